Background: an optimization exercise with open tools, aiming at small area and few clock cycles. Do not read the settings as production practice. Where RTL was checked, it was by simulation tests only, not by an equivalence proof against the original. Runs are listed by start time; runs that overlapped did not see each other's results, and the first one shown may already differ from the original design. Some runs may be left out. An edit can pass the tests and still lose a function that they never use. For runs 8, 10 and 15, only the layout was checked, not whether the RTL still works.

File: flow/design.v
`default_nettype none
package rpre_pkg;
  localparam int IDX_W    = 3;
  localparam int REPLY_W  = 24;
  localparam int QDEPTH   = 2;
  localparam int JOB_W    = 2 + IDX_W + REPLY_W + 1;   
  localparam logic [7:0] LEN_CODE   = 8'h07;
  localparam logic [2:0] LAST_BYTE  = 3'd6;    
  localparam logic [2:0] LAST_REPLY = 3'd5;    
  localparam logic [2:0] CFG_FRAME_CODES   = 3'd0;
  localparam logic [2:0] CFG_POLL_INTERVAL = 3'd1;
  localparam logic [2:0] CFG_REPLY_TIMEOUT = 3'd2;
  localparam logic [2:0] CFG_ADDR_LOW      = 3'd3;
  localparam logic [2:0] CFG_ADDR_HIGH     = 3'd4;
  localparam logic [2:0] CFG_SKIP_MASK     = 3'd5;
  localparam logic REQ_TICK = 1'b0;
  localparam logic REQ_BYTE = 1'b1;
  typedef enum logic [1:0] {
    KIND_REQ   = 2'd0,
    KIND_VALID = 2'd1,
    KIND_FAIL  = 2'd2
  } kind_t;
  typedef struct packed {
    kind_t              kind;
    logic [IDX_W-1:0]   item;
    logic [REPLY_W-1:0] reading;
    logic               round_done;
  } job_t;
  typedef struct packed {
    kind_t              kind;
    logic [7:0]         tx_byte;
    logic [IDX_W-1:0]   item;
    logic [REPLY_W-1:0] reading;
    logic               round_done;
    logic               last;
  } res_t;
  typedef struct packed {
    logic [15:0] poll_interval;
    logic [15:0] reply_timeout;
    logic [7:0]  skip_mask;
    logic [7:0]  ack_code;
  } front_cfg_t;
  typedef struct packed {
    logic [31:0] frame_codes;
    logic [63:0] addr_low;
    logic [63:0] addr_high;
  } back_cfg_t;
endpackage
`default_nettype wire
`default_nettype none
import rpre_pkg::*;
module rpre_front #(
  parameter int ITEM_COUNT    = 8,
  parameter int SEND_ATTEMPTS = 2
) (
  input  wire                     clk,
  input  wire                     rst_n,
  input  wire rpre_pkg::front_cfg_t cfg,
  input  wire                     in_valid,
  output logic                    in_ready,
  input  wire                     req_type,
  input  wire  [7:0]              rx_byte,
  input  wire                     q_full,
  output logic                    push,
  output rpre_pkg::job_t          job
);
  localparam int RCW = $clog2(SEND_ATTEMPTS + 1);
  typedef enum logic [1:0] {
    PH_IDLE = 2'b01,
    PH_WAIT = 2'b10
  } phase_t;
  phase_t           phase_r, phase_nxt;
  logic [IDX_W-1:0] ptr_r, ptr_nxt;
  logic [RCW-1:0]   retry_r, retry_nxt;
  logic [15:0]      rtimer_r, rtimer_nxt;
  logic [15:0]      itimer_r, itimer_nxt;
  logic [2:0]       rcount_r, rcount_nxt;
  logic             round_r, round_nxt;
  logic [7:0]       rbuf_r [0:4];
  logic             accept;
  logic             buf_we;
  logic [IDX_W:0]   ptr_inc;
  logic             wrap;
  logic [IDX_W-1:0] ptr_adv;
  logic             round_adv;
  logic [15:0]      itimer_inc;
  logic [15:0]      rtimer_inc;
  logic [RCW-1:0]   retry_inc;
  logic [7:0]       sum5;
  logic             good;
  assign in_ready = !q_full;
  assign accept   = in_valid && !q_full;
  assign ptr_inc   = {1'b0, ptr_r} + {{IDX_W{1'b0}}, 1'b1};
  assign wrap      = ptr_inc >= (IDX_W+1)'(ITEM_COUNT);
  assign ptr_adv   = wrap ? '0 : ptr_inc[IDX_W-1:0];
  assign round_adv = round_r || wrap;
  assign itimer_inc = (itimer_r == 16'hFFFF) ? itimer_r : itimer_r + 16'd1;
  assign rtimer_inc = (rtimer_r == 16'hFFFF) ? rtimer_r : rtimer_r + 16'd1;
  assign retry_inc  = retry_r + RCW'(1);
  assign sum5 = rbuf_r[0] + rbuf_r[1] + rbuf_r[2] + rbuf_r[3] + rbuf_r[4];
  assign good = (rbuf_r[0] == cfg.ack_code) && (8'(8'd0 - sum5) == rx_byte);
  always_comb begin
    phase_nxt  = phase_r;
    ptr_nxt    = ptr_r;
    retry_nxt  = retry_r;
    rtimer_nxt = rtimer_r;
    itimer_nxt = itimer_r;
    rcount_nxt = rcount_r;
    round_nxt  = round_r;
    push       = 1'b0;
    buf_we     = 1'b0;
    job.kind       = KIND_REQ;
    job.item       = ptr_r;
    job.reading    = '0;
    job.round_done = round_r;
    if (accept) begin
      unique case (phase_r)
        PH_IDLE: begin
          if (req_type == REQ_TICK) begin
            itimer_nxt = itimer_inc;
            if (itimer_inc >= cfg.poll_interval) begin
              if (cfg.skip_mask[ptr_r]) begin
                ptr_nxt    = ptr_adv;
                round_nxt  = round_adv;
                itimer_nxt = '0;
              end else begin
                push       = 1'b1;
                phase_nxt  = PH_WAIT;
                retry_nxt  = '0;
                rtimer_nxt = '0;
                rcount_nxt = '0;
              end
            end
          end
        end
        PH_WAIT: begin
          if (req_type == REQ_BYTE) begin
            if (rcount_r == LAST_REPLY) begin
              rcount_nxt = '0;
              if (good) begin
                push           = 1'b1;
                job.kind       = KIND_VALID;
                job.reading    = {rbuf_r[4], rbuf_r[3], rbuf_r[2]};
                job.round_done = round_adv;
                ptr_nxt        = ptr_adv;
                round_nxt      = round_adv;
                itimer_nxt     = '0;
                phase_nxt      = PH_IDLE;
              end
            end else begin
              buf_we     = 1'b1;
              rcount_nxt = rcount_r + 3'd1;
            end
          end else begin
            rtimer_nxt = rtimer_inc;
            if (rtimer_inc >= cfg.reply_timeout) begin
              if (retry_inc < RCW'(SEND_ATTEMPTS)) begin
                push       = 1'b1;
                retry_nxt  = retry_inc;
                rtimer_nxt = '0;
                rcount_nxt = '0;
              end else begin
                push           = 1'b1;
                job.kind       = KIND_FAIL;
                job.round_done = round_adv;
                ptr_nxt        = ptr_adv;
                round_nxt      = round_adv;
                itimer_nxt     = '0;
                phase_nxt      = PH_IDLE;
                rcount_nxt     = '0;
                retry_nxt      = '0;
              end
            end
          end
        end
        default: phase_nxt = PH_IDLE;
      endcase
    end
  end
  always_ff @(posedge clk) begin
    if (!rst_n) begin
      phase_r  <= PH_IDLE;
      ptr_r    <= '0;
      retry_r  <= '0;
      rtimer_r <= '0;
      itimer_r <= '0;
      rcount_r <= '0;
      round_r  <= 1'b0;
    end else begin
      phase_r  <= phase_nxt;
      ptr_r    <= ptr_nxt;
      retry_r  <= retry_nxt;
      rtimer_r <= rtimer_nxt;
      itimer_r <= itimer_nxt;
      rcount_r <= rcount_nxt;
      round_r  <= round_nxt;
    end
  end
  always_ff @(posedge clk) begin
    if (buf_we) begin
      rbuf_r[rcount_r] <= rx_byte;
    end
  end
endmodule
`default_nettype wire
`default_nettype none
import rpre_pkg::*;
module rpre_queue (
  input  wire              clk,
  input  wire              rst_n,
  input  wire              push,
  input  wire rpre_pkg::job_t push_job,
  output logic             full,
  input  wire              pop,
  output logic             head_valid,
  output rpre_pkg::job_t   head_job
);
  logic [JOB_W-1:0] mem_r [0:QDEPTH-1];
  logic       wr_ptr_r, rd_ptr_r;
  logic [1:0] count_r;
  assign full       = count_r == 2'(QDEPTH);
  assign head_valid = count_r != 2'd0;
  assign head_job   = mem_r[rd_ptr_r];
  always_ff @(posedge clk) begin
    if (!rst_n) begin
      wr_ptr_r <= 1'b0;
      rd_ptr_r <= 1'b0;
      count_r  <= '0;
    end else begin
      if (push) wr_ptr_r <= !wr_ptr_r;
      if (pop)  rd_ptr_r <= !rd_ptr_r;
      if (push && !pop)      count_r <= count_r + 2'd1;
      else if (pop && !push) count_r <= count_r - 2'd1;
    end
  end
  always_ff @(posedge clk) begin
    if (push) begin
      mem_r[wr_ptr_r] <= push_job;
    end
  end
endmodule
`default_nettype wire
`default_nettype none
import rpre_pkg::*;
module rpre_back (
  input  wire                    clk,
  input  wire                    rst_n,
  input  wire rpre_pkg::back_cfg_t cfg,
  input  wire                    q_valid,
  input  wire rpre_pkg::job_t    q_job,
  output logic                   q_pop,
  output logic                   res_valid,
  input  wire                    res_ready,
  output rpre_pkg::res_t         res
);
  logic       busy_r;
  rpre_pkg::job_t       job_r;
  logic [2:0] cnt_r;
  logic       out_valid_r;
  rpre_pkg::res_t       res_r;
  rpre_pkg::job_t       cur;
  logic [2:0] cur_cnt;
  logic       have;
  logic       out_load;
  logic       emit;
  logic       cur_last;
  logic [63:0] aword;
  logic [15:0] addr;
  logic [7:0]  csum;
  logic [7:0]  fbyte;
  assign cur      = busy_r ? job_r : q_job;
  assign cur_cnt  = busy_r ? cnt_r : 3'd0;
  assign have     = busy_r || q_valid;
  assign out_load = !out_valid_r || res_ready;
  assign emit     = have && out_load;
  assign q_pop    = emit && !busy_r;
  assign cur_last = (cur.kind != KIND_REQ) || (cur_cnt == LAST_BYTE);
  assign aword = cur.item[2] ? cfg.addr_high : cfg.addr_low;
  assign addr  = aword[cur.item[1:0]*16 +: 16];
  assign csum  = 8'(8'd0 - (cfg.frame_codes[7:0] + LEN_CODE + cfg.frame_codes[15:8]
                            + addr[7:0] + addr[15:8] + cfg.frame_codes[23:16]));
  always_comb begin
    case (cur_cnt)
      3'd0:    fbyte = cfg.frame_codes[7:0];
      3'd1:    fbyte = LEN_CODE;
      3'd2:    fbyte = cfg.frame_codes[15:8];
      3'd3:    fbyte = addr[7:0];
      3'd4:    fbyte = addr[15:8];
      3'd5:    fbyte = cfg.frame_codes[23:16];
      default: fbyte = csum;
    endcase
  end
  always_ff @(posedge clk) begin
    if (!rst_n) begin
      busy_r <= 1'b0;
      cnt_r  <= '0;
    end else if (emit) begin
      busy_r <= !cur_last;
      cnt_r  <= cur_cnt + 3'd1;
    end
  end
  always_ff @(posedge clk) begin
    if (q_pop) begin
      job_r <= q_job;
    end
  end
  always_ff @(posedge clk) begin
    if (!rst_n) begin
      out_valid_r <= 1'b0;
    end else if (out_load) begin
      out_valid_r <= have;
    end
  end
  always_ff @(posedge clk) begin
    if (emit) begin
      res_r.kind       <= cur.kind;
      res_r.tx_byte    <= (cur.kind == KIND_REQ) ? fbyte : 8'd0;
      res_r.item       <= cur.item;
      res_r.reading    <= cur.reading;
      res_r.round_done <= cur.round_done;
      res_r.last       <= cur_last;
    end
  end
  assign res_valid = out_valid_r;
  assign res       = res_r;
endmodule
`default_nettype wire
`default_nettype none
import rpre_pkg::*;
module register_poll_read_engine #(
  parameter int ITEM_COUNT    = 8,
  parameter int SEND_ATTEMPTS = 2
) (
  input  wire         clk,
  input  wire         rst_n,
  input  wire         in_tvalid,
  output logic        in_tready,
  input  wire  [7:0]  in_tdata,    
  input  wire         in_tuser,    
  output logic        out_tvalid,
  input  wire         out_tready,
  output logic [39:0] out_tdata,   
  output logic [1:0]  out_tuser,   
  output logic        out_tlast,
  input  wire         cfg_we,
  input  wire  [2:0]  cfg_index,
  input  wire  [63:0] cfg_wdata
);
  logic [31:0] frame_codes_r;
  logic [15:0] poll_interval_r;
  logic [15:0] reply_timeout_r;
  logic [63:0] addr_low_r;
  logic [63:0] addr_high_r;
  logic [7:0]  skip_mask_r;
  rpre_pkg::front_cfg_t fcfg;
  rpre_pkg::back_cfg_t  bcfg;
  logic       q_full, push, pop, q_valid;
  rpre_pkg::job_t       push_job, head_job;
  rpre_pkg::res_t       res;
  always_ff @(posedge clk) begin
    if (!rst_n) begin
      frame_codes_r   <= '0;
      poll_interval_r <= 16'd1000;
      reply_timeout_r <= 16'd50;
      addr_low_r      <= '0;
      addr_high_r     <= '0;
      skip_mask_r     <= 8'h30;
    end else if (cfg_we) begin
      unique case (cfg_index)
        CFG_FRAME_CODES:   frame_codes_r   <= cfg_wdata[31:0];
        CFG_POLL_INTERVAL: poll_interval_r <= cfg_wdata[15:0];
        CFG_REPLY_TIMEOUT: reply_timeout_r <= cfg_wdata[15:0];
        CFG_ADDR_LOW:      addr_low_r      <= cfg_wdata;
        CFG_ADDR_HIGH:     addr_high_r     <= cfg_wdata;
        CFG_SKIP_MASK:     skip_mask_r     <= cfg_wdata[7:0];
        default: ;
      endcase
    end
  end
  assign fcfg.poll_interval = poll_interval_r;
  assign fcfg.reply_timeout = reply_timeout_r;
  assign fcfg.skip_mask     = skip_mask_r;
  assign fcfg.ack_code      = frame_codes_r[31:24];
  assign bcfg.frame_codes   = frame_codes_r;
  assign bcfg.addr_low      = addr_low_r;
  assign bcfg.addr_high     = addr_high_r;
  rpre_front #(
    .ITEM_COUNT    (ITEM_COUNT),
    .SEND_ATTEMPTS (SEND_ATTEMPTS)
  ) u_front (
    .clk      (clk),
    .rst_n    (rst_n),
    .cfg      (fcfg),
    .in_valid (in_tvalid),
    .in_ready (in_tready),
    .req_type (in_tuser),
    .rx_byte  (in_tdata),
    .q_full   (q_full),
    .push     (push),
    .job      (push_job)
  );
  rpre_queue u_queue (
    .clk        (clk),
    .rst_n      (rst_n),
    .push       (push),
    .push_job   (push_job),
    .full       (q_full),
    .pop        (pop),
    .head_valid (q_valid),
    .head_job   (head_job)
  );
  rpre_back u_back (
    .clk       (clk),
    .rst_n     (rst_n),
    .cfg       (bcfg),
    .q_valid   (q_valid),
    .q_job     (head_job),
    .q_pop     (pop),
    .res_valid (out_tvalid),
    .res_ready (out_tready),
    .res       (res)
  );
  assign out_tdata = {4'd0, res.round_done, res.reading, res.item, res.tx_byte};
  assign out_tuser = res.kind;
  assign out_tlast = res.last;
endmodule
`default_nettype wire
File: flow/run.sh
#!/bin/bash
# synth_recipe.tcl (not shown) runs the flow's synth.tcl, then flattens the netlist and writes it again
# the make line also repeats each setting of config.mk as NAME=value (left out here)
make -C /OpenROAD-flow-scripts/flow DESIGN_CONFIG=/design/flow/config.mk WORK_HOME=/design/flow/orfs CLKGATE_MAP_FILE= SYNTH_SCRIPT=/design/flow/synth_recipe.tcl finish
File: flow/config.mk
export PLATFORM = sky130hd
export DESIGN_NAME = register_poll_read_engine
export DESIGN_NICKNAME = register_poll_read_engine
export VERILOG_FILES = /design/flow/design.v
export SDC_FILE = /design/flow/constraint.sdc
export NUM_CORES = 4
export LEC_CHECK = 0
export CAP_MARGIN = 20
export CORE_MARGIN = 2
export CORE_UTILIZATION = 40
export SLEW_MARGIN = 20
File: flow/constraint.sdc
create_clock -name core_clock -period 8.0 [get_ports {clk}]
set_input_delay 1.6000 -clock core_clock [delete_from_list [all_inputs] [get_ports {clk}]]
set_output_delay 1.6000 -clock core_clock [all_outputs]
set_load 0.01 [all_outputs]
==> results of run 1 <==
## worst max path at each step
stage | startpoint | endpoint | cells after the start
floorplan | u_front.rbuf_r[0][2] | u_queue.mem_r[0][0] | 16
global placement | flop | u_back.res_r[36] | 19
detailed placement | flop | u_back.res_r[36] | 19
CTS | flop | u_back.res_r[36] | 19
global route | flop | u_back.res_r[36] | 19
finish | flop | u_back.res_r[36] | 19
## flip-flops by register name, indices dropped and copies added (netlist names), 16 cells and up, named ones only
| name | count |
|---|---|
| addr_high_r | 64 |
| u_front.rtimer_r | 16 |
| reply_timeout_r | 16 |
| poll_interval_r | 16 |
| frame_codes_r | 32 |
| u_front.rbuf_r | 40 |
| addr_low_r | 64 |
| u_back.job_r | 30 |
| u_queue.mem_r | 60 |
| u_front.itimer_r | 16 |
| u_back.res_r | 39 |
## Yosys cell counts (15+ instances only)
library cell / number / area, um2
buf_2: 15 / 75.1
and2_1: 21 / 131
clkbuf_1: 77 / 289
dfxtp_1: 252 / 5040
inv_1: 144 / 541
nor2_1: 37 / 139
o21ai_0: 22 / 110
a21boi_0: 200 / 1500
nand3_1: 57 / 285
fa_1: 40 / 801
mux4_2: 30 / 676
a21oi_1: 40 / 200
nor2b_1: 15 / 93.8
ha_1: 69 / 863
nand4_1: 22 / 138
mux2_2: 56 / 631
mux2i_1: 22 / 220
edfxtp_1: 169 / 5070
nor3_1: 27 / 135
xnor2_1: 52 / 455
nand2_1: 475 / 1780
## worst max-delay path, stage by stage (launching register included)
cell and delay, ns:
dfxtp_1 0.31, buf_4 0.38, mux2_2 0.42, mux2i_4 0.71, buf_4 0.43, inv_1 0.17
mux4_2 0.44, mux2i_1 0.22, fa_1 0.45, inv_1 0.08, fa_1 0.45, fa_1 0.55
inv_1 0.04, ha_1 0.33, a21oi_1 0.12, o21ai_0 0.11, xnor2_1 0.21, xnor2_1 0.11
or4b_1 0.47, o211ai_1 0.10
## final cells by class
type / count / area [um2] / area share [%]
flip-flops and latches: 421 / 10100 / 42.1
multi-input cells: 1358 / 9620 / 40.0
repair buffers: 145 / 1400 / 5.82
clock buffers: 64 / 1340 / 5.57
well taps: 680 / 851 / 3.54
inverters: 146 / 548 / 2.28
clock inverters: 20 / 188 / 0.780
diodes: 1 / 2.50 / 0.0104
## placed cells by master (no fill, tap or decap), types with 7 or more instances in the layout
cell / n
fa_1: 40
and2_1: 22
and3_1: 11
clkdlybuf4s50_1: 120
nand3_1: 55
o211ai_1: 11
o21a_1: 8
mux2_2: 56
dfxtp_1: 251
edfxtp_1: 169
nand2_1: 475
nor2_1: 36
nor3_1: 26
ha_1: 69
nor2b_1: 14
clkinv_2: 9
nand2b_1: 7
inv_1: 144
clkbuf_16: 48
clkbuf_1: 8
mux4_2: 30
mux2i_1: 22
a21o_1: 11
xor2_1: 10
o21ai_0: 22
a31oi_1: 10
a21oi_1: 40
a21boi_0: 200
nand4_1: 22
xnor2_1: 52
or3_1: 9
buf_4: 23
clkbuf_8: 8
## per-stage QoR
step           area [um2]  hold slack (ns)  std cells  worst slack (ns)
3_3_place_gp        22500            0.442       2749              1.77
2_1_floorplan       20700            0.427       2035              2.43
4_1_cts             24100            0.457       2834              1.62
5_1_grt             24100            0.489       2834              1.19
3_5_place_dp        22500            0.447       2750              1.65
6_report            24100            0.456       2835              1.71
## metal layers
layer / GRT usage [%] / up-vias / wire length [um]
met2: 32.2 / 368 / 24500
met5: 0 / - / 0
met1: 26.5 / 7244 / 23600
li1: - / 7156 / -
met3: 3.11 / 96 / 2700
met4: 7.00 / 0 / 1630
## cell families after synthesis
group / count (synthesis) / share of synthesized area, %
muxes: 113 / 7.88
buffers and inverters: 256 / 4.92
DFF: 421 / 48.9
other: 1 / 0.0181
AOI/OAI and AO/OA: 359 / 12.5
and+or+nand+nor: 710 / 15.0
adders and majority gates: 109 / 8.04
xor gates and xnor gates: 63 / 2.73
==> results_dict.tcl, run 1 <==
set metrics [dict create \
    crit_type "flop to flop" \
    area_growth_pct 16.3 \
    final.setup.tns_ns 0 \
    cts_tree "built" \
    dp_hpwl_um 36300 \
    critPathRequiredTime_ns 8.41 \
    drive_above_1_share_pct 9.89 \
    seq_area_frac_synth_pct 48.9 \
    max_freq_mhz 159 \
    hp-start "u_front.round_r" \
    final_nets 2308 \
    cts-root-buf "clkbuf_16" \
    fin_crit_sh_pct 78.6 \
    utilization_pct 47.0 \
    arrival_ns 6.69 \
    routed_via_density 5.24 \
    gp_congestion 0.878 \
    hold_buffers 0 \
    h-tree-depth 2 \
    initial_core_util_pct 40.4 \
    start_kind "flop" \
    maxCapViolCount 0 \
    synth_area_um2 20700 \
    postCtsResizedCells 0 \
    cts_buffer_depth 3 \
    wl_per_cell_um 18.5 \
    placementRows 83 \
    worst_pin_slew_ns 1.05 \
    io_pins 126 \
    synth_edf_count 169 \
    setup-violations-final 0 \
    dieArea_um2 53600 \
    drt-pass1-iter-count 5 \
    yosys.cell_types.count 75 \
    min_to "u_front.round_r" \
    antenna_found_initial 0 \
    cts.sinks 421 \
    rrSetupSlack_ns 1.71 \
    grt_pass1_vias 14800 \
    ant_nets 0 \
    rsz0062_at_grt "no" \
    ys_ff_latch 421 \
    status "no timing/DRC/antenna violations" \
    drv_slew 0 \
    syn_avg_cell_area_um2 10.2 \
    drtIter0Drc 927 \
    synth_ff_type "dfxtp_1" \
    critPathCaptureType "flop" \
    syn_inst 2032 \
    gr-total-overflow 0 \
    r2r_end "u_back.res_r[36]" \
    hold_path.class "flop to flop" \
    grt_start_max_net_pins 119 \
    clock_latency_ns 0.58 \
    fill_cells 4720 \
    relSlewSlack_pct 30.2 \
    clk_pin_slew_ns 0.06 \
    min_path_cells 2 \
    track_usage_pct 19.7 \
    yosysWarnings 4 \
    worstPathMaxFanout 30 \
    skew_ns 0.0159 \
    hold_viol 0 \
    grt_pass1_wl_um 82700 \
    wirelength_um 52400 \
    period_needed_ns 6.29 \
    vias 14900 \
    post_cts_buffers 0 \
    cts_buffers 46 \
    die_y_um 231 \
    r2r_cells 19 \
    die_w_um 231 \
    synthArstFlopShare_pct 0 \
    core-area_um2 51200 \
    port_buffers 121 \
    drc_errors 0 \
]
Testbench counts, summed over its fixed seeds: cycles 32,595.
Power of run 1 is not shown: the default activity estimate is doubtful for this run.
==> inputs of run 2 (changes only) <==
==> flow/design.v (replaced) <==
`default_nettype none
package rpre_pkg;
  localparam logic [1:0] KIND_REQ   = 2'd0;
  localparam logic [1:0] KIND_VALID = 2'd1;
  localparam logic [1:0] KIND_FAIL  = 2'd2;
endpackage
`default_nettype wire
`default_nettype none
module register_poll_read_engine #(
  parameter int QD = 3             
) (
  input  wire         clk,
  input  wire         rst_n,
  input  wire         in_tvalid,
  output logic        in_tready,
  input  wire  [7:0]  in_tdata,
  input  wire         in_tuser,
  output logic        out_tvalid,
  input  wire         out_tready,
  output logic [39:0] out_tdata,
  output logic [1:0]  out_tuser,
  output logic        out_tlast,
  input  wire         cfg_we,
  input  wire  [2:0]  cfg_index,
  input  wire  [63:0] cfg_wdata
);
  localparam logic [1:0] KIND_REQ   = 2'd0;
  localparam logic [1:0] KIND_VALID = 2'd1;
  localparam logic [1:0] KIND_FAIL  = 2'd2;
  logic [31:0] codes_r;
  logic [63:0] alo_r, ahi_r;
  logic        codes_f, alo_f, ahi_f;
  logic [15:0] poll_r, tmo_r;
  logic [7:0]  skip_r;
  always_ff @(posedge clk) begin
    if (cfg_we && cfg_index == 3'd0) codes_r <= cfg_wdata[31:0];
    if (cfg_we && cfg_index == 3'd3) alo_r   <= cfg_wdata;
    if (cfg_we && cfg_index == 3'd4) ahi_r   <= cfg_wdata;
  end
  always_ff @(posedge clk) begin
    if (!rst_n) begin
      codes_f <= 1'b0;
      alo_f   <= 1'b0;
      ahi_f   <= 1'b0;
      poll_r  <= 16'd1000;
      tmo_r   <= 16'd50;
      skip_r  <= 8'h30;
    end else if (cfg_we) begin
      case (cfg_index)
        3'd0: codes_f <= 1'b1;
        3'd1: poll_r  <= cfg_wdata[15:0];
        3'd2: tmo_r   <= cfg_wdata[15:0];
        3'd3: alo_f   <= 1'b1;
        3'd4: ahi_f   <= 1'b1;
        3'd5: skip_r  <= cfg_wdata[7:0];
        default: ;
      endcase
    end
  end
  wire [31:0] codes = codes_r & {32{codes_f}};
  logic        wait_r;           
  logic        send_r;           
  logic        round_r;
  logic [2:0]  p_r;
  logic [2:0]  rc_r;             
  logic [15:0] c_r;              
  logic [7:0]  b0_r;             
  logic [7:0]  ns_r;             
  logic [23:0] rd_r;             
  wire [16:0] c_inc  = {1'b0, c_r} + 17'd1;
  wire [15:0] thr    = wait_r ? tmo_r : poll_r;
  wire        hit    = c_inc >= {1'b0, thr};
  wire        skip_p = skip_r[p_r];
  wire        p_wrap = p_r == 3'd7;
  wire        good   = (b0_r == codes[31:24]) && (in_tdata == ns_r);
  wire        rc5    = rc_r == 3'd5;
  logic [5:0]           q_r [0:QD-1];    
  logic [$clog2(QD+1)-1:0] qn_r;
  logic [2:0]           cnt_r;           
  logic [7:0]           acc_r;           
  wire [1:0] h_kind  = q_r[0][5:4];
  wire [2:0] h_item  = q_r[0][3:1];
  wire       h_round = q_r[0][0];
  wire       h_req   = h_kind == KIND_REQ;
  wire       h_last  = !h_req || cnt_r == 3'd6;
  wire       deliver = out_tvalid && out_tready;
  wire       pop     = deliver && h_last;
  wire       q_full  = qn_r == ($clog2(QD+1))'(QD);
  logic valid_pend;
  always_comb begin
    valid_pend = 1'b0;
    for (int i = 0; i < QD; i++)
      if (($clog2(QD+1))'(i) < qn_r && q_r[i][5:4] == KIND_VALID) valid_pend = 1'b1;
  end
  wire tick_push = hit && (wait_r || !skip_p);
  wire byte_push = wait_r && rc5;
  wire rd_block  = valid_pend && !(pop && h_kind == KIND_VALID) && wait_r && (rc_r == 3'd2 || rc_r == 3'd3 || rc_r == 3'd4);
  wire q_stall = q_full && !pop;
  assign in_tready = in_tuser ? !(rd_block || (q_stall && byte_push))
                              : !(q_stall && tick_push);
  wire accept = in_tvalid && in_tready;
  logic       push;
  logic [1:0] push_kind;
  logic       push_round;
  always_comb begin
    push       = 1'b0;
    push_kind  = KIND_REQ;
    push_round = round_r;
    if (accept) begin
      if (!wait_r) begin
        if (!in_tuser && hit && !skip_p) push = 1'b1;
      end else if (in_tuser) begin
        if (rc5 && good) begin
          push       = 1'b1;
          push_kind  = KIND_VALID;
          push_round = round_r || p_wrap;
        end
      end else if (hit) begin
        push = 1'b1;
        if (send_r) begin
          push_kind  = KIND_FAIL;
          push_round = round_r || p_wrap;
        end
      end
    end
  end
  always_ff @(posedge clk) begin
    if (!rst_n) begin
      wait_r  <= 1'b0;
      send_r  <= 1'b0;
      round_r <= 1'b0;
      p_r     <= 3'd0;
      rc_r    <= 3'd0;
      c_r     <= 16'd0;
    end else if (accept) begin
      if (!wait_r) begin
        if (!in_tuser) begin
          if (hit) begin
            c_r <= 16'd0;
            if (skip_p) begin
              p_r     <= p_r + 3'd1;
              round_r <= round_r || p_wrap;
            end else begin
              wait_r <= 1'b1;
              send_r <= 1'b0;
              rc_r   <= 3'd0;
            end
          end else begin
            c_r <= c_inc[15:0];
          end
        end
      end else if (in_tuser) begin
        if (rc5) begin
          rc_r <= 3'd0;
          if (good) begin
            p_r     <= p_r + 3'd1;
            round_r <= round_r || p_wrap;
            c_r     <= 16'd0;
            wait_r  <= 1'b0;
          end
        end else begin
          rc_r <= rc_r + 3'd1;
        end
      end else begin
        if (hit) begin
          c_r  <= 16'd0;
          rc_r <= 3'd0;
          if (!send_r) begin
            send_r <= 1'b1;
          end else begin
            send_r  <= 1'b0;
            p_r     <= p_r + 3'd1;
            round_r <= round_r || p_wrap;
            wait_r  <= 1'b0;
          end
        end else begin
          c_r <= c_inc[15:0];
        end
      end
    end
  end
  always_ff @(posedge clk) begin
    if (accept && wait_r && in_tuser && !rc5) begin
      ns_r <= ((rc_r == 3'd0) ? 8'd0 : ns_r) - in_tdata;
      if (rc_r == 3'd0) b0_r         <= in_tdata;
      if (rc_r == 3'd2) rd_r[7:0]    <= in_tdata;
      if (rc_r == 3'd3) rd_r[15:8]   <= in_tdata;
      if (rc_r == 3'd4) rd_r[23:16]  <= in_tdata;
    end
  end
  always_ff @(posedge clk) begin
    if (!rst_n) qn_r <= '0;
    else qn_r <= qn_r + ($clog2(QD+1))'(push) - ($clog2(QD+1))'(pop);
  end
  always_ff @(posedge clk) begin
    for (int i = 0; i < QD; i++) begin
      if (pop) begin
        if (push && ($clog2(QD+1))'(i + 1) == qn_r) q_r[i] <= {push_kind, p_r, push_round};
        else if (i + 1 < QD) q_r[i] <= q_r[i+1];
      end else if (push && ($clog2(QD+1))'(i) == qn_r) begin
        q_r[i] <= {push_kind, p_r, push_round};
      end
    end
  end
  wire [63:0] aword = h_item[2] ? ahi_r : alo_r;
  wire        aflag = h_item[2] ? ahi_f : alo_f;
  wire [15:0] addr  = aword[h_item[1:0]*16 +: 16] & {16{aflag}};
  logic [7:0] fbyte;
  always_comb begin
    case (cnt_r)
      3'd0:    fbyte = codes[7:0];
      3'd1:    fbyte = 8'h07;
      3'd2:    fbyte = codes[15:8];
      3'd3:    fbyte = addr[7:0];
      3'd4:    fbyte = addr[15:8];
      3'd5:    fbyte = codes[23:16];
      default: fbyte = acc_r;
    endcase
  end
  always_ff @(posedge clk) begin
    if (!rst_n) begin
      cnt_r <= 3'd0;
    end else if (deliver) begin
      cnt_r <= h_last ? 3'd0 : cnt_r + 3'd1;
    end
  end
  always_ff @(posedge clk) begin
    if (deliver) acc_r <= ((cnt_r == 3'd0) ? 8'd0 : acc_r) - fbyte;
  end
  assign out_tvalid = qn_r != '0;
  assign out_tuser  = h_kind;
  assign out_tlast  = h_last;
  assign out_tdata  = {4'd0, h_round, (h_kind == KIND_VALID) ? rd_r : 24'd0, h_item,
                       h_req ? fbyte : 8'd0};
endmodule
`default_nettype wire
==> run 2 against run 1 <==
  * Core utilization grew 1.6 points
  * Worst hold slack gained 0.00093 ns
  * Die area fell by 33%
  * Synthesized cell count is 47% lower
  * Setup slack improved by 0.53 ns
  * Critical path depth is 10 lower
  * Critical path type is now primary input to output pin
  * Wire length decreased by 39%
==> results_dict.tcl, run 2 <==
set metrics [dict create \
    clock_latency_ns 0.58 \
    fill_cells 2971 \
    yosys.cell_types.count 77 \
    ys_ff_latch 299 \
    post_cts_buffers 0 \
    synth_area_um2 13700 \
    worstPathMaxFanout 12 \
    wirelength_um 32100 \
    critPathRequiredTime_ns 6.40 \
    grt_pass1_wl_um 49200 \
    dieArea_um2 35700 \
    met3_usage_pct 2.34 \
    synth_ff_type "edfxtp_1" \
    cts-root-buf "clkbuf_16" \
    cts.sinks 299 \
    synthArstFlopShare_pct 0 \
    cts_buffers 31 \
    cp_top_family "buffers and inverters" \
    final_common_cell "edfxtp_1" \
    use_met1_pct 24.4 \
    syn_avg_cell_area_um2 12.6 \
    drtIter0Drc 679 \
    hold_viol 0 \
    regArea_um2 8190 \
    syn_inst 1087 \
    multi_input_area_um2 5150 \
    gr-total-overflow 0 \
    track_usage_pct 17.7 \
    area_growth_pct 19.3 \
    setup-violations-final 0 \
    skew_ns 0.0114 \
    hold_path.class "flop to flop" \
    fin_crit_sh_pct 72.0 \
    die_y_um 189 \
    synth_most_common_cell "edfxtp_1" \
    final.setup.tns_ns 0 \
    drt-pass1-iter-count 5 \
    worst_pin_slew_ns 1.05 \
    synthTopCellsByArea "edfxtp_1 (48%), dfxtp_1 (12%), mux4_2 (5.3%), nand2_1 (4.0%), ha_1 (3.7%)" \
    grt_pass1_vias 8606 \
    dp_hpwl_um 22000 \
    die_w_um 189 \
    drive_above_1_share_pct 10.3 \
    period_needed_ns 5.76 \
    max_freq_mhz 174 \
    routed_via_density 5.18 \
    synth_top_area_share_pct 48.2 \
    path_cells "clkdlybuf4s50_1 > nand2_1 > inv_2 > nand2_1 > inv_2 > or3_1 > nor3_1 > nor3_1 > clkdlybuf4s50_1" \
    dpl_worst_slack_ns 2.25 \
    crit_type "primary input to output pin" \
    initial_core_util_pct 40.7 \
    top_regs "ahi_r: 64 flops, alo_r: 64 flops, codes_r: 32 flops" \
    yosysWarnings 2 \
    h-tree-depth 1 \
    hold_buffers 0 \
    critPathMaxStageDelay_ns 0.52 \
    final_nets 1322 \
    placementRows 67 \
    arrival_ns 4.16 \
    start_kind "primary input" \
    core-area_um2 33600 \
    fin_ws_ns 2.24 \
    antenna_found_initial 0 \
    critical_path_buf_inv_count 4 \
    clk_pin_slew_ns 0.06 \
    grt_start_max_net_pins 76 \
    antenna_cells 0 \
    status "no timing/DRC/antenna violations" \
    grt_use_met2_pct 30.0 \
    io_pins 126 \
    relSlewSlack_pct 29.6 \
    busiest_layer "met2" \
    critPathCaptureType "output pin" \
    postCtsResizedCells 0 \
    vias 8642 \
    rsz0062_at_grt "no" \
    maxCapViolCount 0 \
    gp_congestion 0.807 \
    ant_nets 0 \
    yosysTopAreaCell "edfxtp_1" \
    port_buffers 121 \
    drv_slew 0 \
    drc_errors 0 \
    final_cell_mix "edfxtp_1 (220), nand2_1 (146), clkdlybuf4s50_1 (120)" \
    critPathSlowestCell "clkdlybuf4s50_1" \
    seq_area_frac_synth_pct 59.8 \
    cts_tree "built" \
    netlist_top_cells_count "edfxtp_1 (220), nand2_1 (146), dfxtp_1 (79)" \
    cts_buffer_depth 3 \
    synth_edf_count 220 \
    wl_per_cell_um 19.3 \
    whs_ns 0.457 \
]
## run 2: cell types whose count changed after synthesis, moves of 28 or more
cell,before,now
clkbuf_1,77,35
fa_1,40,2
ha_1,69,41
dfxtp_1,252,79
inv_1,144,36
nand2_1,475,146
edfxtp_1,169,220
mux2_2,56,16
a21boi_0,200,32
## run 2: final timing paths
path	from	endpoint	slack, ns	cells past startpoint
max	out_tready	in_tready	2.24	9
min	c_r[15]	c_r[15]	0.46	2
max reg2reg	q_r[0][3]	acc_r[7]	3.62	16
min reg2reg	c_r[15]	c_r[15]	0.46	2
## run 2: cell type report
cell class	count	area share (%)
Tap cell	448	3.43
Multi-Input combinational cell	698	31.5
Sequential cell	299	50.1
Clock inverter	22	1.43
Timing Repair Buffer	130	7.80
Inverter	38	0.873
Clock buffer	33	4.79
## run 2: cell families (layout without fill, tap and decap cells)
group | count (synthesis) | after routing | share of synthesized area [%]
simple gates | 352 | 352 | 12.5
flops | 299 | 299 | 59.8
compound gates | 174 | 174 | 8.86
buf+inv | 93 | 223 | 2.92
mux | 85 | 85 | 9.34
fa+ha+maj | 43 | 43 | 4.04
xor+xnor | 40 | 40 | 2.56
other cells | 1 | 4 | 0.0274
## run 2: worst reg2reg max path, stage by stage, from the launching register on
cell and delay, ns:
edfxtp_1 0.32, buf_4 0.57, mux4_2 0.63, mux2_2 0.29, nand2_1 0.06, o21ai_0 0.09
a221o_1 0.42, o21ai_0 0.18, ha_1 0.30, nor2b_1 0.12, o21ai_0 0.22, a21boi_0 0.16
o21ai_0 0.18, nand2b_1 0.11, a21o_1 0.19, a21oi_1 0.19, xnor2_1 0.10
## run 2: layer usage
metal	wire, um	vias to the layer above
met2	15400	191
met5	0	-
met4	536	0
met1	14800	4205
met3	1390	37
li1	-	4209
## run 2: per-stage QoR
| step | std cells | area [um2] | utilization [%] |
|---|---|---|---|
| 2_1_floorplan | 1090 | 13700 | - |
| 3_3_place_gp | 1613 | 15300 | 45.6 |
| 3_5_place_dp | 1613 | 15300 | 45.6 |
| 4_1_cts | 1668 | 16300 | 48.6 |
| 5_1_grt | 1668 | 16300 | 48.6 |
| 6_report | 1668 | 16300 | 48.6 |
Testbench counts for the RTL of run 2, summed over its fixed seeds: cycles 31,555.
Power of run 2 is not shown: the default activity estimate is doubtful for this run.
==> inputs of run 3 (changes only) <==
--- a/flow/config.mk
+++ b/flow/config.mk
@@ -9,3 +9,5 @@
 export CORE_MARGIN = 2
-export CORE_UTILIZATION = 40
+export CORE_UTILIZATION = 70
+export CTS_BUF_LIST = sky130_fd_sc_hd__clkbuf_4
+export CTS_CLUSTER_SIZE = 30
 export SLEW_MARGIN = 20
==> run 3 against run 2 <==
  * Critical path depth grew 5
  * Maximum frequency increased by 0.21%
  * Register-to-register slack got worse by 0.09 ns
  * Global-route usage up 11 points
  * Die area is 42% lower
  * Synthesized cell count stayed put
  * Critical path type is now flop to output pin
  * Largest cell class unchanged
==> results_dict.tcl, run 3 <==
set metrics [dict create \
    status "no timing/DRC/antenna violations" \
    arrival_ns 4.14 \
    cts_buffer_depth 3 \
    placementRows 51 \
    hold_buffers 0 \
    maxCapViolCount 0 \
    gp_congestion 0.874 \
    fill_cells 1105 \
    track_usage_pct 29.2 \
    port_buffers 121 \
    synth_most_common_cell "edfxtp_1" \
    ant_nets 0 \
    drive_above_1_share_pct 15.5 \
    setup-violations-final 0 \
    synthArstFlopShare_pct 0 \
    syn_avg_cell_area_um2 12.6 \
    start_kind "flop" \
    area_growth_pct 17.3 \
    cp_top_family "simple AND/OR/NAND/NOR gates" \
    io_pins 126 \
    dieArea_um2 20700 \
    cts_tree "built" \
    wl_per_cell_um 19.1 \
    final_common_cell "edfxtp_1" \
    synth_top_area_share_pct 48.2 \
    synth_ff_type "edfxtp_1" \
    hold_path.class "flop to flop" \
    yosysWarnings 2 \
    hold_viol 0 \
    grt_start_max_net_pins 76 \
    postCtsResizedCells 0 \
    rsz0062_at_grt "no" \
    die_y_um 144 \
    yosys.cell_types.count 77 \
    h-tree-depth 3 \
    worstPathMaxFanout 6 \
    period_needed_ns 5.74 \
    grt_pass1_vias 8635 \
    cts-root-buf "clkbuf_4" \
    crit_type "flop to output pin" \
    yosysTopAreaCell "edfxtp_1" \
    critPathCaptureType "output pin" \
    grt_pass1_wl_um 45500 \
    gr-total-overflow 0 \
    final_nets 1366 \
    critPathRequiredTime_ns 6.40 \
    syn_inst 1087 \
    fin_crit_sh_pct 71.8 \
    core-area_um2 19300 \
    drt-pass1-iter-count 7 \
    max_freq_mhz 174 \
    path_cells "nand3_1 > nor2_1 > and3_1 > nand2_1 > nor2_1 > xor2_1 > ha_1 > nand4_1 > nor4_1 > o22ai_1 > and4_4 > nor3_1 > nor3_1 > clkdlybuf4s50_1" \
    routed_via_density 5.82 \
    final_cell_mix "edfxtp_1 (220), nand2_1 (146), clkdlybuf4s50_1 (120)" \
    relSlewSlack_pct 35.9 \
    die_w_um 144 \
    critical_path_buf_inv_count 1 \
    synthTopCellsByArea "edfxtp_1 (48%), dfxtp_1 (12%), mux4_2 (5.3%), nand2_1 (4.0%), ha_1 (3.7%)" \
    drv_slew 0 \
    worst_pin_slew_ns 0.962 \
    ys_ff_latch 299 \
    skew_ns 0.0622 \
    seq_area_frac_synth_pct 59.8 \
    final.setup.tns_ns 0 \
    wirelength_um 29900 \
    initial_core_util_pct 70.8 \
    cts.sinks 299 \
    critPathSlowestCell "clkdlybuf4s50_1" \
    drtIter0Drc 719 \
    top_regs "ahi_r: 64 flops, alo_r: 64 flops, codes_r: 32 flops" \
    vias 9109 \
    synth_area_um2 13700 \
    dp_hpwl_um 20000 \
    post_cts_buffers 0 \
    critPathMaxStageDelay_ns 0.58 \
    netlist_top_cells_count "edfxtp_1 (220), nand2_1 (146), dfxtp_1 (79)" \
    antenna_found_initial 1 \
    clock_latency_ns 0.69 \
    drc_errors 0 \
    cts_buffers 75 \
    clk_pin_slew_ns 0.06 \
    synth_edf_count 220 \
]
[run 3: cell counts after synthesis]
No cell type changed its count.
[run 3: logic make-up (layout without fill, tap and decap cells)]
kind of cell             count (synthesis)  in the layout  synth area share (%)
other                                    1              5                0.0274
flip-flops                             299            299                  59.8
buffers and inverters                   93            301                  2.92
adder cells (fa/ha/maj)                 43             43                  4.04
AND/OR/NAND/NOR                        352            352                  12.5
multiplexers                            85             85                  9.34
XOR/XNOR                                40             40                  2.56
AO/OA/AOI/OAI                          174            174                  8.86
[run 3: area by class of cell]
cell class                 instances  area [um2]  area share, %
antenna                            1        2.50         0.0156
timing repair buffer             130        1280           7.94
inverter                          38         143          0.888
sequential                       299        8190           50.9
clock buffer                     110         826           5.14
multi-input combinational        698        5150           32.0
tap                              265         332           2.06
clock inverter                    23         156          0.973
[run 3: metrics by stage]
step	setup slack [ns]	hold WS [ns]	std cells	area (um2)	util, %
final	2.26	0.459	1564	16100	83.1
after CTS	2.22	0.460	1563	16100	83.1
after detailed placement	2.37	0.447	1430	15100	78.0
after global routing	1.92	0.479	1564	16100	83.1
after global placement	2.37	0.438	1430	15100	78.0
after floorplan	3.01	0.431	1090	13700	-
[run 3: worst paths after layout]
check / start / endpoint / slack [ns] / cells after the start
worst max-delay path: c_r[2] / in_tready / 2.26 / 14
worst min register to register: c_r[15] / c_r[15] / 0.46 / 2
worst min-delay path: c_r[15] / c_r[15] / 0.46 / 2
worst max register to register: q_r[0][3] / acc_r[7] / 3.53 / 16
[run 3: routing by layer]
metal / share of wire [%] / vias up / global-route usage (%)
met5: 0 / - / 0
met4: 2.4 / 0 / 10.0
met3: 6.2 / 57 / 5.73
met2: 50 / 329 / 48.1
met1: 41 / 4386 / 39.2
li1: - / 4337 / -
[run 3: worst reg2reg max path, cell delays in order (launching register included)]
cell	delay (ns)
edfxtp_1	0.32
buf_4	0.56
mux4_2	0.63
mux2_2	0.30
nand2_1	0.06
o21ai_0	0.09
a221o_1	0.36
o21ai_0	0.21
ha_1	0.33
nor2b_1	0.13
o21ai_0	0.25
a21boi_0	0.18
o21ai_0	0.20
nand2b_1	0.11
a21o_1	0.19
a21oi_1	0.22
xnor2_1	0.10
Power of run 3 is not shown: the default activity estimate is doubtful for this run.
==> inputs of run 4 (changes only) <==
==> flow/flow/run.sh (new file) <==
#!/bin/bash
# Standard ORFS layout with two changes: ports are buffered with buf_1 cells (instead of
# the buffer_ports default), and CTS inserts no dummy loads.
set -euo pipefail
cd "$(dirname "$0")/.."
cat >> config.mk <<'EOM'
export BUFFER_PORTS_ARGS = -buffer_cell sky130_fd_sc_hd__buf_1
export CTS_ARGS = -sink_clustering_enable -repair_clock_nets -dont_use_dummy_load -buf_list sky130_fd_sc_hd__clkbuf_4 -sink_clustering_size 30
EOM
bash standard.sh finish > flow_make.log 2>&1
==> flow/standard.sh (new file) <==
#!/bin/bash
# synth_recipe.tcl (not shown) runs the flow's synth.tcl, then flattens the netlist and writes it again
# the make line also repeats each setting of config.mk as NAME=value (left out here)
make -C /OpenROAD-flow-scripts/flow DESIGN_CONFIG=/design/flow/config.mk WORK_HOME=/design/flow/orfs CLKGATE_MAP_FILE= SYNTH_SCRIPT=/design/flow/synth_recipe.tcl "${@:-finish}"
--- a/flow/config.mk
+++ b/flow/config.mk
@@ -13 +13,3 @@
 export SLEW_MARGIN = 20
+export BUFFER_PORTS_ARGS = -buffer_cell sky130_fd_sc_hd__buf_1
+export CTS_ARGS = -sink_clustering_enable -repair_clock_nets -dont_use_dummy_load -buf_list sky130_fd_sc_hd__clkbuf_4 -sink_clustering_size 30
removed: flow/run.sh
==> run 4 against run 3 <==
  * Global-route usage decreased by 0.69 points
  * Sequential cell count is the same
  * Clock skew fell by 0.013 ns
  * Synthesized cell count is the same
  * Critical endpoint unchanged
  * Still clean on timing, DRC and antenna
  * Area after synthesis is the same
  * Sequential share of layout area rose by 4.0 points
  * Register-to-register slack barely moved
  * Critical path depth is the same
  * Count of clock-buffer cells in the layout down 36
  * Worst hold slack improved by 0.0017 ns
  * Largest cell class unchanged
  * Non-clock buffer count is 1 higher
==> results_dict.tcl, run 4 <==
set metrics [dict create \
    status "no timing/DRC/antenna violations" \
    dieArea_um2 20700 \
    drtIter0Drc 559 \
    vias 8952 \
    fin_ws_ns 2.72 \
    maxCapViolCount 0 \
    place_area_um2 14300 \
    met3_usage_pct 6.10 \
    synthArstFlopShare_pct 0 \
    drt-pass1-iter-count 5 \
    synth_edf_count 220 \
    skew_ns 0.0495 \
    netlist_top_cells_count "edfxtp_1 (220), nand2_1 (146), dfxtp_1 (79)" \
    drv_slew 0 \
    seq_area_frac_synth_pct 59.8 \
    h-tree-depth 3 \
    gr-total-overflow 0 \
    synth_top_area_share_pct 48.2 \
    worst_pin_slew_ns 0.979 \
    yosys.cell_types.count 77 \
    dp_hpwl_um 19900 \
    final_common_cell "edfxtp_1" \
    dpl_worst_slack_ns 3.05 \
    synth_area_um2 13700 \
    wl_per_cell_um 19.1 \
    initial_core_util_pct 70.8 \
    syn_inst 1087 \
    hold_buffers 0 \
    io_pins 126 \
    place_inst 1431 \
    placementRows 51 \
    worstPathMaxFanout 6 \
    rsz0062_at_grt "no" \
    synth_most_common_cell "edfxtp_1" \
    gp_congestion 0.852 \
    hold_viol 0 \
    core-area_um2 19300 \
    cts.sinks 299 \
    grt_pass1_vias 8705 \
    clk_pin_slew_ns 0.05 \
    arrival_ns 3.68 \
    antenna_found_initial 1 \
    yosysTopAreaCell "edfxtp_1" \
    syn_avg_cell_area_um2 12.6 \
    relSlewSlack_pct 34.7 \
    critPathRequiredTime_ns 6.40 \
    setup-violations-final 0 \
    start_kind "flop" \
    final.setup.tns_ns 0 \
    critPathCaptureType "output pin" \
    cts_buffers 74 \
    wirelength_um 28800 \
    grt_use_met2_pct 46.1 \
    crit_type "flop to output pin" \
    final_cell_mix "edfxtp_1 (220), nand2_1 (146), buf_1 (120)" \
    postCtsResizedCells 0 \
    final_area_um2 14900 \
    synth_ff_type "edfxtp_1" \
    fin_crit_sh_pct 66.0 \
    port_buffers 121 \
    grt_pass1_wl_um 44800 \
    routed_via_density 5.94 \
    die_y_um 144 \
    cts_buffer_depth 3 \
    top_regs "ahi_r: 64 flops, alo_r: 64 flops, codes_r: 32 flops" \
    period_needed_ns 5.28 \
    synthTopCellsByArea "edfxtp_1 (48%), dfxtp_1 (12%), mux4_2 (5.3%), nand2_1 (4.0%), ha_1 (3.7%)" \
    ys_ff_latch 299 \
    ant_nets 0 \
    cts-root-buf "clkbuf_4" \
    grt_start_max_net_pins 76 \
    drive_above_1_share_pct 12.3 \
    yosysWarnings 2 \
    clock_latency_ns 0.65 \
    final_cell_count_no_fill 1506 \
    track_usage_pct 28.5 \
    die_w_um 144 \
    max_freq_mhz 189 \
    use_met1_pct 38.1 \
    busiest_layer "met2" \
    post_cts_buffers 0 \
    cts_tree "built" \
    drc_errors 0 \
    final_nets 1366 \
    hold_path.class "flop to flop" \
    area_growth_pct 8.78 \
]
[run 4: cell counts after synthesis]
No cell type changed its count.
[run 4: worst max-delay path, stage by stage (launching register included)]
cell and delay [ns]:
dfxtp_1 0.40, nand3_1 0.21, nor2_1 0.25, and3_1 0.30
nand2_1 0.10, nor2_1 0.15, xor2_1 0.22, ha_1 0.28
nand4_1 0.10, nor4_1 0.07, o22ai_1 0.25, and4_4 0.31
nor3_1 0.05, nor3_1 0.19, buf_1 0.18
[run 4: final timing paths]
path | startpoint | to | cells past startpoint | slack (ns)
min | c_r[15] | c_r[15] | 2 | 0.46
min reg2reg | c_r[15] | c_r[15] | 2 | 0.46
max | c_r[2] | in_tready | 14 | 2.72
max reg2reg | q_r[0][3] | acc_r[7] | 15 | 3.53
[run 4: cells by family (layout without fill, tap and decap cells)]
| logic type | Yosys count | after routing | synth area share, % |
|---|---|---|---|
| other | 1 | 5 | 0.0274 |
| adder cells (fa/ha/maj) | 43 | 43 | 4.04 |
| flip-flops | 299 | 299 | 59.8 |
| AO/OA/AOI/OAI | 174 | 174 | 8.86 |
| XOR/XNOR | 40 | 40 | 2.56 |
| buffers and inverters | 93 | 243 | 2.92 |
| AND/OR/NAND/NOR | 352 | 352 | 12.5 |
| multiplexers | 85 | 85 | 9.34 |
[run 4: area by class of cell]
type	instances	area (um2)
Antenna cell	1	2.50
Inverter	38	143
Multi-Input combinational cell	698	5150
Clock buffer	74	556
Fill cell	1312	4440
Sequential cell	299	8190
Tap cell	265	332
Timing Repair Buffer	131	531
[run 4: stage by stage]
| step | hold slack, ns | utilization, % |
|---|---|---|
| global route | 0.492 | 77.1 |
| global placement | 0.439 | 74.2 |
| floorplan | 0.431 | - |
| finish | 0.461 | 77.1 |
| CTS | 0.460 | 77.0 |
| detailed placement | 0.453 | 74.2 |
[run 4: layer usage]
layer	part of all wire [%]	vias to the layer above
li1	-	4297
met1	43	4311
met2	49	295
met3	5.2	49
met4	2.4	0
met5	0	-
Power of run 4 is not shown: the default activity estimate is doubtful for this run.
==> inputs of run 5 (changes only) <==
--- a/flow/flow/run.sh
+++ b/flow/flow/run.sh
@@ -7,3 +7,3 @@
 export BUFFER_PORTS_ARGS = -buffer_cell sky130_fd_sc_hd__buf_1
-export CTS_ARGS = -sink_clustering_enable -repair_clock_nets -dont_use_dummy_load -buf_list sky130_fd_sc_hd__clkbuf_4 -sink_clustering_size 30
+export CTS_ARGS = -sink_clustering_enable -repair_clock_nets -dont_use_dummy_load -buf_list sky130_fd_sc_hd__clkbuf_8 -sink_clustering_size 20 -sink_clustering_max_diameter 80
 EOM
--- a/flow/config.mk
+++ b/flow/config.mk
@@ -14,2 +14,2 @@
 export BUFFER_PORTS_ARGS = -buffer_cell sky130_fd_sc_hd__buf_1
-export CTS_ARGS = -sink_clustering_enable -repair_clock_nets -dont_use_dummy_load -buf_list sky130_fd_sc_hd__clkbuf_4 -sink_clustering_size 30
+export CTS_ARGS = -sink_clustering_enable -repair_clock_nets -dont_use_dummy_load -buf_list sky130_fd_sc_hd__clkbuf_8 -sink_clustering_size 20 -sink_clustering_max_diameter 80
==> run 5 against run 4 <==
  * Still clean
  * First-iteration DRC count up 25%
  * Count of clock-buffer cells in the layout down 56
  * Critical endpoint unchanged
  * Critical path depth unchanged
  * Highest routed layer unchanged
  * Maximum frequency up 1.8%
  * Clock skew down 0.024 ns
  * Core utilization down 1.6 points
==> results_dict.tcl, run 5 <==
set metrics [dict create \
    met3_length_um 1440 \
    worst_pin_slew_ns 0.990 \
    gp_congestion 0.852 \
    syn_avg_cell_area_um2 12.6 \
    routed_via_density 5.96 \
    hold_path.class "flop to flop" \
    vias 8643 \
    hold_buffers 0 \
    clk_pin_slew_ns 0.12 \
    grt_start_max_net_pins 76 \
    cts-root-buf "clkbuf_8" \
    wirelength_um 28400 \
    clock_latency_ns 0.53 \
    seq_area_frac_synth_pct 59.8 \
    worstPathMaxFanout 6 \
    path_cells "nand3_1 > nor2_1 > and3_1 > nand2_1 > nor2_1 > xor2_1 > ha_1 > nand4_1 > nor4_1 > o22ai_1 > and4_4 > nor3_1 > nor3_1 > buf_1" \
    top_layer "met4" \
    postCtsResizedCells 0 \
    fin_crit_sh_pct 64.8 \
    dp_hpwl_um 19900 \
    drc_errors 0 \
    period_needed_ns 5.19 \
    met1_length_um 12300 \
    critPathMaxStageDelay_ns 0.43 \
    yosysTopAreaCell "edfxtp_1" \
    wl_met2_um 13900 \
    die_w_um 144 \
    critPathRequiredTime_ns 6.40 \
    io_pins 126 \
    start_kind "flop" \
    gr-total-overflow 0 \
    status "no timing/DRC/antenna violations" \
    post_cts_buffers 0 \
    cts_buffer_depth 3 \
    ys_ff_latch 299 \
    cts_buffers 18 \
    antenna_cells 0 \
    initial_core_util_pct 70.8 \
    yosysWarnings 2 \
    synthArstFlopShare_pct 0 \
    critPathCaptureType "output pin" \
    placementRows 51 \
    grt_pass1_vias 8291 \
    port_buffers 121 \
    dieArea_um2 20700 \
    syn_inst 1087 \
    maxCapViolCount 0 \
    max_freq_mhz 193 \
    skew_ns 0.0258 \
    yosys.cell_types.count 77 \
    drv_slew 0 \
    drt-pass1-iter-count 4 \
    cts_tree "built" \
    grt_pass1_wl_um 43800 \
    ant_nets 0 \
    synth_area_um2 13700 \
    final.setup.tns_ns 0 \
    final_common_cell "edfxtp_1" \
    final_cell_mix "edfxtp_1 (220), nand2_1 (146), buf_1 (120)" \
    h-tree-depth 1 \
    drive_above_1_share_pct 8.19 \
    synth_top_area_share_pct 48.2 \
    track_usage_pct 27.5 \
    cts.sinks 299 \
    hold_viol 0 \
    wl_per_cell_um 19.6 \
    drtIter0Drc 698 \
    arrival_ns 3.59 \
    antenna_found_initial 0 \
    synth_most_common_cell "edfxtp_1" \
    critPathSlowestCell "dfxtp_1" \
    crit_type "flop to output pin" \
    setup-violations-final 0 \
    netlist_top_cells_count "edfxtp_1 (220), nand2_1 (146), dfxtp_1 (79)" \
    synthTopCellsByArea "edfxtp_1 (48%), dfxtp_1 (12%), mux4_2 (5.3%), nand2_1 (4.0%), ha_1 (3.7%)" \
    die_y_um 144 \
    core-area_um2 19300 \
    rsz0062_at_grt "no" \
    synth_edf_count 220 \
    relSlewSlack_pct 34.0 \
    synth_ff_type "edfxtp_1" \
    area_growth_pct 6.51 \
    final_nets 1310 \
    top_regs "ahi_r: 64 flops, alo_r: 64 flops, codes_r: 32 flops" \
]
run 5: final cells by class:
class / instances / area (um2)
multi-input cells: 698 / 5150
inverters: 38 / 143
fillers: 1312 / 4750
clock buffers: 18 / 248
well taps: 265 / 332
repair buffers: 131 / 531
flip-flops and latches: 299 / 8190
run 5: worst max-delay path, delay by kind of cell (launching register included):
family | cells | cell delay, ns
AOI/OAI and AO/OA | 1 | 0.25
xor gates and xnor gates | 1 | 0.22
adders and majority gates | 1 | 0.28
buffers and inverters | 1 | 0.18
DFF | 1 | 0.43
and+or+nand+nor | 10 | 1.72
run 5: path summary, 6_finish.rpt:
check / startpoint / end / slack, ns / cells past startpoint
worst max-delay path: c_r[2] / in_tready / 2.81 / 14
worst min-delay path: c_r[15] / c_r[15] / 0.47 / 2
worst min register to register: c_r[15] / c_r[15] / 0.47 / 2
worst max register to register: q_r[0][3] / acc_r[7] / 3.42 / 16
run 5: through the flow:
step / util, % / cells / hold slack, ns / instance area (um2) / setup WS [ns]
2_1_floorplan: - / 1090 / 0.431 / 13700 / 3.01
3_3_place_gp: 74.2 / 1431 / 0.439 / 14300 / 3.11
3_5_place_dp: 74.2 / 1431 / 0.453 / 14300 / 3.05
4_1_cts: 75.4 / 1449 / 0.470 / 14600 / 2.78
5_1_grt: 75.5 / 1449 / 0.499 / 14600 / 2.45
6_report: 75.5 / 1449 / 0.466 / 14600 / 2.81
run 5: per-layer routing:
metal,vias to the layer above,GRT usage (%)
li1,4145,-
met3,45,3.33
met2,249,45.8
met5,-,0
met1,4204,38.4
met4,0,8.41
run 5: cell families (layout without fill, tap and decap cells):
family	count (synthesis)	in the layout	synth area share (%)
buffers and inverters	93	187	2.92
other	1	4	0.0274
AND/OR/NAND/NOR	352	352	12.5
XOR/XNOR	40	40	2.56
multiplexers	85	85	9.34
AO/OA/AOI/OAI	174	174	8.86
flip-flops	299	299	59.8
adder cells (fa/ha/maj)	43	43	4.04
Power of run 5 is not shown: the default activity estimate is doubtful for this run.
==> inputs of run 6 (changes only) <==
--- a/flow/design.v
+++ b/flow/design.v
@@ -59,3 +59,2 @@
   end
-  wire [31:0] codes = codes_r & {32{codes_f}};
   logic        wait_r;           
@@ -74,3 +73,3 @@
   wire        p_wrap = p_r == 3'd7;
-  wire        good   = (b0_r == codes[31:24]) && (in_tdata == ns_r);
+  wire        good   = (b0_r == (codes_r[31:24] & {8{codes_f}})) && (in_tdata == ns_r);
   wire        rc5    = rc_r == 3'd5;
@@ -206,15 +205,17 @@
   wire        aflag = h_item[2] ? ahi_f : alo_f;
-  wire [15:0] addr  = aword[h_item[1:0]*16 +: 16] & {16{aflag}};
-  logic [7:0] fbyte;
+  wire [15:0] addr  = aword[h_item[1:0]*16 +: 16];
+  logic [7:0] fraw;
+  logic       fok;
   always_comb begin
     case (cnt_r)
-      3'd0:    fbyte = codes[7:0];
-      3'd1:    fbyte = 8'h07;
-      3'd2:    fbyte = codes[15:8];
-      3'd3:    fbyte = addr[7:0];
-      3'd4:    fbyte = addr[15:8];
-      3'd5:    fbyte = codes[23:16];
-      default: fbyte = acc_r;
+      3'd0:    begin fraw = codes_r[7:0];   fok = codes_f; end
+      3'd1:    begin fraw = 8'h07;          fok = 1'b1;    end
+      3'd2:    begin fraw = codes_r[15:8];  fok = codes_f; end
+      3'd3:    begin fraw = addr[7:0];      fok = aflag;   end
+      3'd4:    begin fraw = addr[15:8];     fok = aflag;   end
+      3'd5:    begin fraw = codes_r[23:16]; fok = codes_f; end
+      default: begin fraw = acc_r;          fok = 1'b1;    end
     endcase
   end
+  wire [7:0] fbyte = fraw & {8{fok}};
   always_ff @(posedge clk) begin
==> flow/flow/run.sh (replaced) <==
#!/bin/bash
# Standard ORFS layout (standard.sh) with two changes: every port is still buffered,
# but with buf_1 cells instead of buffer_ports' default choice, and CTS builds its tree from
# clkbuf_8 cells on sink clusters of up to 16 registers, without dummy loads.
set -euo pipefail
cd "$(dirname "$0")/.."
cat >> config.mk <<'EOM'
export BUFFER_PORTS_ARGS = -buffer_cell sky130_fd_sc_hd__buf_1
export CTS_ARGS = -sink_clustering_enable -repair_clock_nets -dont_use_dummy_load -buf_list sky130_fd_sc_hd__clkbuf_8 -sink_clustering_size 16 -sink_clustering_max_diameter 80
EOM
bash standard.sh finish > flow_make.log 2>&1
==> flow/config.mk (replaced) <==
export PLATFORM = sky130hd
export DESIGN_NAME = register_poll_read_engine
export DESIGN_NICKNAME = register_poll_read_engine
export VERILOG_FILES = /design/flow/design.v
export SDC_FILE = /design/flow/constraint.sdc
export NUM_CORES = 4
export LEC_CHECK = 0
export CAP_MARGIN = 20
export CORE_MARGIN = 2
export CORE_UTILIZATION = 70
export SLEW_MARGIN = 20
export BUFFER_PORTS_ARGS = -buffer_cell sky130_fd_sc_hd__buf_1
export CTS_ARGS = -sink_clustering_enable -repair_clock_nets -dont_use_dummy_load -buf_list sky130_fd_sc_hd__clkbuf_8 -sink_clustering_size 16 -sink_clustering_max_diameter 80
==> run 6 against run 5 <==
  * Setup slack worse by 0.22 ns
  * Core utilization grew 0.42 points
  * Worst hold slack worse by 0.0037 ns
  * Final area up 0.22%
  * Highest routed layer unchanged
  * Critical path type unchanged
  * Maximum frequency shrank 4.1%
  * Count of clock-buffer cells in the layout rose by 4
  * Sequential cell count did not move
  * Global-route usage up 0.98 points
  * First-iteration DRC count increased by 6.7%
==> results_dict.tcl, run 6 <==
set metrics [dict create \
    final_common_cell "edfxtp_1" \
    skew_ns 0.0224 \
    max_freq_mhz 185 \
    hold_path.class "flop to flop" \
    drtIter0Drc 745 \
    yosys.cell_types.count 88 \
    post_cts_buffers 0 \
    antenna_cells 0 \
    synthTopCellsByArea "edfxtp_1 (48%), dfxtp_1 (12%), mux4_2 (5.3%), ha_1 (3.8%), nand2_1 (3.6%)" \
    final_cell_mix "edfxtp_1 (220), nand2_1 (131), buf_1 (121)" \
    synth_area_um2 13600 \
    placementRows 51 \
    drc_errors 0 \
    fin_crit_sh_pct 67.6 \
    setup-violations-final 0 \
    synth_ff_type "edfxtp_1" \
    use_met1_pct 40.7 \
    met3_usage_pct 3.70 \
    critPathCaptureType "output pin" \
    port_buffers 121 \
    seq_area_frac_synth_pct 60.1 \
    hold_viol 0 \
    cts_buffers 22 \
    syn_avg_cell_area_um2 13.0 \
    hp-start "skip_r[7]" \
    worstPathMaxFanout 6 \
    wl_per_cell_um 20.7 \
    top_regs "ahi_r: 64 flops, alo_r: 64 flops, codes_r: 32 flops" \
    synthArstFlopShare_pct 0 \
    clk_pin_slew_ns 0.10 \
    start_kind "flop" \
    busiest_layer "met2" \
    synth_edf_count 220 \
    vias 8692 \
    netlist_top_cells_count "edfxtp_1 (220), nand2_1 (131), dfxtp_1 (79)" \
    min_to "skip_r[7]" \
    antenna_found_initial 0 \
    initial_core_util_pct 70.7 \
    rsz0062_at_grt "no" \
    track_usage_pct 28.5 \
    final.setup.tns_ns 0 \
    wirelength_um 29400 \
    maxCapViolCount 0 \
    die_w_um 144 \
    routed_via_density 6.11 \
    yosysWarnings 2 \
    core-area_um2 19300 \
    relSlewSlack_pct 26.3 \
    ys_ff_latch 299 \
    r2r_cells 15 \
    drt-pass1-iter-count 5 \
    grt_start_max_net_pins 66 \
    cts_buffer_depth 3 \
    final_nets 1283 \
    syn_inst 1049 \
    h-tree-depth 1 \
    arrival_ns 3.80 \
    cts.sinks 299 \
    cts-root-buf "clkbuf_8" \
    synth_most_common_cell "edfxtp_1" \
    drv_slew 0 \
    worst_pin_slew_ns 1.10 \
    min_path_cells 2 \
    drive_above_1_share_pct 11.0 \
    gr-total-overflow 0 \
    die_y_um 144 \
    status "no timing/DRC/antenna violations" \
    io_pins 126 \
    r2r_start "q_r[0][3]" \
    hold_buffers 0 \
    period_needed_ns 5.40 \
    area_growth_pct 7.33 \
    grt_pass1_vias 8285 \
    crit_type "flop to output pin" \
    synth_top_area_share_pct 48.5 \
    gp_congestion 0.879 \
    critPathRequiredTime_ns 6.40 \
    r2r_end "acc_r[7]" \
    dieArea_um2 20600 \
    postCtsResizedCells 0 \
    grt_pass1_wl_um 44800 \
    dp_hpwl_um 20500 \
    grt_use_met2_pct 46.8 \
    cts_tree "built" \
    rrSetupSlack_ns 3.59 \
    yosysTopAreaCell "edfxtp_1" \
    clock_latency_ns 0.54 \
    ant_nets 0 \
]
==> run 6: changes by cell type in the layout (fill, tap and decap cells not counted), moves of 12 or more <==
cell	delta
nor2b_1	-12
a21boi_0	-30
nor2_1	+14
a21oi_1	+49
nand2_1	-15
o21ai_0	-25
nand3_1	-15
a22o_1	+14
==> run 6: area by class of cell <==
cell class                      instances  area, um2
Fill cell                            1280       4650
Clock buffer                           22        303
Timing Repair Buffer                  136        567
Tap cell                              265        332
Inverter                               33        124
Multi-Input combinational cell        667       5110
Sequential cell                       299       8190
==> run 6: routing by layer <==
| layer | wire (um) | part of all wire (%) |
|---|---|---|
| met4 | 807 | 2.7 |
| met3 | 1830 | 6.2 |
| met5 | 0 | 0 |
| met2 | 14300 | 48 |
| met1 | 12500 | 43 |
==> run 6: logic make-up after synthesis <==
logic type / synth area share [%]
muxes: 9.41
xor gates and xnor gates: 2.44
adders and majority gates: 4.06
other: 0.0275
AOI/OAI and AO/OA: 9.36
DFF: 60.1
buffers and inverters: 2.76
and+or+nand+nor: 11.8
==> run 6: worst max path at each step <==
stage / startpoint / endpoint / slack [ns] / cells after the start
global route: c_r[2] / in_tready / 2.32 / 14
finish: c_r[2] / in_tready / 2.60 / 14
CTS: c_r[2] / in_tready / 2.57 / 14
global placement: c_r[2] / in_tready / 3.20 / 14
floorplan: cfg_we / alo_r[0] / 0.99 / 2
detailed placement: c_r[2] / in_tready / 3.16 / 14
==> run 6: worst max-delay path: stages (launching register included) <==
cell      delay, ns
dfxtp_1        0.45
and4_1         0.24
and2_4         0.17
nand2_1        0.06
or3_1          0.41
nor2_1         0.16
xor2_1         0.22
ha_1           0.27
nand4_1        0.11
nor2_1         0.08
and3_1         0.16
o31ai_2        0.42
a211oi_4       0.17
nor3_1         0.15
buf_1          0.18
==> run 6: stage by stage <==
| stage | std cells | hold WS, ns | utilization [%] | setup WS, ns | cell area [um2] |
|---|---|---|---|---|---|
| after floorplan | 1052 | 0.433 | - | 0.990 | 13600 |
| after global placement | 1400 | 0.439 | 74.3 | 3.20 | 14300 |
| after detailed placement | 1400 | 0.446 | 74.3 | 3.16 | 14300 |
| after CTS | 1422 | 0.460 | 75.9 | 2.57 | 14600 |
| after global routing | 1422 | 0.477 | 75.9 | 2.32 | 14600 |
| final | 1422 | 0.462 | 75.9 | 2.60 | 14600 |
Testbench counts for the RTL of run 6, summed over its fixed seeds: cycles 31,555.
Power of run 6 is not shown: the default activity estimate is doubtful for this run.
==> inputs of run 7 (changes only) <==
==> flow/flow/run.sh (replaced) <==
#!/bin/bash
# Standard ORFS layout (standard.sh) with two changes: every port is still buffered,
# but with buf_1 cells instead of buffer_ports' default choice, and CTS builds its tree from
# clkbuf_16 cells on sink clusters of up to 30 registers, without dummy loads.
set -euo pipefail
cd "$(dirname "$0")/.."
cat >> config.mk <<'EOM'
export BUFFER_PORTS_ARGS = -buffer_cell sky130_fd_sc_hd__buf_1
export CTS_ARGS = -sink_clustering_enable -repair_clock_nets -dont_use_dummy_load -buf_list sky130_fd_sc_hd__clkbuf_16 -sink_clustering_size 30 -sink_clustering_max_diameter 100
EOM
bash standard.sh finish > flow_make.log 2>&1
--- a/flow/config.mk
+++ b/flow/config.mk
@@ -9,5 +9,5 @@
 export CORE_MARGIN = 2
-export CORE_UTILIZATION = 70
+export CORE_UTILIZATION = 80
 export SLEW_MARGIN = 20
 export BUFFER_PORTS_ARGS = -buffer_cell sky130_fd_sc_hd__buf_1
-export CTS_ARGS = -sink_clustering_enable -repair_clock_nets -dont_use_dummy_load -buf_list sky130_fd_sc_hd__clkbuf_8 -sink_clustering_size 16 -sink_clustering_max_diameter 80
+export CTS_ARGS = -sink_clustering_enable -repair_clock_nets -dont_use_dummy_load -buf_list sky130_fd_sc_hd__clkbuf_16 -sink_clustering_size 30 -sink_clustering_max_diameter 100
==> run 7 against run 6 <==
  * Still clean on timing, DRC and antenna
  * Sequential cell count did not move
  * Global-route usage rose by 9.9 points
  * Setup slack worse by 0.099 ns
  * Count of clock-buffer cells in the layout shrank 9
  * Synthesized cell count unchanged
  * Via count rose by 8.7%
  * Worst hold slack better by 0.0011 ns
  * Die area shrank 12%
  * Critical path depth unchanged
  * Final area shrank 0.32%
  * Wire length grew 15%
  * Final cell count down 3.9%
  * Critical path type unchanged
  * Largest cell class unchanged
==> results_dict.tcl, run 7 <==
set metrics [dict create \
    postCtsResizedCells 0 \
    ant_nets 0 \
    netlist_top_cells_count "edfxtp_1 (220), nand2_1 (131), dfxtp_1 (79)" \
    wirelength_um 33900 \
    grt_pass1_vias 9264 \
    place_inst 1353 \
    dp_hpwl_um 21900 \
    placementRows 47 \
    start_kind "flop" \
    arrival_ns 3.90 \
    die_y_um 134 \
    grt_start_max_net_pins 66 \
    synth-compound-area-share_pct 9.36 \
    synth_most_common_cell "edfxtp_1" \
    synth_comb_area_leader "simple AND/OR/NAND/NOR gates" \
    worstPathMaxFanout 6 \
    drtIter0Drc 1398 \
    clk_pin_slew_ns 0.11 \
    yosys.cell_types.count 88 \
    vias 9447 \
    synthSimpleGateAreaFrac_pct 11.8 \
    clock_latency_ns 0.51 \
    synth_ff_type "edfxtp_1" \
    status "no timing/DRC/antenna violations" \
    synthAdderAreaFrac_pct 4.06 \
    top_regs "ahi_r: 64 flops, alo_r: 64 flops, codes_r: 32 flops" \
    antenna_found_initial 0 \
    r2r_end "acc_r[7]" \
    grt_pass1_wl_um 52400 \
    post_cts_buffers 0 \
    cts.sinks 299 \
    ys_ff_latch 299 \
    synthXorXnorAreaFrac_pct 2.44 \
    hold_viol 0 \
    fill_cells 727 \
    drc_errors 0 \
    final_nets 1272 \
    cts_buffer_depth 3 \
    area_growth_pct 6.98 \
    track_usage_pct 38.4 \
    wl_met2_um 16300 \
    cts-root-buf "clkbuf_16" \
    setup-violations-final 0 \
    dieArea_um2 18100 \
    min_to "poll_r[11]" \
    final_common_cell "edfxtp_1" \
    antenna_cells 0 \
    fin_crit_sh_pct 68.8 \
    relSlewSlack_pct 20.6 \
    rsz0062_at_grt "no" \
    core-area_um2 16600 \
    max_freq_mhz 182 \
    syn_inst 1049 \
    final_area_um2 14600 \
    synthArstFlopShare_pct 0 \
    io_pins 126 \
    port_buffers 121 \
    skew_ns 0.0363 \
    yosysWarnings 2 \
    place_area_um2 14200 \
    seq_area_frac_synth_pct 60.1 \
    path_cells "and4_1 > and2_4 > nand2_1 > or3_1 > nor2_1 > xor2_1 > ha_1 > nand4_1 > nor2_1 > and3_1 > o31ai_2 > a211oi_4 > nor3_1 > buf_1" \
    syn_avg_cell_area_um2 13.0 \
    synth_top_area_share_pct 48.5 \
    final_cell_mix "edfxtp_1 (220), nand2_1 (131), buf_1 (121)" \
    drt-pass1-iter-count 7 \
    rrSetupSlack_ns 3.03 \
    cts_buffers 13 \
    cp_top_family "simple AND/OR/NAND/NOR gates" \
    wl_per_cell_um 24.8 \
    synthTopCellsByArea "edfxtp_1 (48%), dfxtp_1 (12%), mux4_2 (5.3%), ha_1 (3.8%), nand2_1 (3.6%)" \
    cts_tree "built" \
    gr-total-overflow 0 \
    synth_edf_count 220 \
    worst_pin_slew_ns 1.19 \
    synth.mux.area_fraction_pct 9.41 \
    routed_via_density 6.92 \
    h-tree-depth 1 \
    critPathMaxStageDelay_ns 0.48 \
    yosysTopAreaCell "edfxtp_1" \
    crit_type "flop to output pin" \
    critPathCaptureType "output pin" \
    critPathRequiredTime_ns 6.40 \
    critPathSlowestCell "o31ai_2" \
    top_layer "met4" \
    final_cell_count_no_fill 1366 \
    gp_congestion 0.981 \
    r2r_start "q_r[0][3]" \
    die_w_um 134 \
    hold_buffers 0 \
    synth_area_um2 13600 \
    cpMostUsedCell "nor2_1" \
    hold_path.class "flop to flop" \
    critical_path_buf_inv_count 1 \
    drv_slew 0 \
    maxCapViolCount 0 \
    initial_core_util_pct 81.9 \
    r2r_cells 15 \
    final.setup.tns_ns 0 \
    drive_above_1_share_pct 10.1 \
    hp-start "poll_r[11]" \
    met1_length_um 11800 \
    period_needed_ns 5.50 \
    met3_length_um 3830 \
    min_path_cells 2 \
]
[run 7: cell count changes in the layout (fill, tap and decap cells not counted)]
cell and delta:
nor3_1 +1, buf_4 -2, nor4_2 +1, nor4_1 -1, nor3_2 -1, clkbuf_8 -22
clkbuf_16 +13
[run 7: area by class of cell]
type | count | area (um2) | share of cell area, %
Clock buffer | 13 | 325 | 2.23
Multi-Input combinational cell | 667 | 5110 | 35.1
Inverter | 33 | 124 | 0.850
Tap cell | 220 | 275 | 1.89
Sequential cell | 299 | 8190 | 56.2
Timing Repair Buffer | 134 | 552 | 3.79
[run 7: metrics by stage]
| step | worst slack, ns | hold slack [ns] | util, % |
|---|---|---|---|
| global placement | 3.20 | 0.438 | 85.6 |
| finish | 2.50 | 0.463 | 87.6 |
| detailed placement | 3.07 | 0.446 | 85.6 |
| global route | 2.23 | 0.487 | 87.6 |
| CTS | 2.54 | 0.461 | 87.5 |
| floorplan | 0.990 | 0.433 | - |
[run 7: worst max-delay path by stage]
stage / start / to / slack (ns) / cells past startpoint
6_report: c_r[2] / in_tready / 2.50 / 14
5_1_grt: c_r[0] / in_tready / 2.23 / 13
4_1_cts: c_r[2] / in_tready / 2.54 / 14
3_5_place_dp: c_r[2] / in_tready / 3.07 / 14
3_3_place_gp: c_r[2] / in_tready / 3.20 / 14
2_1_floorplan: cfg_we / alo_r[0] / 0.99 / 2
[run 7: cells by family (layout without fill, tap and decap cells)]
group	count (synthesis)	in the layout
muxes	85	85
DFF	299	299
buffers and inverters	86	180
and+or+nand+nor	321	321
other	1	4
AOI/OAI and AO/OA	176	176
xor gates and xnor gates	38	38
adders and majority gates	43	43
[run 7: worst reg2reg max path, cell delays in order, from the launching register on]
cell	delay (ns)
edfxtp_1	0.34
buf_4	0.55
mux4_2	0.68
mux2i_1	0.38
o21ai_0	0.21
a2111oi_0	0.49
or3_1	0.29
ha_1	0.28
nor2b_1	0.14
o21ai_0	0.29
a21boi_0	0.18
o21ai_0	0.29
nand2b_1	0.14
a21o_1	0.21
a21oi_1	0.18
xnor2_1	0.09
[run 7: per-layer routing]
layer	track usage [%]	vias to the layer above
li1	-	4075
met1	49.9	4480
met2	63.6	730
met3	6.72	162
met4	19.1	0
met5	0	-
Power of run 7 is not shown: the default activity estimate is doubtful for this run.
==> inputs of run 8 (changes only) <==
--- a/flow/design.v
+++ b/flow/design.v
@@ -9,3 +9,3 @@
 module register_poll_read_engine #(
-  parameter int QD = 3             
+  parameter int QD = 2             
 ) (
==> flow/flow/run.sh (replaced) <==
#!/bin/bash
# Standard ORFS layout (standard.sh) with two changes: every port is still buffered,
# but with buf_1 cells instead of buffer_ports' default choice, and CTS builds its tree from
# clkbuf_8 cells on sink clusters of up to 16 registers, without dummy loads.
set -euo pipefail
cd "$(dirname "$0")/.."
cat >> config.mk <<'EOM'
export BUFFER_PORTS_ARGS = -buffer_cell sky130_fd_sc_hd__buf_1
export CTS_ARGS = -sink_clustering_enable -repair_clock_nets -dont_use_dummy_load -buf_list sky130_fd_sc_hd__clkbuf_8 -sink_clustering_size 16 -sink_clustering_max_diameter 80
EOM
bash standard.sh finish > flow_make.log 2>&1
--- a/flow/config.mk
+++ b/flow/config.mk
@@ -9,5 +9,5 @@
 export CORE_MARGIN = 2
-export CORE_UTILIZATION = 80
+export CORE_UTILIZATION = 70
 export SLEW_MARGIN = 20
 export BUFFER_PORTS_ARGS = -buffer_cell sky130_fd_sc_hd__buf_1
-export CTS_ARGS = -sink_clustering_enable -repair_clock_nets -dont_use_dummy_load -buf_list sky130_fd_sc_hd__clkbuf_16 -sink_clustering_size 30 -sink_clustering_max_diameter 100
+export CTS_ARGS = -sink_clustering_enable -repair_clock_nets -dont_use_dummy_load -buf_list sky130_fd_sc_hd__clkbuf_8 -sink_clustering_size 16 -sink_clustering_max_diameter 80
==> run 8 against run 7 <==
  * Critical endpoint unchanged
  * Final cell count grew 1.2%
  * Non-clock buffer count is 3 lower
  * Maximum frequency shrank 1.2%
  * Die area increased by 12%
  * Critical path type unchanged
  * Synthesized cell count increased by 0.29%
  * Global-route usage down 11 points
==> results_dict.tcl, run 8 <==
set metrics [dict create \
    status "no timing/DRC/antenna violations" \
    top_layer "met4" \
    initial_core_util_pct 71.5 \
    netlist_top_cells_count "edfxtp_1 (220), nand2_1 (134), dfxtp_1 (73)" \
    synthSimpleGateAreaFrac_pct 11.8 \
    synth_edf_count 220 \
    post_cts_buffers 0 \
    final.setup.tns_ns 0 \
    skew_ns 0.0442 \
    hold_viol 0 \
    start_kind "flop" \
    final_common_cell "edfxtp_1" \
    routed_via_density 6.19 \
    dieArea_um2 20200 \
    cts_buffers 22 \
    max_freq_mhz 180 \
    port_buffers 121 \
    gp_congestion 0.906 \
    drv_slew 0 \
    drtIter0Drc 618 \
    die_y_um 142 \
    yosysTopAreaCell "edfxtp_1" \
    drc_errors 0 \
    fill_cells 1222 \
    synth_area_um2 13400 \
    synthAdderAreaFrac_pct 4.04 \
    antenna_found_initial 0 \
    maxCapViolCount 0 \
    grt_pass1_vias 8268 \
    wirelength_um 27800 \
    grt_start_max_net_pins 66 \
    met1_length_um 12000 \
    synth_top_area_share_pct 49.4 \
    critPathMaxStageDelay_ns 0.53 \
    hold_buffers 0 \
    setup-violations-final 0 \
    synth-compound-area-share_pct 9.24 \
    vias 8549 \
    rsz0062_at_grt "no" \
    cts_buffer_depth 3 \
    drt-pass1-iter-count 7 \
    path_cells "ha_1 > nand3_1 > inv_1 > nand3_1 > nor3_1 > xor2_1 > ha_1 > a21o_1 > a21o_1 > a211oi_1 > a31oi_1 > a22oi_1 > buf_1" \
    syn_avg_cell_area_um2 12.7 \
    dp_hpwl_um 19100 \
    io_pins 126 \
    synthXorXnorAreaFrac_pct 2.69 \
    crit_type "flop to output pin" \
    ys_ff_latch 293 \
    critPathSlowestCell "a211oi_1" \
    period_needed_ns 5.57 \
    core-area_um2 18700 \
    cts.sinks 293 \
    final_nets 1273 \
    worstPathMaxFanout 5 \
    yosysWarnings 2 \
    met3_length_um 1570 \
    cts_tree "built" \
    wl_per_cell_um 20.1 \
    cp_top_family "compound AO/OA/AOI/OAI gates" \
    antenna_cells 0 \
    track_usage_pct 27.5 \
    clk_pin_slew_ns 0.11 \
    cts-root-buf "clkbuf_8" \
    critPathCaptureType "output pin" \
    synth_ff_type "edfxtp_1" \
    ant_nets 0 \
    regArea_um2 8070 \
    critical_path_buf_inv_count 2 \
    drive_above_1_share_pct 8.45 \
    multi_input_area_um2 4970 \
    area_growth_pct 6.78 \
    grt_pass1_wl_um 43200 \
    synth.mux.area_fraction_pct 9.00 \
    synth_comb_area_leader "simple AND/OR/NAND/NOR gates" \
    yosys.cell_types.count 70 \
    syn_inst 1052 \
    synth_most_common_cell "edfxtp_1" \
    top_regs "ahi_r: 64 flops, alo_r: 64 flops, codes_r: 32 flops" \
    synthArstFlopShare_pct 0 \
    die_w_um 142 \
    seq_area_frac_synth_pct 60.4 \
    placementRows 50 \
    arrival_ns 3.97 \
    hold_path.class "flop to flop" \
    synthTopCellsByArea "edfxtp_1 (49%), dfxtp_1 (11%), mux4_2 (5.4%), nand2_1 (3.8%), ha_1 (3.7%)" \
    gr-total-overflow 0 \
    fin_crit_sh_pct 69.6 \
    relSlewSlack_pct 29.4 \
    final_cell_mix "edfxtp_1 (220), nand2_1 (134), buf_1 (120)" \
    postCtsResizedCells 0 \
    worst_pin_slew_ns 1.06 \
    critPathRequiredTime_ns 6.40 \
    h-tree-depth 1 \
    wl_met2_um 13600 \
    clock_latency_ns 0.54 \
]
run 8: cell count changes in the layout (fill, tap and decap cells not counted), sizes merged, moves of 6 or more:
| cell | change |
|---|---|
| o21ai | +16 |
| a22o | -15 |
| mux2 | -13 |
| clkbuf | +10 |
| a21oi | -9 |
| nor2 | -9 |
| nand3 | +8 |
| a31oi | +7 |
| nand4 | +7 |
| a211o | -6 |
| dfxtp | -6 |
run 8: worst reg2reg max path: cells and delay by family, from the launching register on:
kind,cells,cell delay [ns]
buf+inv,1,0.27
simple gates,3,0.39
fa+ha+maj,2,0.87
flops,1,1.03
xor+xnor,1,0.10
compound gates,8,1.91
run 8: final timing paths:
| check | startpoint | to | slack, ns | cells after the start |
|---|---|---|---|---|
| min reg2reg | round_r | round_r | 0.45 | 2 |
| min | round_r | round_r | 0.45 | 2 |
| max reg2reg | cnt_r[2] | acc_r[7] | 3.21 | 15 |
| max | c_r[0] | in_tready | 2.43 | 13 |
run 8: stage by stage:
stage                     hold slack [ns]  area [um2]  instances  worst slack [ns]  utilization (%)
final                               0.454       14300       1382              2.43             76.3
after global routing                0.472       14300       1382              2.07             76.3
after CTS                           0.456       14300       1382              2.43             76.3
after detailed placement            0.439       14000       1360              3.02             74.7
after global placement              0.430       14000       1360              3.08             74.7
after floorplan                     0.422       13400       1055              3.01                -
run 8: cell families (layout without fill, tap and decap cells):
logic type	count (synthesis)	count (layout)
AO/OA/AOI/OAI	188	188
XOR/XNOR	41	41
adder cells (fa/ha/maj)	42	42
buffers and inverters	90	183
flip-flops	293	293
multiplexers	72	72
other	1	4
AND/OR/NAND/NOR	325	325
run 8: area by class of cell:
cell class	count	share of cell area, %
sequential	293	56.5
multi-input combinational	672	34.8
timing repair buffer	131	3.72
clock buffer	22	2.12
tap	234	2.05
inverter	30	0.789
run 8: layer usage:
metal,GRT usage [%],up-vias
met5,0,-
met4,7.68,0
met3,3.10,45
met2,45.8,243
met1,39.2,4176
li1,-,4085
Power of run 8 is not shown: the default activity estimate is doubtful for this run.
==> inputs of run 9 (changes only) <==
--- a/flow/design.v
+++ b/flow/design.v
@@ -9,3 +9,3 @@
 module register_poll_read_engine #(
-  parameter int QD = 2             
+  parameter int QD = 3             
 ) (
==> flow/flow/run.sh (replaced) <==
#!/bin/bash
# Standard ORFS layout (standard.sh) with three changes:
#  - synthesis maps logic with an area-oriented ABC script (flow/abc_area.script) in place
#    of ORFS's speed script; registers are mapped exactly as in the standard synthesis
#    (ABC only sees the combinational logic), so register names and cells are unchanged;
#  - every port is still buffered, with buf_1 cells instead of buffer_ports' default;
#  - CTS builds its tree from clkbuf_8 cells on sink clusters of up to 16 registers,
#    without dummy loads.
set -euo pipefail
cd "$(dirname "$0")/.."
# A copy of ORFS's scripts that differs only in the ABC mapping script.
rm -rf scripts_area
cp -r "$FLOW_HOME/scripts" scripts_area
cp flow/abc_area.script scripts_area/abc_speed.script
export SCRIPTS_DIR="$PWD/scripts_area"
cat >> config.mk <<'EOM'
export BUFFER_PORTS_ARGS = -buffer_cell sky130_fd_sc_hd__buf_1
export CTS_ARGS = -sink_clustering_enable -repair_clock_nets -dont_use_dummy_load -buf_list sky130_fd_sc_hd__clkbuf_8 -sink_clustering_size 16 -sink_clustering_max_diameter 80
EOM
bash standard.sh finish > flow_make.log 2>&1
==> flow/flow/abc_area.script (new file) <==
strash
ifraig
dc2
strash
dch -f
amap
==> run 9 against run 8 <==
  * Area after synthesis down 4.0%
  * Sequential cell count is 6 higher
  * Non-clock buffer count is 10 higher
==> results_dict.tcl, run 9 <==
set metrics [dict create \
    status "no timing/DRC/antenna violations" \
    cts_tree "built" \
    met1_length_um 12100 \
    drtIter0Drc 919 \
    hold_path.class "flop to flop" \
    placementRows 49 \
    h-tree-depth 1 \
    wirelength_um 29700 \
    die_w_um 139 \
    fin_ws_ns 0.869 \
    ant_nets 0 \
    cpMostUsedCell "clkinv_1" \
    core-area_um2 18000 \
    final_cell_mix "edfxtp_1 (220), nor2_1 (183), buf_1 (121)" \
    top_regs "ahi_r: 64 flops, alo_r: 64 flops, codes_r: 32 flops" \
    top_layer "met4" \
    hold_buffers 0 \
    max_freq_mhz 140 \
    drc_errors 0 \
    final_common_cell "edfxtp_1" \
    drt-pass1-iter-count 5 \
    drive_above_1_share_pct 3.83 \
    netlist_top_cells_count "edfxtp_1 (220), nor2_1 (184), clkinv_1 (102)" \
    io_pins 126 \
    synth_edf_count 220 \
    drv_slew 0 \
    rsz0062_at_grt "no" \
    port_buffers 121 \
    area_growth_pct 9.54 \
    synth_top_area_share_pct 51.5 \
    cts.sinks 299 \
    cts_buffer_depth 3 \
    wl_per_cell_um 20.0 \
    relSlewSlack_pct 33.8 \
    clk_pin_slew_ns 0.09 \
    postCtsResizedCells 0 \
    syn_inst 1091 \
    initial_core_util_pct 71.4 \
    final.setup.tns_ns 0 \
    yosysWarnings 2 \
    grt_pass1_vias 9001 \
    multi_input_area_um2 4280 \
    synth_most_common_cell "edfxtp_1" \
    vias 9553 \
    clock_latency_ns 0.56 \
    critPathMaxStageDelay_ns 0.55 \
    synthArstFlopShare_pct 0 \
    final_nets 1378 \
    critPathRequiredTime_ns 8.25 \
    grt_pass1_wl_um 46500 \
    yosysTopAreaCell "edfxtp_1" \
    arrival_ns 7.38 \
    maxCapViolCount 0 \
    synthTopCellsByArea "edfxtp_1 (52%), dfxtp_1 (12%), nor2_1 (5.4%), ha_1 (4.0%), a22oi_1 (3.8%)" \
    synth_ff_type "edfxtp_1" \
    fin_crit_sh_pct 89.1 \
    dpl_worst_slack_ns 1.09 \
    worst_pin_slew_ns 0.985 \
    met3_length_um 2420 \
    critPathSlowestCell "nor3_1" \
    cts-root-buf "clkbuf_8" \
    ys_ff_latch 299 \
    setup-violations-final 0 \
    cts_buffers 22 \
    hold_viol 0 \
    antenna_found_initial 1 \
    seq_area_frac_synth_pct 63.8 \
    gr-total-overflow 0 \
    synth_area_um2 12800 \
    syn_avg_cell_area_um2 11.8 \
    routed_via_density 6.45 \
    post_cts_buffers 0 \
    regArea_um2 8190 \
    track_usage_pct 30.1 \
    skew_ns 0.0444 \
    crit_type "flop to flop" \
    critPathCaptureType "flop" \
    dp_hpwl_um 20200 \
    wl_met2_um 14300 \
    die_y_um 139 \
    start_kind "flop" \
    fill_cells 1172 \
    gp_congestion 0.875 \
    period_needed_ns 7.13 \
    worstPathMaxFanout 8 \
    yosys.cell_types.count 43 \
    dieArea_um2 19400 \
    grt_start_max_net_pins 67 \
]
## run 9: final cells by class
cell class	instances	share of cell area [%]
Tap cell	229	2.04
Sequential cell	299	58.3
Multi-Input combinational cell	688	30.5
Antenna cell	1	0.0178
Timing Repair Buffer	141	4.30
Inverter	102	2.73
Clock buffer	22	2.16
## run 9: kinds of logic after synthesis
kind of cell	after synthesis	share of synthesized area [%]
buf+inv	107	3.28
compound gates	320	17.7
other cells	1	0.0292
flops	299	63.8
simple gates	321	10.8
fa+ha+maj	43	4.31
## run 9: routing by layer
metal / global-route usage, % / vias up
met4: 9.36 / 0
met5: 0 / -
met3: 4.61 / 63
met2: 48.9 / 406
met1: 42.8 / 4568
li1: - / 4516
## run 9: worst max-delay path, delay by kind of cell (launching register included)
| kind | cells | cell delay [ns] |
|---|---|---|
| AND/OR/NAND/NOR | 13 | 3.20 |
| AO/OA/AOI/OAI | 7 | 1.40 |
| buffers and inverters | 8 | 1.33 |
| adder cells (fa/ha/maj) | 2 | 0.49 |
| flip-flops | 1 | 0.40 |
## run 9: path summary, 6_finish.rpt
kind	startpoint	end	slack, ns	cells past startpoint
hold reg to reg	alo_f	alo_f	0.48	2
hold / removal	alo_f	alo_f	0.48	2
setup reg to reg	c_r[0]	q_r[0][1]	0.87	30
setup / recovery	c_r[0]	q_r[0][1]	0.87	30
## run 9: per-stage QoR
step                hold WS, ns  instances  instance area (um2)  util, %
floorplan                 0.441       1094                12800        -
global placement          0.451       1459                13700     76.4
detailed placement        0.464       1459                13700     76.5
CTS                       0.485       1481                14000     78.2
global route              0.507       1481                14000     78.2
finish                    0.483       1482                14000     78.2
Testbench counts for the RTL of run 9, summed over its fixed seeds: cycles 31,555.
Power of run 9 is not shown: the default activity estimate is doubtful for this run.
==> inputs of run 10 (changes only) <==
--- a/flow/design.v
+++ b/flow/design.v
@@ -9,3 +9,3 @@
 module register_poll_read_engine #(
-  parameter int QD = 3             
+  parameter int QD = 2             
 ) (
--- a/flow/flow/run.sh
+++ b/flow/flow/run.sh
@@ -3,3 +3,3 @@
 #  - synthesis maps logic with an area-oriented ABC script (flow/abc_area.script) in place
-#    of ORFS's speed script; registers are mapped exactly as in the standard synthesis
+#    of ORFS's speed script, and leaves adders to ABC (no ADDER_MAP_FILE half/full-adder cells); registers are mapped exactly as in the standard synthesis
 #    (ABC only sees the combinational logic), so register names and cells are unchanged;
@@ -16,2 +16,3 @@
 cat >> config.mk <<'EOM'
+export ADDER_MAP_FILE =
 export BUFFER_PORTS_ARGS = -buffer_cell sky130_fd_sc_hd__buf_1
==> flow/flow/abc_area.script (replaced) <==
strash
ifraig
dc2
strash
dch -f
amap -m -F 3 -A 10
--- a/flow/config.mk
+++ b/flow/config.mk
@@ -11,2 +11,3 @@
 export SLEW_MARGIN = 20
+export ADDER_MAP_FILE =
 export BUFFER_PORTS_ARGS = -buffer_cell sky130_fd_sc_hd__buf_1
==> run 10 against run 9 <==
  * Sequential cell count down 6
  * Final area down 5.7%
  * Non-clock buffer count down 8
  * Sequential share of layout area up 2.6 points
  * Worst hold slack better by 0.0032 ns
  * Area after synthesis down 5.6%
  * First-iteration DRC count up 1.1%
  * Still clean on timing, DRC and antenna
  * Critical path type unchanged
  * Clock skew up 0.0092 ns
==> results_dict.tcl, run 10 <==
set metrics [dict create \
    r2r_cells 37 \
    grt_pass1_vias 8371 \
    wirelength_um 28100 \
    clk_pin_slew_ns 0.10 \
    crit_type "flop to flop" \
    vias 9116 \
    synth_top_area_share_pct 54.6 \
    grt_start_max_net_pins 67 \
    yosysWarnings 2 \
    post_cts_buffers 0 \
    drv_slew 0 \
    multi_input_area_um2 3780 \
    area_growth_pct 9.45 \
    critPathMaxStageDelay_ns 0.80 \
    max_freq_mhz 157 \
    synthArstFlopShare_pct 0 \
    worstPathMaxFanout 20 \
    relSlewSlack_pct 29.5 \
    synth_ff_type "edfxtp_1" \
    die_w_um 136 \
    fin_crit_sh_pct 79.4 \
    start_kind "flop" \
    skew_ns 0.0537 \
    h-tree-depth 1 \
    status "no timing/DRC/antenna violations" \
    synth_comb_area_leader "compound AO/OA/AOI/OAI gates" \
    initial_core_util_pct 70.7 \
    placementRows 48 \
    synth_area_um2 12100 \
    critPathCaptureType "flop" \
    synthXorXnorAreaFrac_pct 0.217 \
    gp_congestion 0.906 \
    yosysTopAreaCell "edfxtp_1" \
    core-area_um2 17100 \
    rsz0062_at_grt "no" \
    synthTopCellsByArea "edfxtp_1 (55%), dfxtp_1 (12%), nor2_1 (5.0%), o22ai_1 (4.5%), a22oi_1 (3.8%)" \
    routed_via_density 6.52 \
    critPathRequiredTime_ns 8.48 \
    drt-pass1-iter-count 9 \
    synthAdderAreaFrac_pct 0 \
    synth-compound-area-share_pct 20.1 \
    cpMostUsedCell "nor2_1" \
    cts.sinks 293 \
    synth_edf_count 220 \
    hold_viol 0 \
    ant_nets 0 \
    hold_path.class "flop to flop" \
    die_y_um 136 \
    final.setup.tns_ns 0 \
    drive_above_1_share_pct 3.41 \
    dieArea_um2 18400 \
    cts_buffer_depth 3 \
    hold_buffers 0 \
    critPathSlowestCell "nor2_1" \
    track_usage_pct 30.2 \
    drc_errors 0 \
    worst_pin_slew_ns 1.05 \
    path_depth 37 \
    antenna_cells 0 \
    netlist_top_cells_count "edfxtp_1 (220), nor2_1 (162), o22ai_1 (87)" \
    fill_cells 1119 \
    period_needed_ns 6.36 \
    arrival_ns 6.83 \
    wl_per_cell_um 20.1 \
    cp_top_family "compound AO/OA/AOI/OAI gates" \
    antenna_found_initial 0 \
    setup-violations-final 0 \
    critical_path_buf_inv_count 5 \
    regArea_um2 8070 \
    seq_area_frac_synth_pct 66.6 \
    drtIter0Drc 929 \
    cts-root-buf "clkbuf_8" \
    maxCapViolCount 0 \
    min_path_cells 2 \
    postCtsResizedCells 0 \
    clock_latency_ns 0.55 \
    top_regs "ahi_r: 64 flops, alo_r: 64 flops, codes_r: 32 flops" \
    syn_avg_cell_area_um2 11.9 \
    synthSimpleGateAreaFrac_pct 10.4 \
    final_common_cell "edfxtp_1" \
    synth_most_common_cell "edfxtp_1" \
    ys_ff_latch 293 \
    cts_buffers 22 \
    grt_pass1_wl_um 42900 \
    final_cell_mix "edfxtp_1 (220), nor2_1 (162), buf_1 (121)" \
    dp_hpwl_um 18900 \
    yosys.cell_types.count 45 \
    gr-total-overflow 0 \
    port_buffers 121 \
    io_pins 126 \
    synth.mux.area_fraction_pct 0 \
    final_nets 1256 \
    cts_tree "built" \
    syn_inst 1020 \
]
-- run 10: cell types whose count changed in the layout (fill, tap and decap cells not counted), moves of 10 or more --
cell      change
ha_1         -41
clkinv_1     -29
o21ai_0      +23
nor2_1       -21
o22ai_1      +19
o32ai_1      -18
o22a_1       +12
nor3_1       -10
-- run 10: worst register-to-register path, delay by kind of cell, from the launching register on --
family | cells | cell delay (ns)
AO/OA/AOI/OAI | 18 | 2.96
AND/OR/NAND/NOR | 14 | 2.20
flip-flops | 1 | 0.33
buffers and inverters | 5 | 0.80
-- run 10: cell families (layout without fill, tap and decap cells) --
group,count (synthesis),in the layout
compound gates,355,355
xor+xnor,3,3
buf+inv,78,228
flops,293,293
other cells,1,4
simple gates,290,290
-- run 10: area by class of cell --
class / instances / area share (%)
tap: 225 / 2.12
timing repair buffer: 133 / 4.11
multi-input combinational: 652 / 28.5
sequential: 293 / 60.9
clock buffer: 22 / 2.29
inverter: 73 / 2.07
-- run 10: final timing paths --
kind | start | slack [ns] | endpoint
worst min register to register | c_r[4] | 0.49 | c_r[4]
worst max register to register | wait_r | 1.64 | p_r[2]
worst max-delay path | wait_r | 1.64 | p_r[2]
worst min-delay path | c_r[4] | 0.49 | c_r[4]
-- run 10: per-layer routing --
metal / global-route usage, % / share of wire, %
met5: 0 / 0
met4: 12.3 / 4.5
met3: 4.56 / 8.4
met2: 49.3 / 47
met1: 41.4 / 40
-- run 10: per-stage QoR --
stage | hold slack, ns | instances | util [%] | setup WS (ns) | instance area (um2)
5_1_grt | 0.505 | 1398 | 77.4 | 0.743 | 13200
3_3_place_gp | 0.451 | 1376 | 75.6 | 1.97 | 12900
2_1_floorplan | 0.437 | 1023 | - | 1.23 | 12100
6_report | 0.486 | 1398 | 77.4 | 1.64 | 13200
4_1_cts | 0.490 | 1398 | 77.4 | 1.76 | 13200
3_5_place_dp | 0.473 | 1376 | 75.6 | 1.78 | 12900
Power of run 10 is not shown: the default activity estimate is doubtful for this run.
==> inputs of run 11 (changes only) <==
--- a/flow/design.v
+++ b/flow/design.v
@@ -9,3 +9,3 @@
 module register_poll_read_engine #(
-  parameter int QD = 2             
+  parameter int QD = 3             
 ) (
==> run 11 against run 10 <==
  * Still clean on timing, DRC and antenna
  * Synthesized cell count rose by 0.59%
  * Final cell count rose by 0.64%
  * Register-to-register slack improved by 0.14 ns
  * First-iteration DRC count rose by 33%
  * Area after synthesis rose by 1.3%
  * Global-route usage rose by 2.8 points
  * Highest routed layer unchanged
  * Sequential cell count rose by 6
  * Non-clock buffer count rose by 3
  * Final area rose by 1.5%
  * Via count rose by 4.1%
==> results_dict.tcl, run 11 <==
set metrics [dict create \
    status "no timing/DRC/antenna violations" \
    crit_start "wait_r" \
    cts_buffers 22 \
    track_usage_pct 33.0 \
    die_y_um 136 \
    syn_avg_cell_area_um2 12.0 \
    worstPathMaxFanout 23 \
    drtIter0Drc 1232 \
    seq_area_frac_synth_pct 66.8 \
    rsz0062_at_grt "no" \
    grt_pass1_vias 8720 \
    critPathMaxStageDelay_ns 0.84 \
    fill_cells 1117 \
    yosysWarnings 2 \
    maxCapViolCount 0 \
    cts_buffer_depth 3 \
    setup-violations-final 0 \
    final_cell_mix "edfxtp_1 (220), nor2_1 (145), buf_1 (121)" \
    dieArea_um2 18600 \
    syn_inst 1026 \
    post_cts_buffers 0 \
    start_kind "flop" \
    final.setup.tns_ns 0 \
    gr-total-overflow 0 \
    drt-pass1-iter-count 7 \
    cp_top_family "compound AO/OA/AOI/OAI gates" \
    drv_slew 0 \
    final_common_cell "edfxtp_1" \
    postCtsResizedCells 0 \
    arrival_ns 4.86 \
    relSlewSlack_pct 33.3 \
    r2r_start "wait_r" \
    placementRows 48 \
    synth_ff_type "edfxtp_1" \
    place_area_um2 13100 \
    worstSetupEndpoint "in_tready" \
    min_path_cells 2 \
    fin_crit_sh_pct 80.8 \
    critPathRequiredTime_ns 6.40 \
    r2r_cells 36 \
    utilization_pct 78.1 \
    cts_tree "built" \
    synth_top_area_share_pct 53.9 \
    antenna_cells 0 \
    yosysTopAreaCell "edfxtp_1" \
    routed_via_density 6.75 \
    crit_type "flop to output pin" \
    gp_congestion 0.953 \
    grt_start_max_net_pins 67 \
    critical_path_buf_inv_count 3 \
    ant_nets 0 \
    yosys.cell_types.count 41 \
    clk_pin_slew_ns 0.10 \
    cpMostUsedCell "a211oi_1" \
    core-area_um2 17200 \
    antenna_found_initial 0 \
    area_growth_pct 9.72 \
    synthArstFlopShare_pct 0 \
    netlist_top_cells_count "edfxtp_1 (220), nor2_1 (145), o22ai_1 (90)" \
    hold_path.class "flop to flop" \
    max_freq_mhz 155 \
    drive_above_1_share_pct 3.81 \
    hold_viol 0 \
    worst_pin_slew_ns 1.00 \
    synth_most_common_cell "edfxtp_1" \
    die_w_um 136 \
    vias 9493 \
    path_cells "clkinv_1 > buf_4 > a22o_1 > a21oi_1 > nor2_1 > a221oi_1 > a211oi_1 > a211oi_1 > a211oi_1 > a211oi_1 > a211oi_1 > a211oi_1 > nor2_1 > o21a_1 > a221oi_1 > a211oi_1 > nor2_1 > a221oi_1 > nor2_1 > a211oi_1 > or3_1 > o21ai_0 > a31oi_1 > buf_1" \
    hold_buffers 0 \
    wirelength_um 30600 \
    synth_edf_count 220 \
    critPathSlowestCell "dfxtp_1" \
    drc_errors 0 \
    grt_pass1_wl_um 46700 \
    top_regs "ahi_r: 64 flops, alo_r: 64 flops, codes_r: 32 flops" \
    final_area_um2 13500 \
    final_nets 1265 \
    cts-root-buf "clkbuf_8" \
    critPathCaptureType "output pin" \
    wl_per_cell_um 21.7 \
    period_needed_ns 6.46 \
    port_buffers 121 \
    clock_latency_ns 0.57 \
    rrSetupSlack_ns 1.78 \
    ys_ff_latch 299 \
    synth_area_um2 12300 \
    cts.sinks 299 \
    skew_ns 0.0384 \
    dp_hpwl_um 20500 \
    path_depth 24 \
    initial_core_util_pct 71.1 \
    synthTopCellsByArea "edfxtp_1 (54%), dfxtp_1 (13%), o22ai_1 (4.6%), nor2_1 (4.4%), a22oi_1 (4.0%)" \
    r2r_end "p_r[2]" \
    h-tree-depth 1 \
    io_pins 126 \
]
==> run 11: cell types whose count changed after synthesis, sizes merged, moves of 5 or more <==
cell	delta
nand3	+9
a32o	-6
a31oi	-5
nor2	-17
clkinv	+5
a211oi	+7
a221oi	+6
dfxtp	+6
o221ai	+6
a32oi	-8
o22a	-7
==> run 11: routing by layer <==
| metal | vias up | GRT usage (%) | wire length, um |
|---|---|---|---|
| met1 | 4499 | 46.7 | 11600 |
| met4 | 0 | 10.5 | 772 |
| met3 | 74 | 5.52 | 3470 |
| li1 | 4343 | - | - |
| met2 | 577 | 53.0 | 14700 |
| met5 | - | 0 | 0 |
==> run 11: kinds of logic after synthesis <==
kind of cell,after synthesis,share of synthesized area (%)
AOI/OAI and AO/OA,364,20.5
xor gates and xnor gates,3,0.214
buffers and inverters,83,2.69
DFF,299,66.8
other,1,0.0306
and+or+nand+nor,276,9.79
==> run 11: layout make-up <==
| class | instances | area (um2) | share of cell area [%] |
|---|---|---|---|
| Clock buffer | 22 | 303 | 2.25 |
| Inverter | 78 | 294 | 2.19 |
| Multi-Input combinational cell | 647 | 3800 | 28.3 |
| Sequential cell | 299 | 8190 | 60.9 |
| Tap cell | 225 | 282 | 2.09 |
| Timing Repair Buffer | 136 | 587 | 4.36 |
==> run 11: per-stage QoR <==
step	worst slack (ns)	std cells	hold WS, ns
CTS	1.58	1406	0.452
global placement	2.03	1384	0.430
global route	0.955	1407	0.472
finish	1.54	1407	0.452
detailed placement	1.87	1384	0.438
floorplan	1.23	1029	0.415
==> run 11: worst min-delay path by stage <==
stage                         start   endpoint  slack (ns)
after detailed placement  skip_r[7]  skip_r[7]        0.44
after global placement    skip_r[7]  skip_r[7]        0.43
after floorplan           skip_r[3]  skip_r[3]        0.41
after global routing      skip_r[7]  skip_r[7]        0.47
after CTS                 skip_r[7]  skip_r[7]        0.45
final                     skip_r[7]  skip_r[7]        0.45
==> run 11: worst min-delay path, delay by kind of cell (launching register included) <==
kind,cells,cell delay [ns]
compound gates,1,0.05
flops,1,0.31
buf+inv,1,0.05
Testbench counts for the RTL of run 11, summed over its fixed seeds: cycles 31,555.
Power of run 11 is not shown: the default activity estimate is doubtful for this run.
==> inputs of run 12 (changes only) <==
--- a/flow/config.mk
+++ b/flow/config.mk
@@ -7,6 +7,7 @@
 export LEC_CHECK = 0
-export CAP_MARGIN = 20
+export CAP_MARGIN = 0
 export CORE_MARGIN = 2
 export CORE_UTILIZATION = 70
-export SLEW_MARGIN = 20
+export GPL_TIMING_DRIVEN = 0
+export SLEW_MARGIN = 0
 export ADDER_MAP_FILE =
==> run 12 against run 11 <==
  * Sequential cell count unchanged
  * Wire length down 3.2%
  * Maximum frequency down 7.5%
  * Still clean on timing, DRC and antenna
  * Die area unchanged
  * Core utilization up 0.93 points
  * Sequential share of layout area down 0.71 points
==> results_dict.tcl, run 12 <==
set metrics [dict create \
    drive_above_1_share_pct 4.79 \
    cts_buffer_depth 3 \
    synthTopCellsByArea "edfxtp_1 (54%), dfxtp_1 (13%), o22ai_1 (4.6%), nor2_1 (4.4%), a22oi_1 (4.0%)" \
    skew_ns 0.0246 \
    die_w_um 136 \
    critPathMaxStageDelay_ns 0.68 \
    crit_start "wait_r" \
    dp_hpwl_um 20200 \
    cpMostUsedCell "a211oi_1" \
    initial_core_util_pct 71.1 \
    drv_slew 0 \
    setup-violations-final 0 \
    period_needed_ns 6.99 \
    final_cell_mix "edfxtp_1 (220), nor2_1 (144), buf_1 (121)" \
    cts_buffers 22 \
    yosys.cell_types.count 41 \
    grt_pass1_vias 8522 \
    worst_pin_slew_ns 1.29 \
    synth_ff_type "edfxtp_1" \
    critPathRequiredTime_ns 8.50 \
    yosysTopAreaCell "edfxtp_1" \
    wl_per_cell_um 20.9 \
    track_usage_pct 31.1 \
    hp-start "skip_r[3]" \
    synth_area_um2 12300 \
    clock_latency_ns 0.55 \
    syn_inst 1026 \
    die_y_um 136 \
    critPathSlowestCell "dfxtp_2" \
    gr-total-overflow 0 \
    syn_avg_cell_area_um2 12.0 \
    maxCapViolCount 0 \
    dieArea_um2 18600 \
    grt_start_max_net_pins 65 \
    wirelength_um 29600 \
    critical_path_buf_inv_count 4 \
    multi_input_area_um2 3800 \
    synth_most_common_cell "edfxtp_1" \
    core-area_um2 17200 \
    status "no timing/DRC/antenna violations" \
    final_nets 1274 \
    drtIter0Drc 1237 \
    drc_errors 0 \
    hold_viol 0 \
    rsz0062_at_grt "no" \
    ant_nets 0 \
    antenna_cells 0 \
    ys_ff_latch 299 \
    synth_edf_count 220 \
    cts_tree "built" \
    cts-root-buf "clkbuf_8" \
    fin_ws_ns 1.01 \
    hold_path.class "flop to flop" \
    utilization_pct 79.0 \
    vias 9435 \
    relSlewSlack_pct 13.3 \
    max_freq_mhz 143 \
    drt-pass1-iter-count 6 \
    final_area_um2 13600 \
    start_kind "flop" \
    fin_crit_sh_pct 87.4 \
    netlist_top_cells_count "edfxtp_1 (220), nor2_1 (145), o22ai_1 (90)" \
    io_pins 126 \
    antenna_found_initial 0 \
    crit_type "flop to flop" \
    hold_buffers 0 \
    post_cts_buffers 0 \
    regArea_um2 8190 \
    synthArstFlopShare_pct 0 \
    top_regs "ahi_r: 64 flops, alo_r: 64 flops, codes_r: 32 flops" \
    final_common_cell "edfxtp_1" \
    dpl_worst_slack_ns -0.0321 \
    gp_congestion 0.879 \
    seq_area_frac_synth_pct 66.8 \
    h-tree-depth 1 \
    critPathCaptureType "flop" \
    synth_top_area_share_pct 53.9 \
    yosysWarnings 2 \
    placementRows 48 \
    place_area_um2 13300 \
    fill_cells 1088 \
    r2r_start "wait_r" \
    grt_pass1_wl_um 44400 \
    cts.sinks 299 \
    port_buffers 121 \
    area_growth_pct 11.0 \
    clk_pin_slew_ns 0.10 \
    routed_via_density 6.66 \
    cp_top_family "compound AO/OA/AOI/OAI gates" \
    arrival_ns 7.49 \
    worstPathMaxFanout 24 \
]
[run 12: changes by cell type in the layout (fill, tap and decap cells not counted), sizes merged]
cell	change
buf	+8
clkinv	-1
clkinvlp	+2
[run 12: worst reg2reg max path: cells and delay by family, from the launching register on]
| kind | cells | cell delay [ns] |
|---|---|---|
| AND/OR/NAND/NOR | 8 | 1.60 |
| flip-flops | 1 | 0.68 |
| AO/OA/AOI/OAI | 17 | 3.36 |
| buffers and inverters | 4 | 1.32 |
[run 12: worst paths after layout]
kind / to / slack, ns / depth (start not counted)
setup reg to reg: p_r[2] / 1.01 / 29
hold reg to reg: skip_r[3] / 0.46 / 2
hold / removal: skip_r[3] / 0.46 / 2
setup / recovery: p_r[2] / 1.01 / 29
[run 12: cells by family (layout without fill, tap and decap cells)]
kind of cell	count (synthesis)	count (layout)	share of synthesized area, %
AOI/OAI and AO/OA	364	364	20.5
xor gates and xnor gates	3	3	0.214
buffers and inverters	83	245	2.69
DFF	299	299	66.8
other	1	4	0.0306
and+or+nand+nor	276	276	9.79
[run 12: cell type report]
cell class | instances | share of cell area (%)
buffer | 5 | 0.276
clock buffer | 22 | 2.22
inverter | 78 | 2.20
multi-input combinational | 647 | 27.9
sequential | 299 | 60.2
tap | 225 | 2.07
timing repair buffer | 139 | 5.16
timing repair inverter | 1 | 0.0368
[run 12: per-layer routing]
layer / vias up / GRT usage [%] / share of wire [%]
met5: - / 0 / 0
met4: 0 / 10.5 / 2.8
met3: 62 / 4.88 / 9.4
met2: 540 / 49.5 / 48
met1: 4471 / 44.3 / 40
li1: 4362 / - / -
[run 12: metrics by stage]
| step | cells | setup TNS (ns) | hold slack [ns] |
|---|---|---|---|
| after global routing | 1416 | 0 | 0.473 |
| final | 1416 | 0 | 0.455 |
| after global placement | 1375 | -65.34 | 0.430 |
| after floorplan | 1029 | 0 | 0.415 |
| after detailed placement | 1392 | -0.0379 | 0.440 |
| after CTS | 1414 | 0 | 0.454 |
[run 12: timing repair]
item	4_1_cts	5_1_grt
cloned	0	1
setup endpoints to repair	2	4
gates resized for setup	1	2
Power of run 12 is not shown: the default activity estimate is doubtful for this run.
==> inputs of run 13 (changes only) <==
--- a/flow/design.v
+++ b/flow/design.v
@@ -184,5 +184,5 @@
       if (rc_r == 3'd0) b0_r         <= in_tdata;
-      if (rc_r == 3'd2) rd_r[7:0]    <= in_tdata;
-      if (rc_r == 3'd3) rd_r[15:8]   <= in_tdata;
-      if (rc_r == 3'd4) rd_r[23:16]  <= in_tdata;
+      if (rc_r == 3'd2) rd_r[7:0]    <= ~in_tdata;
+      if (rc_r == 3'd3) rd_r[15:8]   <= ~in_tdata;
+      if (rc_r == 3'd4) rd_r[23:16]  <= ~in_tdata;
     end
@@ -233,3 +233,3 @@
   assign out_tlast  = h_last;
-  assign out_tdata  = {4'd0, h_round, (h_kind == KIND_VALID) ? rd_r : 24'd0, h_item,
+  assign out_tdata  = {4'd0, h_round, (h_kind == KIND_VALID) ? ~rd_r : 24'd0, h_item,
                        h_req ? fbyte : 8'd0};
--- a/flow/config.mk
+++ b/flow/config.mk
@@ -7,7 +7,6 @@
 export LEC_CHECK = 0
-export CAP_MARGIN = 0
+export CAP_MARGIN = 20
 export CORE_MARGIN = 2
 export CORE_UTILIZATION = 70
-export GPL_TIMING_DRIVEN = 0
-export SLEW_MARGIN = 0
+export SLEW_MARGIN = 20
 export ADDER_MAP_FILE =
==> run 13 against run 12 <==
  * Wire length is 7.4% higher
  * Final area hardly changed
  * Via count increased by 4.1%
  * Area after synthesis rose by 0.78%
  * Critical path type is now flop to output pin
  * Non-clock buffer count unchanged
  * Worst hold slack better by 0.0039 ns
  * Setup slack worse by 0.42 ns
  * Register-to-register slack worse by 0.06 ns
  * Core utilization down 0.22 points
  * Still clean on timing, DRC and antenna
  * Die area increased by 0.76%
  * Clock skew is 0.013 ns higher
==> results_dict.tcl, run 13 <==
set metrics [dict create \
    hold_buffers 0 \
    arrival_ns 5.81 \
    netlist_top_cells_count "edfxtp_1 (220), nor2_1 (172), clkinv_1 (104)" \
    grt_pass1_vias 9073 \
    min_path_cells 2 \
    critPathMaxStageDelay_ns 0.39 \
    cts.sinks 299 \
    r2r_end "q_r[2][5]" \
    final_nets 1325 \
    skew_ns 0.0376 \
    busiest_layer "met2" \
    synth-compound-area-share_pct 20.7 \
    cts_buffers 22 \
    hp-start "c_r[5]" \
    synthTopCellsByArea "edfxtp_1 (53%), dfxtp_1 (13%), nor2_1 (5.2%), o22ai_1 (4.5%), a22oi_1 (3.7%)" \
    relSlewSlack_pct 32.0 \
    synthArstFlopShare_pct 0 \
    wirelength_um 31800 \
    top_regs "ahi_r: 64 flops, alo_r: 64 flops, codes_r: 32 flops" \
    final_cell_mix "edfxtp_1 (220), nor2_1 (163), buf_1 (120)" \
    critPathCaptureType "output pin" \
    synth.mux.area_fraction_pct 0 \
    track_usage_pct 33.8 \
    wl_per_cell_um 21.7 \
    start_kind "flop" \
    initial_core_util_pct 71.4 \
    crit_type "flop to output pin" \
    met3_usage_pct 5.89 \
    gp_congestion 0.974 \
    syn_inst 1078 \
    grt_pass1_wl_um 48100 \
    synth_most_common_cell "edfxtp_1" \
    io_pins 126 \
    routed_via_density 6.69 \
    synth_edf_count 220 \
    dp_hpwl_um 21500 \
    yosys.cell_types.count 43 \
    area_growth_pct 10.3 \
    final_cell_count_no_fill 1468 \
    synthXorXnorAreaFrac_pct 0.0709 \
    synth_top_area_share_pct 53.5 \
    whs_ns 0.459 \
    clock_latency_ns 0.56 \
    worst_pin_slew_ns 1.01 \
    synth_ff_type "edfxtp_1" \
    synth_comb_area_leader "compound AO/OA/AOI/OAI gates" \
    r2r_cells 51 \
    fin_ws_ns 0.594 \
    die_y_um 137 \
    drive_above_1_share_pct 5.39 \
    drt-pass1-iter-count 6 \
    hold_path.class "flop to flop" \
    yosysWarnings 2 \
    status "no timing/DRC/antenna violations" \
    critPathSlowestCell "or3_1" \
    maxCapViolCount 0 \
    max_freq_mhz 135 \
    rrSetupSlack_ns 0.95 \
    grt_start_max_net_pins 67 \
    yosysTopAreaCell "edfxtp_1" \
    worstPathMaxFanout 4 \
    utilization_pct 78.8 \
    use_met1_pct 46.3 \
    cts-root-buf "clkbuf_8" \
    cts_buffer_depth 3 \
    drtIter0Drc 1097 \
    critPathRequiredTime_ns 6.40 \
    ys_ff_latch 299 \
    dieArea_um2 18700 \
    final_common_cell "edfxtp_1" \
    clk_pin_slew_ns 0.10 \
    ant_nets 0 \
    gr-total-overflow 0 \
    period_needed_ns 7.41 \
    grt_use_met2_pct 55.6 \
    placementRows 48 \
    min_to "c_r[5]" \
    core-area_um2 17300 \
    dpl_worst_slack_ns 0.545 \
    place_inst 1444 \
    syn_avg_cell_area_um2 11.5 \
    crit_start "c_r[0]" \
    vias 9823 \
    antenna_found_initial 1 \
    die_w_um 137 \
    hold_viol 0 \
    synth_area_um2 12400 \
    drv_slew 0 \
    synthSimpleGateAreaFrac_pct 9.49 \
    seq_area_frac_synth_pct 66.3 \
    drc_errors 0 \
    r2r_start "c_r[0]" \
    port_buffers 121 \
    fin_crit_sh_pct 92.6 \
    h-tree-depth 1 \
    setup-violations-final 0 \
    cts_tree "built" \
    cpMostUsedCell "clkinv_1" \
    synthAdderAreaFrac_pct 0 \
]
[run 13: final cells by class]
type	instances	area, um2
diodes	1	2.50
multi-input cells	673	3830
flip-flops and latches	299	8190
fillers	1133	3670
inverters	104	390
repair buffers	144	628
clock buffers	22	303
well taps	225	282
[run 13: worst max-delay path by stage]
stage / depth (start not counted) / endpoint / slack (ns)
floorplan: 51 / p_r[2] / 0.88
global placement: 50 / q_r[2][0] / 0.87
detailed placement: 50 / q_r[0][4] / 0.55
CTS: 42 / in_tready / 0.16
global route: 42 / in_tready / -0.02
finish: 42 / in_tready / 0.59
[run 13: what timing repair did]
action                     in CTS  in global routing
setup endpoints to repair       0                 52
hold endpoints to repair        0                  0
gates resized for setup         0                 18
setup buffers                   0                  1
[run 13: cell families (layout without fill, tap and decap cells)]
kind of cell	count (synthesis)	after routing
compound gates	385	385
flops	299	299
simple gates	283	283
buf+inv	109	270
other cells	1	5
xor+xnor	1	1
[run 13: metrics by stage]
stage          cell area [um2]  setup TNS (ns)
2_1_floorplan            12400               0
3_3_place_gp             13300               0
3_5_place_dp             13300               0
4_1_cts                  13600               0
5_1_grt                  13600         -0.0205
6_report                 13600               0
[run 13: critical path: cells and delay by family (launching register included)]
family / cells / cell delay [ns]
simple gates: 17 / 2.31
buf+inv: 17 / 1.70
compound gates: 8 / 0.89
flops: 1 / 0.36
[run 13: routing by layer]
layer / vias to the layer above / share of wire, %
li1: 4481 / -
met1: 4640 / 38
met2: 607 / 48
met3: 95 / 10
met4: 0 / 3.7
met5: - / 0
Testbench counts for the RTL of run 13, summed over its fixed seeds: cycles 31,555.
Power of run 13 is not shown: the default activity estimate is doubtful for this run.
==> inputs of run 14 (changes only) <==
--- a/flow/design.v
+++ b/flow/design.v
@@ -184,5 +184,5 @@
       if (rc_r == 3'd0) b0_r         <= in_tdata;
-      if (rc_r == 3'd2) rd_r[7:0]    <= ~in_tdata;
-      if (rc_r == 3'd3) rd_r[15:8]   <= ~in_tdata;
-      if (rc_r == 3'd4) rd_r[23:16]  <= ~in_tdata;
+      if (rc_r == 3'd2) rd_r[7:0]    <= in_tdata;
+      if (rc_r == 3'd3) rd_r[15:8]   <= in_tdata;
+      if (rc_r == 3'd4) rd_r[23:16]  <= in_tdata;
     end
@@ -233,3 +233,3 @@
   assign out_tlast  = h_last;
-  assign out_tdata  = {4'd0, h_round, (h_kind == KIND_VALID) ? ~rd_r : 24'd0, h_item,
+  assign out_tdata  = {4'd0, h_round, (h_kind == KIND_VALID) ? rd_r : 24'd0, h_item,
                        h_req ? fbyte : 8'd0};
==> flow/flow/abc_area.script (replaced) <==
strash
&get -n
&deepsyn -T 60
&put
ifraig
dc2
strash
dch -f
amap -m -F 3 -A 10
==> run 14 against run 13 <==
  * Critical path depth down 1
  * Critical path type is now flop to flop
  * Register-to-register slack better by 0.44 ns
  * Still clean
  * Final cell count down 4.4%
  * Wire length down 6.9%
==> results_dict.tcl, run 14 <==
set metrics [dict create \
    hold_buffers 0 \
    cts_buffer_depth 3 \
    initial_core_util_pct 72.0 \
    yosysTopAreaCell "edfxtp_1" \
    dp_hpwl_um 20900 \
    rsz0062_at_grt "no" \
    final.setup.tns_ns 0 \
    final_cell_mix "edfxtp_1 (220), clkinv_1 (132), nor2_1 (129)" \
    hold_viol 0 \
    synthArstFlopShare_pct 0 \
    die_w_um 135 \
    synthXorXnorAreaFrac_pct 0 \
    synthAdderAreaFrac_pct 0 \
    syn_avg_cell_area_um2 11.6 \
    drtIter0Drc 1129 \
    cp_top_family "compound AO/OA/AOI/OAI gates" \
    antenna_found_initial 0 \
    yosys.cell_types.count 42 \
    status "no timing/DRC/antenna violations" \
    core-area_um2 16700 \
    routed_via_density 6.41 \
    h-tree-depth 1 \
    skew_ns 0.0377 \
    grt_pass1_wl_um 45400 \
    drt-pass1-iter-count 8 \
    hold_path.class "flop to flop" \
    cts-root-buf "clkbuf_8" \
    syn_inst 1035 \
    synth_edf_count 220 \
    critPathRequiredTime_ns 8.42 \
    synth-compound-area-share_pct 17.5 \
    setup-violations-final 0 \
    placementRows 47 \
    critPathMaxStageDelay_ns 0.75 \
    cpMostUsedCell "nor2_1" \
    critPathCaptureType "flop" \
    vias 8997 \
    synthTopCellsByArea "edfxtp_1 (55%), dfxtp_1 (13%), o22ai_1 (4.5%), clkinv_1 (4.1%), nor2_1 (4.1%)" \
    relSlewSlack_pct 22.4 \
    maxCapViolCount 0 \
    synth_ff_type "edfxtp_1" \
    synth_top_area_share_pct 54.9 \
    grt_pass1_vias 8454 \
    cts_buffers 22 \
    wl_per_cell_um 21.1 \
    final_nets 1267 \
    track_usage_pct 32.8 \
    start_kind "flop" \
    dieArea_um2 18200 \
    clock_latency_ns 0.55 \
    synth_comb_area_leader "compound AO/OA/AOI/OAI gates" \
    use_met1_pct 44.3 \
    crit_type "flop to flop" \
    critPathSlowestCell "dfxtp_1" \
    critical_path_buf_inv_count 5 \
    gr-total-overflow 0 \
    io_pins 126 \
    met3_usage_pct 8.67 \
    worstPathMaxFanout 19 \
    busiest_layer "met2" \
    synthSimpleGateAreaFrac_pct 9.93 \
    grt_start_max_net_pins 66 \
    drv_slew 0 \
    drive_above_1_share_pct 2.79 \
    cts_tree "built" \
    port_buffers 121 \
    cts.sinks 299 \
    arrival_ns 7.03 \
    ys_ff_latch 299 \
    synth_area_um2 12000 \
    clk_pin_slew_ns 0.10 \
    top_regs "ahi_r: 64 flops, alo_r: 64 flops, codes_r: 32 flops" \
    seq_area_frac_synth_pct 68.1 \
    yosysWarnings 2 \
    max_freq_mhz 151 \
    fin_crit_sh_pct 82.6 \
    die_y_um 135 \
    drc_errors 0 \
    synth.mux.area_fraction_pct 0 \
    ant_nets 0 \
    worst_pin_slew_ns 1.13 \
    area_growth_pct 9.05 \
    grt_use_met2_pct 52.7 \
    netlist_top_cells_count "edfxtp_1 (220), clkinv_1 (132), nor2_1 (132)" \
    gp_congestion 0.903 \
    synth_most_common_cell "edfxtp_1" \
    post_cts_buffers 0 \
    wirelength_um 29600 \
    final_common_cell "edfxtp_1" \
    antenna_cells 0 \
    period_needed_ns 6.61 \
    postCtsResizedCells 0 \
]
[run 14: logic make-up after synthesis]
family	count (synthesis)
other cells	1
compound gates	320
buf+inv	137
flops	299
simple gates	278
[run 14: through the flow]
stage	hold slack (ns)	util (%)	setup slack [ns]	cell area, um2	std cells
after global routing	0.476	78.5	0.597	13100	1404
after detailed placement	0.445	76.7	1.38	12800	1382
after CTS	0.459	78.5	1.53	13100	1404
final	0.457	78.5	1.39	13100	1404
after global placement	0.435	76.7	1.71	12800	1382
after floorplan	0.422	-	2.15	12000	1038
[run 14: layer usage]
layer,wire (um),vias up
met4,973,0
met1,11500,4266
met5,0,-
met2,13900,498
met3,3220,63
li1,-,4170
[run 14: layout make-up]
cell class	count	area [um2]
fill	1067	3590
timing repair buffer	129	514
multi-input combinational	602	3340
clock buffer	22	303
sequential	299	8190
tap	220	275
inverter	132	495
[run 14: path summary, 6_finish.rpt]
path                              from   endpoint  slack, ns  depth (start not counted)
worst max register to register  wait_r  q_r[2][0]       1.39                         41
worst min register to register  send_r     send_r       0.46                          1
worst min-delay path            send_r     send_r       0.46                          1
worst max-delay path            wait_r  q_r[2][0]       1.39                         41
Testbench counts for the RTL of run 14, summed over its fixed seeds: cycles 31,555.
Power of run 14 is not shown: the default activity estimate is doubtful for this run.
==> inputs of run 15 (changes only) <==
--- a/flow/design.v
+++ b/flow/design.v
@@ -9,3 +9,3 @@
 module register_poll_read_engine #(
-  parameter int QD = 3             
+  parameter int QD = 2             
 ) (
==> run 15 against run 14 <==
  * Still clean on timing, DRC and antenna
  * Via count shrank 0.51%
  * Final cell count shrank 2.2%
  * Critical path depth shrank 5
  * Wire length shrank 6.3%
  * Global-route usage shrank 2.2 points
  * Critical path type is now flop to output pin
  * Critical endpoint is now in_tready
==> results_dict.tcl, run 15 <==
set metrics [dict create \
    status "no timing/DRC/antenna violations" \
    yosysTopAreaCell "edfxtp_1" \
    final_nets 1236 \
    final.setup.tns_ns 0 \
    relSlewSlack_pct 24.8 \
    drv_slew 0 \
    worstPathMaxFanout 4 \
    clk_pin_slew_ns 0.10 \
    r2r_cells 49 \
    cpMostUsedCell "clkinv_1" \
    regArea_um2 8070 \
    antenna_found_initial 0 \
    initial_core_util_pct 71.6 \
    top_regs "ahi_r: 64 flops, alo_r: 64 flops, codes_r: 32 flops" \
    ant_nets 0 \
    cts.sinks 293 \
    gp_congestion 0.870 \
    syn_avg_cell_area_um2 11.8 \
    maxCapViolCount 0 \
    busiest_layer "met2" \
    skew_ns 0.0492 \
    worst_pin_slew_ns 1.12 \
    drive_above_1_share_pct 3.04 \
    routed_via_density 6.52 \
    postCtsResizedCells 0 \
    grt_pass1_vias 8365 \
    h-tree-depth 1 \
    antenna_cells 0 \
    yosysWarnings 2 \
    synth_most_common_cell "edfxtp_1" \
    hp-start "send_r" \
    vias 8951 \
    grt_use_met2_pct 48.2 \
    critPathRequiredTime_ns 6.40 \
    critPathCaptureType "output pin" \
    synth_area_um2 11900 \
    whs_ns 0.465 \
    dp_hpwl_um 19100 \
    rrSetupSlack_ns 1.13 \
    die_w_um 134 \
    port_buffers 121 \
    gr-total-overflow 0 \
    cts_tree "built" \
    drtIter0Drc 999 \
    grt_pass1_wl_um 42600 \
    wirelength_um 27700 \
    min_to "send_r" \
    dieArea_um2 18000 \
    yosys.cell_types.count 42 \
    r2r_end "q_r[1][0]" \
    final_common_cell "edfxtp_1" \
    placementRows 47 \
    ys_ff_latch 293 \
    fill_cells 1072 \
    crit_type "flop to output pin" \
    wl_per_cell_um 20.2 \
    min_path_cells 1 \
    post_cts_buffers 0 \
    arrival_ns 5.44 \
    drt-pass1-iter-count 5 \
    drc_errors 0 \
    synthTopCellsByArea "edfxtp_1 (56%), dfxtp_1 (12%), nor2_1 (4.3%), clkinv_1 (3.6%), o22ai_1 (3.6%)" \
    setup-violations-final 0 \
    use_met1_pct 42.7 \
    synth_edf_count 220 \
    core-area_um2 16600 \
    io_pins 126 \
    hold_viol 0 \
    die_y_um 134 \
    synth_ff_type "edfxtp_1" \
    grt_start_max_net_pins 66 \
    met3_usage_pct 5.25 \
    hold_buffers 0 \
    synthArstFlopShare_pct 0 \
    seq_area_frac_synth_pct 67.9 \
    critPathMaxStageDelay_ns 0.39 \
    r2r_start "c_r[0]" \
    hold_path.class "flop to flop" \
    multi_input_area_um2 3390 \
    cts_buffer_depth 3 \
    cts-root-buf "clkbuf_8" \
    critPathSlowestCell "dfxtp_1" \
    rsz0062_at_grt "no" \
    start_kind "flop" \
    synth_top_area_share_pct 55.6 \
    area_growth_pct 9.34 \
    max_freq_mhz 142 \
    netlist_top_cells_count "edfxtp_1 (220), nor2_1 (137), clkinv_1 (114)" \
    fin_crit_sh_pct 88.0 \
    track_usage_pct 30.6 \
    syn_inst 1003 \
    period_needed_ns 7.04 \
    final_cell_mix "edfxtp_1 (220), nor2_1 (135), buf_1 (121)" \
    cts_buffers 22 \
    clock_latency_ns 0.57 \
]
-- run 15: changes by cell type after synthesis, moves of 6 or more --
cell	change
a222oi_1	-6
a32o_1	+15
clkinv_1	-18
dfxtp_1	-6
nand2_1	-24
nand3_1	+7
o21ai_0	-8
o22a_1	+7
o22ai_1	-18
-- run 15: cell type report --
class	instances	area share, %
Tap cell	220	2.12
Clock buffer	22	2.33
Multi-Input combinational cell	594	26.1
Timing Repair Buffer	130	4.02
Inverter	114	3.30
Sequential cell	293	62.1
-- run 15: layer usage --
layer  part of all wire [%]  up-vias  wire (um)
met5                      0        -          0
met4                    3.7        0       1010
met3                     11       80       3100
met2                     46      490      12800
met1                     39     4264      10800
li1                       -     4117          -
-- run 15: worst max-delay path by stage --
stage                      start   endpoint  cells after the start
global placement          c_r[0]  q_r[1][0]                     49
detailed placement        c_r[0]  q_r[1][0]                     49
global route              c_r[0]  q_r[1][0]                     49
CTS                       c_r[0]  in_tready                     36
finish                    c_r[0]  in_tready                     36
floorplan           cfg_index[1]   alo_r[0]                      2
-- run 15: logic make-up after synthesis --
logic type                share of synthesized area (%)
and+or+nand+nor                                    10.2
xor gates and xnor gates                         0.0738
buffers and inverters                              3.92
DFF                                                67.9
AOI/OAI and AO/OA                                  17.8
other                                            0.0316
-- run 15: per-stage QoR --
stage	cell area (um2)	cells	util, %	setup slack, ns
global placement	12700	1350	76.4	1.71
CTS	13000	1372	78.2	0.954
finish	13000	1373	78.3	0.957
floorplan	11900	1006	-	1.32
global route	13000	1373	78.3	0.0424
detailed placement	12700	1350	76.4	1.33
-- run 15: worst max-delay path: cells and delay by family, from the launching register on --
kind	cells	cell delay, ns
AO/OA/AOI/OAI	4	0.62
flip-flops	1	0.39
buffers and inverters	16	1.64
AND/OR/NAND/NOR	16	2.23
Power of run 15 is not shown: the default activity estimate is doubtful for this run.

[what the ideal ports hide]
The results above use ideal ports. As a check the final layouts listed here were re-extracted and re-timed, cells and wires unchanged.
Step 1 (the two cells are an assumption about what drives the block):
set clk [get_ports {clk}]
set_driving_cell -lib_cell sky130_fd_sc_hd__clkbuf_16 $clk
set_driving_cell -lib_cell sky130_fd_sc_hd__buf_2 [delete_from_list [all_inputs] $clk]
Step 2 also shifts input and output timing later by t, the mid clock arrival at the registers, as if the neighbouring blocks saw the same clock.
Three values: ideal, step 1, step 2; two values: the first two.
run | t (ns) | slack for setup (ns) | latest minus earliest clock arrival (ns)
run 1 | 0.619 | 1.714 / 1.714 / 1.714 | 0.019 / 0.020
run 2 | 0.621 | 2.243 / 2.211 / 2.219 | 0.013 / 0.013
run 3 | 0.709 | 2.256 / 2.211 / 2.335 | 0.066 / 0.065
run 4 | 0.664 | 2.722 / 2.680 / 3.015 | 0.049 / 0.049
run 5 | 0.558 | 2.815 / 2.773 / 3.028 | 0.026 / 0.026
run 6 | 0.575 | 2.596 / 2.552 / 3.127 | 0.023 / 0.023
run 7 | 0.538 | 2.497 / 2.450 / 2.989 | 0.038 / 0.037
run 8 | 0.554 | 2.430 / 2.390 / 2.944 | 0.044 / 0.044
run 9 | 0.575 | 0.869 / 0.869 / 0.869 | 0.045 / 0.045
run 10 | 0.567 | 1.645 / 1.644 / 1.644 | 0.054 / 0.054
run 11 | 0.595 | 1.537 / 1.494 / 1.783 | 0.039 / 0.038
run 12 | 0.585 | 1.010 / 1.010 / 1.010 | 0.024 / 0.025
run 13 | 0.581 | 0.594 / 0.550 / 0.947 | 0.038 / 0.039
run 14 | 0.575 | 1.391 / 1.391 / 1.232 | 0.038 / 0.038
run 15 | 0.585 | 0.957 / 0.914 / 1.126 | 0.050 / 0.049
After both steps every run listed still meets setup and hold. For run 14, which loses most, drivers alone change the setup slack by 0.000 ns; drivers and shift together by -0.159 ns.
